This design comes from an exercise in tuning for small area and few clock cycles per item on the open sky130 flow, not from production work.
Where RTL was checked, it was by simulation tests only, not by an equivalence proof against the original.
Runs are listed by start time; runs that overlapped did not see each other's results, and the first one shown may already differ from the original design.
The series may have gaps, and a smaller design here may also do less where the tests do not look.
Only the layout flow was run in runs 4 and 8; the RTL was not checked for function there.

--- flow/config.mk ---
export PLATFORM = sky130hd
export DESIGN_NAME = cordic_pipe
export DESIGN_NICKNAME = cordic_pipe
export VERILOG_FILES = /design/flow/design.v
export SDC_FILE = /design/flow/constraint.sdc
export NUM_CORES = 4
export LEC_CHECK = 0
export CAP_MARGIN = 20
export CORE_MARGIN = 2
export CORE_UTILIZATION = 40
export SLEW_MARGIN = 20
--- flow/run.sh ---
#!/bin/bash
# synth_recipe.tcl (not shown) runs the flow's synth.tcl, then flattens the netlist and writes it again
# the make line also repeats each setting of config.mk as NAME=value (left out here)
make -C /OpenROAD-flow-scripts/flow DESIGN_CONFIG=/design/flow/config.mk WORK_HOME=/design/flow/orfs CLKGATE_MAP_FILE= SYNTH_SCRIPT=/design/flow/synth_recipe.tcl finish
--- flow/constraint.sdc ---
create_clock -name core_clock -period 5.0 [get_ports {clk}]
set_input_delay 1.0000 -clock core_clock [delete_from_list [all_inputs] [get_ports {clk}]]
set_output_delay 1.0000 -clock core_clock [all_outputs]
set_load 0.01 [all_outputs]
--- flow/design.v ---
package cordic_pkg;
    localparam logic CORDIC_ROT = 1'b0;
    localparam logic CORDIC_VEC = 1'b1;
    localparam logic [63:0] PI_Q30      = 64'd3373259426;
    localparam logic [63:0] HALF_PI_Q30 = 64'd1686629713;
    localparam logic [63:0] K_Q30       = 64'd652032875;
    function automatic logic [31:0] atan_q30(input int i);
        case (i)
            0: atan_q30 = 32'd843314857;
            1: atan_q30 = 32'd497837829;
            2: atan_q30 = 32'd263043837;
            3: atan_q30 = 32'd133525159;
            4: atan_q30 = 32'd67021687;
            5: atan_q30 = 32'd33543516;
            6: atan_q30 = 32'd16775851;
            7: atan_q30 = 32'd8388437;
            8: atan_q30 = 32'd4194283;
            9: atan_q30 = 32'd2097149;
            10: atan_q30 = 32'd1048576;
            11: atan_q30 = 32'd524288;
            12: atan_q30 = 32'd262144;
            13: atan_q30 = 32'd131072;
            14: atan_q30 = 32'd65536;
            15: atan_q30 = 32'd32768;
            16: atan_q30 = 32'd16384;
            17: atan_q30 = 32'd8192;
            18: atan_q30 = 32'd4096;
            19: atan_q30 = 32'd2048;
            20: atan_q30 = 32'd1024;
            21: atan_q30 = 32'd512;
            22: atan_q30 = 32'd256;
            23: atan_q30 = 32'd128;
            24: atan_q30 = 32'd64;
            25: atan_q30 = 32'd32;
            26: atan_q30 = 32'd16;
            27: atan_q30 = 32'd8;
            28: atan_q30 = 32'd4;
            29: atan_q30 = 32'd2;
            30: atan_q30 = 32'd1;
            31: atan_q30 = 32'd0;
            default: atan_q30 = 32'd0;
        endcase
    endfunction
    function automatic logic [63:0] q30_to_q(input logic [63:0] v, input int frac);
        logic [63:0] half;
        if (frac >= 30) begin
            q30_to_q = v << (frac - 30);
        end else begin
            half = 64'd1 << (29 - frac);
            q30_to_q = (v + half) >> (30 - frac);
        end
    endfunction
    function automatic logic [63:0] atan_q(input int i, input int frac);
        atan_q = q30_to_q({32'd0, atan_q30(i)}, frac);
    endfunction
endpackage
module cordic_stage
#(
    parameter int WIDTH = 32,
    parameter int FRAC  = 15,
    parameter int TAG_W = 8,
    parameter int SHIFT = 0
) (
    input  logic             clk,
    input  logic             rst,
    input  logic             en,
    input  logic             in_valid,
    input  logic             in_mode,
    input  logic [WIDTH-1:0] in_x,
    input  logic [WIDTH-1:0] in_y,
    input  logic [WIDTH-1:0] in_z,
    input  logic [TAG_W-1:0] in_tag,
    output logic             out_valid,
    output logic             out_mode,
    output logic [WIDTH-1:0] out_x,
    output logic [WIDTH-1:0] out_y,
    output logic [WIDTH-1:0] out_z,
    output logic [TAG_W-1:0] out_tag
);
    localparam logic signed [WIDTH-1:0] ATAN = WIDTH'(cordic_pkg::atan_q(SHIFT, FRAC));
    logic signed [WIDTH-1:0] sx, sy, sz;
    logic signed [WIDTH-1:0] x_sh, y_sh;
    logic signed [WIDTH-1:0] nx, ny, nz;
    logic                    d_pos;
    always_comb begin
        sx    = $signed(in_x);
        sy    = $signed(in_y);
        sz    = $signed(in_z);
        x_sh  = sx >>> SHIFT;
        y_sh  = sy >>> SHIFT;
        d_pos = (in_mode == cordic_pkg::CORDIC_VEC) ? sy[WIDTH-1] : !sz[WIDTH-1];
        if (d_pos) begin
            nx = sx - y_sh;
            ny = sy + x_sh;
            nz = sz - ATAN;
        end else begin
            nx = sx + y_sh;
            ny = sy - x_sh;
            nz = sz + ATAN;
        end
    end
    always_ff @(posedge clk) begin
        if (rst) begin
            out_valid <= 1'b0;
            out_mode  <= cordic_pkg::CORDIC_ROT;
            out_x     <= '0;
            out_y     <= '0;
            out_z     <= '0;
            out_tag   <= '0;
        end else if (en) begin
            out_valid <= in_valid;
            out_mode  <= in_mode;
            out_x     <= nx;
            out_y     <= ny;
            out_z     <= nz;
            out_tag   <= in_tag;
        end
    end
endmodule
module cordic_pipe
#(
    parameter int WIDTH = 32,
    parameter int FRAC  = 15,
    parameter int ITER  = 16,
    parameter int TAG_W = 8
) (
    input  logic             clk,
    input  logic             rst,
    input  logic             in_valid,
    output logic             in_ready,
    input  logic             in_mode,
    input  logic [WIDTH-1:0] in_x,
    input  logic [WIDTH-1:0] in_y,
    input  logic [WIDTH-1:0] in_z,
    input  logic [TAG_W-1:0] in_tag,
    output logic             out_valid,
    input  logic             out_ready,
    output logic [WIDTH-1:0] out_x,
    output logic [WIDTH-1:0] out_y,
    output logic [WIDTH-1:0] out_z,
    output logic [TAG_W-1:0] out_tag
);
    localparam logic signed [WIDTH-1:0] HALF_PI = WIDTH'(cordic_pkg::q30_to_q(cordic_pkg::HALF_PI_Q30, FRAC));
    logic en;
    logic [ITER:0] v_s;
    logic [ITER:0] m_s;
    logic [ITER:0][WIDTH-1:0] x_s;
    logic [ITER:0][WIDTH-1:0] y_s;
    logic [ITER:0][WIDTH-1:0] z_s;
    logic [ITER:0][TAG_W-1:0] tag_s;
    logic signed [WIDTH-1:0] sx, sy, sz;
    logic signed [WIDTH-1:0] px, py, pz;
    assign en       = !out_valid || out_ready;
    assign in_ready = en;
    always_comb begin
        sx = $signed(in_x);
        sy = $signed(in_y);
        sz = $signed(in_z);
        px = sx;
        py = sy;
        pz = sz;
        if (in_mode == cordic_pkg::CORDIC_VEC) begin
            if (!sx[WIDTH-1]) begin
                pz = '0;
            end else if (!sy[WIDTH-1]) begin
                px = sy;
                py = -sx;
                pz = HALF_PI;
            end else begin
                px = -sy;
                py = sx;
                pz = -HALF_PI;
            end
        end else if (sz > HALF_PI) begin
            px = -sy;
            py = sx;
            pz = sz - HALF_PI;
        end else if (sz < -HALF_PI) begin
            px = sy;
            py = -sx;
            pz = sz + HALF_PI;
        end
    end
    always_ff @(posedge clk) begin
        if (rst) begin
            v_s[0]   <= 1'b0;
            m_s[0]   <= cordic_pkg::CORDIC_ROT;
            x_s[0]   <= '0;
            y_s[0]   <= '0;
            z_s[0]   <= '0;
            tag_s[0] <= '0;
        end else if (en) begin
            v_s[0]   <= in_valid;
            m_s[0]   <= in_mode;
            x_s[0]   <= px;
            y_s[0]   <= py;
            z_s[0]   <= pz;
            tag_s[0] <= in_tag;
        end
    end
    for (genvar i = 0; i < ITER; i++) begin : g_stage
        cordic_stage #(
            .WIDTH (WIDTH),
            .FRAC  (FRAC),
            .TAG_W (TAG_W),
            .SHIFT (i)
        ) u_stage (
            .clk       (clk),
            .rst       (rst),
            .en        (en),
            .in_valid  (v_s[i]),
            .in_mode   (m_s[i]),
            .in_x      (x_s[i]),
            .in_y      (y_s[i]),
            .in_z      (z_s[i]),
            .in_tag    (tag_s[i]),
            .out_valid (v_s[i+1]),
            .out_mode  (m_s[i+1]),
            .out_x     (x_s[i+1]),
            .out_y     (y_s[i+1]),
            .out_z     (z_s[i+1]),
            .out_tag   (tag_s[i+1])
        );
    end
    assign out_valid = v_s[ITER];
    assign out_x     = x_s[ITER];
    assign out_y     = y_s[ITER];
    assign out_z     = z_s[ITER];
    assign out_tag   = tag_s[ITER];
endmodule
==> results of run 1 <==
## flip-flops by register name, summed over array words and instances, names as in the netlist
signal,flops
g_stage.u_stage.out_z,512
y_s,32
g_stage.u_stage.out_y,512
g_stage.u_stage.in_mode,1
g_stage.u_stage.out_x,511
v_s,1
tag_s,8
x_s,32
g_stage.u_stage.out_mode,15
g_stage.u_stage.out_valid,16
z_s,32
g_stage.u_stage.out_tag,128
## metal layers
| layer | GRT usage, % | vias up | share of wire (%) |
|---|---|---|---|
| met3 | 2.12 | 500 | 4.4 |
| met1 | 33.4 | 66991 | 47 |
| li1 | - | 71155 | - |
| met2 | 40.4 | 2935 | 46 |
| met5 | 0 | - | 0 |
| met4 | 4.77 | 0 | 1.9 |
## layout by cell type (no fill, tap or decap), drive strengths merged, types with 41 or more instances in the layout
cell type      synthesis  layout
a221oi                70      70
or4                   71      71
and3                 116     116
fa                    49      49
o21ai               1341    1341
o21bai               181     181
nor3b                 44      44
o21a                 179     179
or2                  104     104
a21o                 735     735
a31oi                198     198
o22ai                111     111
xor2                 791     791
nand2b               221     221
nand2               3167    3167
nor3                 352     352
mux2i                 41      41
nand3b                41      41
ha                  1583    1583
o211ai               109     109
nor4                 101     101
clkinv                 4      57
o41ai                 72      72
a211oi               411     411
a21oi               2481    2481
a21boi                41      41
nand3                323     323
buf                   67     406
inv                  573     587
and2                  76      76
o31ai                205     205
clkdlybuf4s50          0     210
nand4                118     118
nor2                1315    1315
clkbuf               829     294
dfxtp               1800    1800
or3                  204     204
nor2b                137     137
a211o                 44      44
xnor2               1132    1132
## synthesized netlist by cell type (137+ instances only)
cell / n
nand2_1: 3167
a21oi_1: 2479
dfxtp_1: 1800
ha_1: 1583
nor2_1: 1315
o21ai_0: 1264
xnor2_1: 1132
clkbuf_1: 829
xor2_1: 790
a21o_1: 735
inv_1: 570
a211oi_1: 410
nor3_1: 348
nand3_1: 323
nand2b_1: 221
o31ai_1: 205
or3_1: 202
a31oi_1: 198
o21bai_1: 181
o21a_1: 179
nor2b_1: 137
## per-stage QoR
stage | std cells | hold WS [ns] | instance area [sq um]
floorplan | 19937 | 0.429 | 149000
global placement | 24626 | 0.434 | 158000
detailed placement | 24626 | 0.443 | 158000
CTS | 25027 | 0.402 | 165000
global route | 25032 | 0.420 | 166000
finish | 25033 | 0.388 | 166000
## cells by family (layout without fill, tap and decap cells)
group | after synthesis | after routing
AOI/OAI and AO/OA | 6577 | 6577
xor gates and xnor gates | 1923 | 1923
adders and majority gates | 1632 | 1632
buffers and inverters | 1473 | 1594
DFF | 1800 | 1800
muxes | 72 | 72
other | 0 | 3
and+or+nand+nor | 6460 | 6460
## what timing repair did
action                     in CTS  in global routing
pin swaps                       0                  5
resized for setup               1                 71
setup buffers                   0                  3
setup endpoints to repair       1                 53
## cell type report
| class | instances | area [sq um] |
|---|---|---|
| Clock buffer | 294 | 6230 |
| Multi-Input combinational cell | 16664 | 108000 |
| Tap cell | 4972 | 6220 |
| Clock inverter | 107 | 1200 |
| Antenna cell | 3 | 7.51 |
| Timing Repair Buffer | 616 | 5710 |
| Inverter | 577 | 2180 |
| Fill cell | 38373 | 206000 |
| Sequential cell | 1800 | 36000 |
## path summary, 6_finish.rpt
path,end,startpoint,cells past startpoint
hold reg to reg,g_stage[13].u_stage.out_z[0],g_stage[12].u_stage.out_z[0],2
hold / removal,g_stage[13].u_stage.out_z[0],g_stage[12].u_stage.out_z[0],2
setup reg to reg,g_stage[11].u_stage.out_x[31],g_stage[10].u_stage.out_y[15],21
setup / recovery,g_stage[11].u_stage.out_x[31],g_stage[10].u_stage.out_y[15],21
## worst reg2reg max path, cell delays in order, from the launching register on
cell	delay [ns]
dfxtp_1	0.31
or4_4	0.54
or3_4	0.36
or4_4	0.47
or3_4	0.37
buf_4	0.15
nor3_4	0.19
buf_4	0.15
a21oi_1	0.07
xnor2_1	0.14
ha_1	0.36
nand2_2	0.11
nor2_4	0.06
nand4_1	0.10
a211oi_2	0.06
buf_4	0.16
o211a_1	0.27
a311o_1	0.37
a31oi_1	0.17
xnor2_1	0.14
nand2_1	0.06
a21oi_1	0.15
==> impl_metrics.csv, run 1 <==
group,metric,value,unit
floorplan,ios,215,
routing,ant_nets,0,
global_routing,gr-total-overflow,0,
timing,relSlewSlack,20.1,%
synthesis,synth_comb_area_leader,"compound AO/OA/AOI/OAI gates",
setup_path,crit_chain,"or4_4, or3_4, or4_4, or3_4, buf_4, nor3_4, buf_4, a21oi_1, xnor2_1, ha_1, nand2_2, nor2_4, nand4_1, a211oi_2, buf_4, o211a_1, a311o_1, a31oi_1, xnor2_1, nand2_1, a21oi_1",
clocking,cts_buffer_depth,4,
cells_and_area,nets,21618,
setup_path,slowest_delay,0.54,ns
routing,dr.pass1.iters,8,
setup_path,cp_top_family,"simple AND/OR/NAND/NOR gates",
setup_path,cp-start-kind,"flip-flop",
cells_and_area,final_core_util,44.5,%
synthesis,synth-simple-area-share,19.3,%
floorplan,die_h,615,microns
synthesis,syn_area,0.149,sq mm
outcome,status,"timing/DRC/antenna clean",
setup_path,critPathRequiredTime,5.83,ns
clocking,cts_buffers,218,
job,drv_cap,0,
floorplan,dieArea,0.378,sq mm
placement,dp_slack,0.0379,ns
clocking,clk_latency,0.96,ns
setup_path,critPathArrivalTime,5.66,ns
placement,gp_congestion,0.938,
global_routing,grt_pass1_vias,131705,
clocking,clockRootBuffer,"clkbuf_16",
synthesis,synth_compound_area_share,27.1,%
synthesis,ys.flop_type,"dfxtp_1",
setup_path,path_buf_inv,3,
routing,vias,141581,
floorplan,core_area,0.372,sq mm
setup_path,timing.reg2reg.setup_slack,0.17,ns
clocking,clk_pin_slew,0.07,ns
timing,finalHoldViolCount,0,
cells_and_area,drive_gt1_share,5.31,%
clocking,cts_hold_buf,0,
placement,port_buffers,214,
synthesis,netlist_instances,19937,
global_routing,grtUsageTotal,24.0,%
synthesis,synthMuxAreaShare,0.509,%
synthesis,ys_ff_latch,1800,
synthesis,ys_warn_count,17,
setup_path,crit_top_cell,"buf_4",
placement,dpl.hpwl,361000,microns
synthesis,synth-edff-count,0,
routing,drc_errors,0,
floorplan,dieWidth,615,microns
global_routing,grt_pass1_wl,750000,microns
worst_hold_path,min_path_type,"flip-flop to flip-flop",
cells_and_area,areaGrowthSynthToFinish,11.0,%
synthesis,synthArstFlopShare,0,%
global_routing,grt_max_degree,188,
routing,totalWireLength,476000,microns
synthesis,ys_top_cells_by_area,"dfxtp_1 (24%), ha_1 (13%), a21oi_1 (8.3%)",
global_routing,antenna_found_initial,4,
timing,setup-violations-final,0,
synthesis,syn-num-nets,21678,
timing,fmax,207,MHz
setup_path,worstPathMaxFanout,4,
floorplan,fp-row-count,224,
routing,via_per_inst,5.66,
synthesis,ys_seq_area_share,24.2,%
clocking,cts_max_level,4,
synthesis,synthAdderAreaFrac,13.9,%
timing,final.setup.tns,0,ns
routing,post_drt_wl_per_cell,19.0,microns
setup_path,cp-end-kind,"flip-flop",
synthesis,postSynthAreaPerCell,7.48,sq um
synthesis,synth_top_area_share,24.2,%
timing,finalClockSkew,0.0832,ns
timing,worst_pin_slew,1.20,ns
clocking,cts_tree,"done",
synthesis,synth_cell_types,103,
timing,min_period,4.83,ns
routing,drtIter0Drc,10532,
setup_path,crit_type,"flip-flop to flip-flop",
timing,finalCritPeriodShare,96.5,%
synthesis,synth-xor-area-share,11.3,%
clocking,cts_sinks,1800,
timing,setup_slack,0.173,ns
timing,drv_slew,0,
floorplan,initial_utilization,40.1,%
synthesis,yosysTopAreaCell,"dfxtp_1",
setup_path,crit_slowest_cell,"or4_4",
Testbench counts, summed over its fixed seeds: cycles 3,336, items 3,200.
Power of run 1 is not shown: the default activity estimate is doubtful for this run.
==> run 2, diff against run 1 <==
==> flow/design.v (replaced) <==
package cordic_pkg;
    localparam logic CORDIC_ROT = 1'b0;
    localparam logic CORDIC_VEC = 1'b1;
    localparam logic [31:0] HALF_PI = 32'd51472;
    function automatic logic [31:0] atan_q15(input int i);
        case (i)
            0: atan_q15 = 32'd25736;
            1: atan_q15 = 32'd15193;
            2: atan_q15 = 32'd8027;
            3: atan_q15 = 32'd4075;
            4: atan_q15 = 32'd2045;
            5: atan_q15 = 32'd1024;
            6: atan_q15 = 32'd512;
            7: atan_q15 = 32'd256;
            8: atan_q15 = 32'd128;
            9: atan_q15 = 32'd64;
            10: atan_q15 = 32'd32;
            11: atan_q15 = 32'd16;
            12: atan_q15 = 32'd8;
            13: atan_q15 = 32'd4;
            14: atan_q15 = 32'd2;
            15: atan_q15 = 32'd1;
            default: atan_q15 = 32'd0;
        endcase
    endfunction
endpackage
module cordic_stage
#(
    parameter int SHIFT = 0
) (
    input  logic        mode,
    input  logic [1:0]  hc,
    input  logic [31:0] in_x,
    input  logic [31:0] in_y,
    input  logic [18:0] in_w,
    output logic [31:0] out_x,
    output logic [31:0] out_y,
    output logic [18:0] out_w
);
    localparam logic [18:0] ATAN = 19'(cordic_pkg::atan_q15(SHIFT));
    logic [31:0] x_sh, y_sh;
    logic        z_pos;
    logic        up;
    always_comb begin
        case (hc)
            2'd0:    z_pos = !in_w[18];
            2'd1:    z_pos = !in_w[18] && in_w[17];
            2'd2:    z_pos = 1'b0;
            default: z_pos = 1'b1;
        endcase
    end
    assign up   = (mode == cordic_pkg::CORDIC_VEC) ? in_y[31] : z_pos;
    assign x_sh = $signed(in_x) >>> SHIFT;
    assign y_sh = $signed(in_y) >>> SHIFT;
    cordic_add u_add_x (.a(in_x), .b(y_sh ^ {32{up}}),  .ci(up),  .s(out_x));
    cordic_add u_add_y (.a(in_y), .b(x_sh ^ {32{!up}}), .ci(!up), .s(out_y));
    assign out_w = up ? in_w - ATAN : in_w + ATAN;
endmodule
module cordic_add (
    input  logic [31:0] a,
    input  logic [31:0] b,
    input  logic        ci,
    output logic [31:0] s
);
    logic [5:0][32:0] g;
    logic [5:0][32:0] p;
    assign g[0][0]    = ci;
    assign p[0][0]    = 1'b0;
    assign g[0][32:1] = a & b;
    assign p[0][32:1] = a ^ b;
    for (genvar l = 0; l < 5; l++) begin : g_lvl
        for (genvar i = 0; i <= 32; i++) begin : g_bit
            if ((i >> l) & 1) begin : g_comb
                localparam int J = ((i >> l) << l) - 1;
                assign g[l+1][i] = g[l][i] | (p[l][i] & g[l][J]);
                assign p[l+1][i] = p[l][i] & p[l][J];
            end else begin : g_pass
                assign g[l+1][i] = g[l][i];
                assign p[l+1][i] = p[l][i];
            end
        end
    end
    assign s = p[0][32:1] ^ g[5][31:0];
endmodule
module cordic_neg (
    input  logic [31:0] v,
    output logic [31:0] n
);
    logic [5:0][31:0] o;
    assign o[0] = v;
    for (genvar l = 0; l < 5; l++) begin : g_lvl
        for (genvar i = 0; i < 32; i++) begin : g_bit
            if ((i >> l) & 1) begin : g_comb
                localparam int J = ((i >> l) << l) - 1;
                assign o[l+1][i] = o[l][i] | o[l][J];
            end else begin : g_pass
                assign o[l+1][i] = o[l][i];
            end
        end
    end
    assign n = v ^ {o[5][30:0], 1'b0};
endmodule
module cordic_pipe
#(
    parameter int WIDTH = 32,
    parameter int FRAC  = 15,
    parameter int ITER  = 16,
    parameter int TAG_W = 8
) (
    input  logic             clk,
    input  logic             rst,
    input  logic             in_valid,
    output logic             in_ready,
    input  logic             in_mode,
    input  logic [WIDTH-1:0] in_x,
    input  logic [WIDTH-1:0] in_y,
    input  logic [WIDTH-1:0] in_z,
    input  logic [TAG_W-1:0] in_tag,
    output logic             out_valid,
    input  logic             out_ready,
    output logic [WIDTH-1:0] out_x,
    output logic [WIDTH-1:0] out_y,
    output logic [WIDTH-1:0] out_z,
    output logic [TAG_W-1:0] out_tag
);
    localparam logic [15:0] REG_AFTER = 16'b1111111111111110;
    localparam logic signed [31:0] HP  = cordic_pkg::HALF_PI;
    localparam logic signed [18:0] AT0 = 19'(cordic_pkg::atan_q15(0));
    localparam logic signed [18:0] HP19 = 19'(cordic_pkg::HALF_PI);
    logic en;
    assign en       = !out_valid || out_ready;
    assign in_ready = en;
    logic [31:0] s_xy, d_xy, ns_xy, nd_xy;
    logic        vec, x_neg, y_neg, x_min, z_gt, z_lt, z_neg;
    logic [1:0]  sel;
    logic [31:0] x1, y1;
    logic [18:0] w1;
    logic [14:0] hi1;
    logic [1:0]  hc1;
    cordic_add u_s  (.a(in_x), .b(in_y),  .ci(1'b0), .s(s_xy));
    cordic_add u_d  (.a(in_x), .b(~in_y), .ci(1'b1), .s(d_xy));
    cordic_neg u_ns (.v(s_xy), .n(ns_xy));
    cordic_neg u_nd (.v(d_xy), .n(nd_xy));
    assign vec   = (in_mode == cordic_pkg::CORDIC_VEC);
    assign x_neg = in_x[31];
    assign y_neg = in_y[31];
    assign z_neg = in_z[31];
    assign x_min = (in_x == 32'h8000_0000);
    assign z_gt  = $signed(in_z) > HP;
    assign z_lt  = $signed(in_z) < -HP;
    logic [18:0] zl, w_up, w_dn, w_r2, w_r3;
    assign zl   = {2'b00, in_z[16:0]};
    assign w_up = zl - AT0;
    assign w_dn = zl + AT0;
    assign w_r2 = zl - (HP19 + AT0);
    assign w_r3 = zl + (HP19 + AT0);
    always_comb begin
        if (vec) begin
            if (!x_neg) begin
                sel = y_neg ? 2'd0 : 2'd1;
                w1  = y_neg ? -AT0 : AT0;
            end else if (!y_neg) begin
                sel = x_min ? 2'd1 : 2'd2;
                w1  = x_min ? HP19 - AT0 : HP19 + AT0;
            end else begin
                sel = 2'd3;
                w1  = -HP19 - AT0;
            end
        end else if (z_gt) begin
            sel = 2'd3;
            w1  = w_r2;
        end else if (z_lt) begin
            sel = 2'd2;
            w1  = w_r3;
        end else begin
            sel = z_neg ? 2'd1 : 2'd0;
            w1  = z_neg ? w_dn : w_up;
        end
    end
    always_comb begin
        case (sel)
            2'd0:    begin x1 = d_xy;  y1 = s_xy;  end
            2'd1:    begin x1 = s_xy;  y1 = nd_xy; end
            2'd2:    begin x1 = nd_xy; y1 = ns_xy; end
            default: begin x1 = ns_xy; y1 = d_xy;  end
        endcase
    end
    assign hi1 = vec ? 15'd0 : in_z[31:17];
    always_comb begin
        if (vec || hi1 == 15'd0)  hc1 = 2'd0;
        else if (&hi1)            hc1 = 2'd1;
        else if (hi1[14])         hc1 = 2'd2;
        else                      hc1 = 2'd3;
    end
    logic [ITER:1]             b_v,  a_v;
    logic [ITER:1]             b_m,  a_m;
    logic [ITER:1][1:0]        b_c,  a_c;
    logic [ITER:1][14:0]       b_h,  a_h;
    logic [ITER:1][31:0]       b_x,  a_x;
    logic [ITER:1][31:0]       b_y,  a_y;
    logic [ITER:1][18:0]       b_w,  a_w;
    logic [ITER:1][TAG_W-1:0]  b_t,  a_t;
    assign a_v[1] = in_valid;
    assign a_m[1] = in_mode;
    assign a_c[1] = hc1;
    assign a_h[1] = hi1;
    assign a_x[1] = x1;
    assign a_y[1] = y1;
    assign a_w[1] = w1;
    assign a_t[1] = in_tag;
    for (genvar k = 1; k <= ITER; k++) begin : g_node
        localparam logic REG = (k == 1) ? 1'b1 : REG_AFTER[k-1];
        if (REG) begin : g_reg
            logic             r_v;
            logic             r_m;
            logic [1:0]       r_c;
            logic [14:0]      r_h;
            logic [31:0]      r_x, r_y;
            logic [18:0]      r_w;
            logic [TAG_W-1:0] r_t;
            always_ff @(posedge clk) begin
                if (rst) r_v <= 1'b0;
                else if (en) r_v <= a_v[k];
            end
            always_ff @(posedge clk) begin
                if (en) begin
                    r_m <= a_m[k];
                    r_c <= a_c[k];
                    r_h <= a_h[k];
                    r_x <= a_x[k];
                    r_y <= a_y[k];
                    r_w <= a_w[k];
                    r_t <= a_t[k];
                end
            end
            assign b_v[k] = r_v;
            assign b_m[k] = r_m;
            assign b_c[k] = r_c;
            assign b_h[k] = r_h;
            assign b_x[k] = r_x;
            assign b_y[k] = r_y;
            assign b_w[k] = r_w;
            assign b_t[k] = r_t;
        end else begin : g_wire
            assign b_v[k] = a_v[k];
            assign b_m[k] = a_m[k];
            assign b_c[k] = a_c[k];
            assign b_h[k] = a_h[k];
            assign b_x[k] = a_x[k];
            assign b_y[k] = a_y[k];
            assign b_w[k] = a_w[k];
            assign b_t[k] = a_t[k];
        end
        if (k < ITER) begin : g_rot
            cordic_stage #(.SHIFT(k)) u_stage (
                .mode  (b_m[k]),
                .hc    (b_c[k]),
                .in_x  (b_x[k]),
                .in_y  (b_y[k]),
                .in_w  (b_w[k]),
                .out_x (a_x[k+1]),
                .out_y (a_y[k+1]),
                .out_w (a_w[k+1])
            );
            assign a_v[k+1] = b_v[k];
            assign a_m[k+1] = b_m[k];
            assign a_c[k+1] = b_c[k];
            assign a_h[k+1] = b_h[k];
            assign a_t[k+1] = b_t[k];
        end
    end
    assign out_valid = b_v[ITER];
    assign out_x     = b_x[ITER];
    assign out_y     = b_y[ITER];
    assign out_z     = {b_h[ITER] + {{13{b_w[ITER][18]}}, b_w[ITER][18:17]}, b_w[ITER][16:0]};
    assign out_tag   = b_t[ITER];
endmodule
==> impl_metrics.csv, run 2 <==
group,metric,value,unit
synthesis,synth_top_area_share,46.9,%
timing,setup-violations-final,0,
synthesis,ys_warn_count,16,
clocking,cts_tree,"done",
timing,hold_ws,0.402,ns
cells_and_area,final_cell_mix,"edfxtp_1 (1,740), ha_1 (1,189), xnor2_1 (1,061)",
clocking,cts_max_level,4,
synthesis,netlist_instances,9580,
timing,finalClockSkew,0.114,ns
global_routing,antenna_found_initial,4,
setup_path,slowest_delay,0.58,ns
global_routing,grt_pass1_wl,411000,microns
cells_and_area,largest_reg_flops,512,
synthesis,synthArstFlopShare,0,%
timing,relSlewSlack,33.3,%
timing,worst_pin_slew,0.998,ns
setup_path,crit_type,"flip-flop to output port",
clocking,cts_sinks,1756,
setup_path,cp-start-kind,"flip-flop",
worst_hold_path,holdPathEnd,"g_node[3].g_reg.r_t[2]",
cells_and_area,instances_no_fill,14335,
placement,dpl.hpwl,206000,microns
synthesis,ys_seq_area_share,47.2,%
cells_and_area,fillCellCount,24998,
cells_and_area,drive_gt1_share,11.4,%
cells_and_area,top_register,"g_node.g_reg.r_x",
timing,finalHoldViolCount,0,
setup_path,worstPathMaxFanout,4,
synthesis,yosysMostFrequentCell,"edfxtp_1",
routing,post_drt_wl_per_cell,18.2,microns
timing,drv_slew,0,
floorplan,core_area,0.277,sq mm
timing,finalCritPeriodShare,96.5,%
placement,port_buffers,214,
timing,rsz0062_at_grt,"true",
synthesis,ys.flop_type,"edfxtp_1",
synthesis,synth_cell_types,103,
setup_path,crit_top_cell,"a21oi_2",
routing,ant_nets,0,
worst_hold_path,hp-start,"g_node[2].g_reg.r_t[2]",
cells_and_area,areaGrowthSynthToFinish,16.9,%
floorplan,die_h,532,microns
routing,vias,73346,
clocking,clk_pin_slew,0.06,ns
setup_path,rr_worst_depth,19,
synthesis,synth-edff-count,1740,
routing,drtIter0Drc,3807,
synthesis,synth_commonest_cells,"edfxtp_1 (1,740), ha_1 (1,191), xnor2_1 (1,069)",
global_routing,grtUsageTotal,18.1,%
cells_and_area,final_area,0.130,sq mm
placement,gp_congestion,0.880,
floorplan,ios,215,
setup_path,timing.reg2reg.setup_slack,0.19,ns
clocking,clockRootBuffer,"clkbuf_16",
setup_path,cp-end-kind,"output port",
floorplan,dieWidth,532,microns
synthesis,postSynthAreaPerCell,11.6,sq um
setup_path,crit_slowest_cell,"clkdlybuf4s50_1",
cells_and_area,final_common_cell,"edfxtp_1",
setup_path,reg2reg_to,"g_node[6].g_reg.r_y[31]",
timing,fmax,207,MHz
clocking,cts_buffers,205,
setup_path,critPathRequiredTime,4.00,ns
setup_path,r2r-start,"g_node[5].g_reg.r_w[17]",
outcome,status,"timing/DRC/antenna clean",
floorplan,fp-row-count,193,
global_routing,gr-total-overflow,0,
routing,drc_errors,0,
synthesis,syn_area,0.111,sq mm
clocking,cts_buffer_depth,4,
routing,dr.pass1.iters,5,
synthesis,yosysTopAreaCell,"edfxtp_1",
global_routing,grt_max_degree,156,
setup_path,crit_chain,"buf_6, ha_1, a21o_1, a21oi_2, o21ai_0, a21oi_2, o21ai_2, a21oi_2, o21ai_0, a21oi_1, buf_4, xnor2_1, clkdlybuf4s50_1",
setup_path,critPathArrivalTime,3.83,ns
floorplan,dieArea,0.283,sq mm
placement,placed_cells,13902,
routing,via_per_inst,5.12,
routing,totalWireLength,260000,microns
worst_hold_path,min_path_type,"flip-flop to flip-flop",
placement,placed_area,0.122,sq mm
synthesis,syn-num-nets,11024,
floorplan,initial_utilization,40.3,%
cells_and_area,largestRegisters,"g_node.g_reg.r_x: 512 flops, g_node.g_reg.r_y: 511 flops, g_node.g_reg.r_w: 304 flops",
cells_and_area,nets,11899,
synthesis,ys_top_cells_by_area,"edfxtp_1 (47%), ha_1 (13%), xnor2_1 (8.4%)",
global_routing,grt_pass1_vias,75029,
timing,min_period,4.83,ns
synthesis,ys_ff_latch,1756,
clocking,clk_latency,0.92,ns
job,drv_cap,0,
worst_hold_path,holdPathStages,0,
run 2: cell types whose count changed after synthesis, sizes merged, moves of 392 or more:
cell	before	now
a21oi	2481	605
clkbuf	829	104
dfxtp	1800	16
edfxtp	0	1740
ha	1583	1191
nand2	3167	398
nor2	1315	752
o21ai	1341	305
run 2: stage by stage:
step                      util, %  setup TNS [ns]  setup WS (ns)
final                        47.1               0          0.174
after global routing         47.1          -0.418         -0.119
after CTS                    46.8         -0.0639        -0.0639
after detailed placement     44.2          -18.08         -0.899
after global placement       44.2          -17.78         -0.865
after floorplan                 -        -1725.86          -1.42
run 2: worst max-delay path: cells and delay by family, from the launching register on:
kind	cells	cell delay, ns
buf+inv	3	0.90
flops	1	0.43
xor+xnor	1	0.12
fa+ha+maj	1	0.27
compound gates	8	1.22
run 2: repair_timing:
action / CTS / global route
setup endpoints to repair: 19 / 99
pin swaps: 8 / 54
cloned: 0 / 2
hold buffers: 0 / 0
setup buffers: 16 / 33
gates resized for setup: 21 / 142
run 2: worst max-delay path by stage:
stage                                  start                 endpoint
floorplan                          out_ready                 in_ready
global placement                     in_y[4]  g_node[1].g_reg.r_x[25]
detailed placement                   in_x[4]  g_node[1].g_reg.r_y[25]
CTS                  g_node[16].g_reg.r_h[0]                out_z[31]
global route        g_node[16].g_reg.r_w[18]                out_z[31]
finish              g_node[16].g_reg.r_w[18]                out_z[26]
run 2: logic make-up after synthesis:
kind of cell    synth area share, %
simple gates                   9.26
compound gates                 11.8
flops                          47.2
xor+xnor                       13.3
fa+ha+maj                      16.0
buf+inv                        2.35
mux                           0.228
run 2: routing by layer:
layer / share of wire (%) / track usage, % / vias to the layer above
met1: 43 / 22.2 / 35223
met2: 51 / 33.0 / 1025
met5: 0.0069 / 0 / -
li1: - / - / 36709
met3: 3.0 / 1.94 / 387
met4: 3.1 / 5.72 / 2
run 2: cell type report:
class	instances	area, sq um	area share, %
multi-input combinational	7210	56900	43.7
sequential	1756	52600	40.4
timing repair buffer	899	7800	5.99
clock buffer	237	5340	4.10
tap	3705	4640	3.56
clock inverter	141	1510	1.16
inverter	383	1460	1.12
antenna	4	10.0	0.00768
Testbench counts for the RTL of run 2, summed over its fixed seeds: cycles 3,328, items 3,200.
Power of run 2 is not shown: default switching activity piles up to over one toggle a cycle in this logic, so the estimate is an artifact.
==> run 3, diff against run 2 <==
--- a/flow/config.mk
+++ b/flow/config.mk
@@ -7,5 +7,5 @@
 export LEC_CHECK = 0
 export CAP_MARGIN = 20
 export CORE_MARGIN = 2
-export CORE_UTILIZATION = 40
+export CORE_UTILIZATION = 65
 export SLEW_MARGIN = 20
==> impl_metrics.csv, run 3 <==
group,metric,value,unit
outcome,status,"timing/DRC/antenna clean",
synthesis,synth-xor-area-share,13.3,%
floorplan,fp-row-count,151,
floorplan,initial_utilization,65.6,%
synthesis,ys_top_cells_by_area,"edfxtp_1 (47%), ha_1 (13%), xnor2_1 (8.4%)",
placement,dpl.hpwl,191000,microns
synthesis,synth-simple-area-share,9.26,%
clocking,clk_pin_slew,0.07,ns
floorplan,dieWidth,418,microns
synthesis,synthAdderAreaFrac,16.0,%
setup_path,cp_top_family,"compound AO/OA/AOI/OAI gates",
synthesis,synth_top_area_share,46.9,%
synthesis,synth-edff-count,1740,
synthesis,netlist_instances,9580,
synthesis,ys_ff_latch,1756,
routing,dr.pass1.iters,6,
cells_and_area,final_area,0.127,sq mm
clocking,cts_buffer_depth,3,
setup_path,critPathArrivalTime,5.38,ns
synthesis,syn-num-nets,11024,
cells_and_area,nets,11734,
synthesis,postSynthAreaPerCell,11.6,sq um
setup_path,worstPathMaxFanout,8,
clocking,cts_max_level,4,
synthesis,synth_compound_area_share,11.8,%
cells_and_area,largestRegisters,"g_node.g_reg.r_x: 512 flops, g_node.g_reg.r_y: 511 flops, g_node.g_reg.r_w: 304 flops",
setup_path,slowest_delay,0.41,ns
cells_and_area,fillCellCount,11229,
routing,vias,74479,
placement,gp_congestion,0.902,
synthesis,synthArstFlopShare,0,%
cells_and_area,multi_input_area,0.0570,sq mm
routing,post_drt_wl_per_cell,19.9,microns
timing,finalClockSkew,0.0577,ns
cells_and_area,largest_reg_flops,512,
setup_path,cp-start-kind,"flip-flop",
clocking,cts_buffers,185,
routing,drc_errors,0,
clocking,clockRootBuffer,"clkbuf_16",
timing,min_period,4.83,ns
synthesis,syn_area,0.111,sq mm
worst_hold_path,min_path_type,"flip-flop to flip-flop",
routing,via_per_inst,5.88,
global_routing,grt_max_degree,180,
timing,drv_slew,0,
timing,rsz0062_at_grt,"true",
global_routing,antenna_found_initial,2,
routing,drtIter0Drc,5187,
cells_and_area,final_common_cell,"edfxtp_1",
timing,worst_pin_slew,1.08,ns
setup_path,crit_slowest_cell,"edfxtp_1",
cells_and_area,top_register,"g_node.g_reg.r_x",
cells_and_area,num_antenna_cells,0,
setup_path,crit_type,"flip-flop to flip-flop",
global_routing,grtUsageTotal,28.6,%
setup_path,crit_chain,"nor2b_1, o31ai_4, o21a_4, clkinvlp_4, buf_4, xnor2_1, ha_1, o21a_1, o211ai_1, a31o_2, o31a_1, nand3b_1, o21ai_1, o211ai_1, buf_4, a311oi_2, o21a_1, o21ai_2, a211o_1",
synthesis,yosysMostFrequentCell,"edfxtp_1",
timing,setup-violations-final,0,
setup_path,cp-end-kind,"flip-flop",
clocking,cts_tree,"done",
floorplan,die_h,418,microns
synthesis,synth_cell_types,103,
cells_and_area,drive_gt1_share,10.0,%
job,drv_cap,0,
synthesis,synth_comb_area_leader,"adder cells",
floorplan,dieArea,0.175,sq mm
setup_path,path_buf_inv,3,
routing,totalWireLength,252000,microns
floorplan,ios,215,
synthesis,yosysTopAreaCell,"edfxtp_1",
global_routing,grt_pass1_wl,396000,microns
placement,port_buffers,214,
clocking,clk_latency,0.85,ns
placement,placed_area,0.119,sq mm
cells_and_area,areaGrowthSynthToFinish,14.0,%
synthesis,ys.flop_type,"edfxtp_1",
cells_and_area,seq_area,0.0526,sq mm
global_routing,grt_pass1_vias,75586,
routing,ant_nets,0,
setup_path,critPathRequiredTime,5.55,ns
synthesis,ys_seq_area_share,47.2,%
floorplan,core_area,0.170,sq mm
global_routing,gr-total-overflow,0,
timing,relSlewSlack,28.0,%
synthesis,ys_warn_count,16,
synthesis,synthMuxAreaShare,0.228,%
clocking,cts_sinks,1756,
timing,finalCritPeriodShare,96.5,%
cells_and_area,final_cell_mix,"edfxtp_1 (1,740), ha_1 (1,186), xnor2_1 (1,060)",
timing,finalHoldViolCount,0,
clocking,cts_hold_buf,0,
timing,fmax,207,MHz
synthesis,synth_commonest_cells,"edfxtp_1 (1,740), ha_1 (1,191), xnor2_1 (1,069)",
setup_path,timing.reg2reg.setup_slack,0.17,ns
## run 3: worst register-to-register path: stages (launching register included)
cell,delay (ns)
edfxtp_1,0.41
nor2b_1,0.20
o31ai_4,0.24
o21a_4,0.22
clkinvlp_4,0.19
buf_4,0.24
xnor2_1,0.14
ha_1,0.33
o21a_1,0.13
o211ai_1,0.08
a31o_2,0.25
o31a_1,0.30
nand3b_1,0.25
o21ai_1,0.41
o211ai_1,0.18
buf_4,0.18
a311oi_2,0.26
o21a_1,0.22
o21ai_2,0.08
a211o_1,0.27
## run 3: what timing repair did
item / in CTS / in global routing
cloned: 0 / 2
gates resized for setup: 29 / 140
hold endpoints to repair: 0 / 0
setup buffers: 5 / 37
setup endpoints to repair: 26 / 90
pin swaps: 6 / 39
## run 3: final timing paths
| path | start | to | cells past startpoint |
|---|---|---|---|
| setup / recovery | g_node[1].g_reg.r_c[0] | g_node[2].g_reg.r_x[31] | 19 |
| hold / removal | g_node[1].g_reg.r_h[7] | g_node[2].g_reg.r_h[7] | 0 |
| setup reg to reg | g_node[1].g_reg.r_c[0] | g_node[2].g_reg.r_x[31] | 19 |
| hold reg to reg | g_node[1].g_reg.r_h[7] | g_node[2].g_reg.r_h[7] | 0 |
## run 3: cells by family after synthesis
| group | count (synthesis) |
|---|---|
| AO/OA/AOI/OAI | 2007 |
| XOR/XNOR | 1688 |
| adder cells (fa/ha/maj) | 1335 |
| buffers and inverters | 614 |
| flip-flops | 1756 |
| multiplexers | 23 |
| AND/OR/NAND/NOR | 2157 |
## run 3: layer usage
metal  GRT usage (%)  part of all wire [%]  vias to the layer above
met2            52.0                    52                     1480
met1            35.3                    41                    36200
met4            8.99                   3.2                        0
met5               0                     0                        -
met3            3.32                   3.8                      480
li1                -                     -                    36319
## run 3: per-stage QoR
stage / instances / setup TNS [ns] / hold slack (ns) / util [%] / worst slack, ns
CTS: 12628 / 0 / 0.389 / 74.2 / 0.000512
finish: 12667 / 0 / 0.405 / 74.8 / 0.175
detailed placement: 12278 / -17.33 / 0.405 / 70.3 / -0.714
global route: 12667 / -0.164 / 0.406 / 74.8 / -0.0635
floorplan: 9580 / -1725.86 / 0.400 / - / -1.42
global placement: 12278 / -15.61 / 0.400 / 70.3 / -0.784
## run 3: final cells by class
cell class / count / share of cell area (%)
clock inverter: 139 / 1.44
inverter: 383 / 1.16
sequential: 1756 / 41.4
clock buffer: 207 / 3.72
timing repair buffer: 754 / 5.24
tap: 2218 / 2.18
multi-input combinational: 7210 / 44.9
Power of run 3 is left out for the same reason.
==> run 4, diff against run 3 <==
--- a/flow/design.v
+++ b/flow/design.v
@@ -24,37 +24,47 @@
         endcase
     endfunction
 endpackage
+module cordic_dir (
+    input  logic        mode,
+    input  logic [1:0]  hc,
+    input  logic        y_msb,
+    input  logic [18:0] w,
+    output logic        up
+);
+    logic z_pos;
+    always_comb begin
+        case (hc)
+            2'd0:    z_pos = !w[18];
+            2'd1:    z_pos = !w[18] && w[17];
+            2'd2:    z_pos = 1'b0;
+            default: z_pos = 1'b1;
+        endcase
+    end
+    assign up = (mode == cordic_pkg::CORDIC_VEC) ? y_msb : z_pos;
+endmodule
 module cordic_stage
 #(
     parameter int SHIFT = 0
 ) (
     input  logic        mode,
     input  logic [1:0]  hc,
+    input  logic        up,
     input  logic [31:0] in_x,
     input  logic [31:0] in_y,
     input  logic [18:0] in_w,
     output logic [31:0] out_x,
     output logic [31:0] out_y,
-    output logic [18:0] out_w
+    output logic [18:0] out_w,
+    output logic        out_up
 );
     localparam logic [18:0] ATAN = 19'(cordic_pkg::atan_q15(SHIFT));
     logic [31:0] x_sh, y_sh;
-    logic        z_pos;
-    logic        up;
-    always_comb begin
-        case (hc)
-            2'd0:    z_pos = !in_w[18];
-            2'd1:    z_pos = !in_w[18] && in_w[17];
-            2'd2:    z_pos = 1'b0;
-            default: z_pos = 1'b1;
-        endcase
-    end
-    assign up   = (mode == cordic_pkg::CORDIC_VEC) ? in_y[31] : z_pos;
     assign x_sh = $signed(in_x) >>> SHIFT;
     assign y_sh = $signed(in_y) >>> SHIFT;
     cordic_add u_add_x (.a(in_x), .b(y_sh ^ {32{up}}),  .ci(up),  .s(out_x));
     cordic_add u_add_y (.a(in_y), .b(x_sh ^ {32{!up}}), .ci(!up), .s(out_y));
     assign out_w = up ? in_w - ATAN : in_w + ATAN;
+    cordic_dir u_dir (.mode(mode), .hc(hc), .y_msb(out_y[31]), .w(out_w), .up(out_up));
 endmodule
 module cordic_add (
     input  logic [31:0] a,
@@ -123,7 +133,7 @@
     output logic [WIDTH-1:0] out_z,
     output logic [TAG_W-1:0] out_tag
 );
-    localparam logic [15:0] REG_AFTER = 16'b1111111111111110;
+    localparam logic [15:0] REG_AFTER = 16'b1101010101010100;
     localparam logic signed [31:0] HP  = cordic_pkg::HALF_PI;
     localparam logic signed [18:0] AT0 = 19'(cordic_pkg::atan_q15(0));
     localparam logic signed [18:0] HP19 = 19'(cordic_pkg::HALF_PI);
@@ -194,6 +204,7 @@
     end
     logic [ITER:1]             b_v,  a_v;
     logic [ITER:1]             b_m,  a_m;
+    logic [ITER:1]             b_u,  a_u;
     logic [ITER:1][1:0]        b_c,  a_c;
     logic [ITER:1][14:0]       b_h,  a_h;
     logic [ITER:1][31:0]       b_x,  a_x;
@@ -202,6 +213,7 @@
     logic [ITER:1][TAG_W-1:0]  b_t,  a_t;
     assign a_v[1] = in_valid;
     assign a_m[1] = in_mode;
+    cordic_dir u_dir1 (.mode(in_mode), .hc(hc1), .y_msb(y1[31]), .w(w1), .up(a_u[1]));
     assign a_c[1] = hc1;
     assign a_h[1] = hi1;
     assign a_x[1] = x1;
@@ -213,6 +225,7 @@
         if (REG) begin : g_reg
             logic             r_v;
             logic             r_m;
+            logic             r_u;
             logic [1:0]       r_c;
             logic [14:0]      r_h;
             logic [31:0]      r_x, r_y;
@@ -225,6 +238,7 @@
             always_ff @(posedge clk) begin
                 if (en) begin
                     r_m <= a_m[k];
+                    r_u <= a_u[k];
                     r_c <= a_c[k];
                     r_h <= a_h[k];
                     r_x <= a_x[k];
@@ -235,6 +249,7 @@
             end
             assign b_v[k] = r_v;
             assign b_m[k] = r_m;
+            assign b_u[k] = r_u;
             assign b_c[k] = r_c;
             assign b_h[k] = r_h;
             assign b_x[k] = r_x;
@@ -244,6 +259,7 @@
         end else begin : g_wire
             assign b_v[k] = a_v[k];
             assign b_m[k] = a_m[k];
+            assign b_u[k] = a_u[k];
             assign b_c[k] = a_c[k];
             assign b_h[k] = a_h[k];
             assign b_x[k] = a_x[k];
@@ -255,12 +271,14 @@
             cordic_stage #(.SHIFT(k)) u_stage (
                 .mode  (b_m[k]),
                 .hc    (b_c[k]),
+                .up    (b_u[k]),
                 .in_x  (b_x[k]),
                 .in_y  (b_y[k]),
                 .in_w  (b_w[k]),
                 .out_x (a_x[k+1]),
                 .out_y (a_y[k+1]),
-                .out_w (a_w[k+1])
+                .out_w (a_w[k+1]),
+                .out_up(a_u[k+1])
             );
             assign a_v[k+1] = b_v[k];
             assign a_m[k+1] = b_m[k];
--- a/flow/config.mk
+++ b/flow/config.mk
@@ -5,7 +5,8 @@
 export SDC_FILE = /design/flow/constraint.sdc
 export NUM_CORES = 4
 export LEC_CHECK = 0
+export ABC_AREA = 1
 export CAP_MARGIN = 20
 export CORE_MARGIN = 2
-export CORE_UTILIZATION = 65
+export CORE_UTILIZATION = 40
 export SLEW_MARGIN = 20
==> impl_metrics.csv, run 4 <==
group,metric,value,unit
timing,worst_pin_slew,0.849,ns
global_routing,grt_pass1_wl,425000,microns
synthesis,synth-simple-area-share,17.9,%
cells_and_area,final_cell_mix,"buf_4 (2,305), nand2_1 (2,129), inv_1 (1,672)",
setup_path,cp-end-kind,"flip-flop",
setup_path,crit_top_cell,"nand2_2",
outcome,status,"finished with violations",
cells_and_area,largest_reg_flops,288,
placement,dp_slack,-0.547,ns
floorplan,core_area,0.238,sq mm
global_routing,gr-total-overflow,0,
timing,setup_slack,-0.352,ns
synthesis,synth-xor-area-share,14.1,%
setup_path,slowest_delay,0.43,ns
setup_path,worstPathMaxFanout,8,
synthesis,synthArstFlopShare,0,%
synthesis,synthMuxAreaShare,0,%
placement,dpl.hpwl,213000,microns
synthesis,ys_seq_area_share,31.0,%
timing,setup-violations-final,146,
clocking,clk_latency,0.84,ns
placement,gp_congestion,0.916,
global_routing,grtUsageTotal,21.2,%
clocking,cts_hold_buf,0,
job,drv_cap,0,
clocking,clk_pin_slew,0.06,ns
timing,rsz0062_at_grt,"true",
clocking,cts_buffers,113,
floorplan,dieWidth,494,microns
setup_path,critPathArrivalTime,5.84,ns
routing,drtIter0Drc,3688,
cells_and_area,largestRegisters,"g_node.g_reg.r_x: 288 flops, g_node.g_reg.r_y: 287 flops, g_node.g_reg.r_w: 171 flops",
synthesis,postSynthAreaPerCell,8.31,sq um
routing,vias,84645,
synthesis,ys_top_cells_by_area,"edfxtp_1 (31%), ha_1 (15%), xor2_1 (9.7%)",
clocking,cts_sinks,991,
synthesis,synth_compound_area_share,10.4,%
cells_and_area,top_register,"g_node.g_reg.r_x",
setup_path,crit_type,"flip-flop to flip-flop",
placement,port_buffers,214,
setup_path,cp-start-kind,"flip-flop",
cells_and_area,drive_gt1_share,24.8,%
cells_and_area,fillCellCount,21460,
synthesis,synth_top_area_share,30.8,%
synthesis,syn_area,0.0958,sq mm
clocking,cts_buffer_depth,3,
synthesis,synth-edff-count,982,
timing,finalHoldViolCount,0,
clocking,cts_tree,"done",
routing,via_per_inst,4.89,
outcome,so_faults,"negative setup slack",
synthesis,ys_ff_latch,991,
global_routing,antenna_found_initial,2,
clocking,cts_max_level,3,
clocking,clockRootBuffer,"clkbuf_16",
timing,hold_ws,0.361,ns
synthesis,ys_warn_count,2,
floorplan,dieArea,0.244,sq mm
timing,finalCritPeriodShare,107,%
setup_path,crit_slowest_cell,"edfxtp_1",
floorplan,fp-row-count,179,
global_routing,grt_max_degree,134,
synthesis,synth_cell_types,81,
synthesis,yosysTopAreaCell,"edfxtp_1",
timing,fmax,187,MHz
floorplan,ios,215,
routing,totalWireLength,263000,microns
cells_and_area,nets,15475,
floorplan,die_h,494,microns
timing,drv_slew,0,
routing,dr.pass1.iters,7,
cells_and_area,areaGrowthSynthToFinish,32.7,%
timing,min_period,5.35,ns
synthesis,synth_commonest_cells,"nand2_1 (2,241), inv_1 (1,713), ha_1 (1,174)",
timing,relSlewSlack,43.4,%
synthesis,synthAdderAreaFrac,18.3,%
routing,drc_errors,0,
routing,ant_nets,0,
routing,post_drt_wl_per_cell,15.2,microns
cells_and_area,final_common_cell,"buf_4",
global_routing,grt_pass1_vias,86657,
synthesis,ys.flop_type,"edfxtp_1",
synthesis,netlist_instances,11533,
synthesis,yosysMostFrequentCell,"nand2_1",
timing,finalClockSkew,0.103,ns
floorplan,initial_utilization,40.3,%
setup_path,critPathRequiredTime,5.49,ns
worst_hold_path,min_path_type,"flip-flop to flip-flop",
synthesis,syn-num-nets,12958,
cells_and_area,final_core_util,53.4,%
synthesis,synth_comb_area_leader,"adder cells",
## run 4: changes by cell type after synthesis, sizes merged, moves of 91 or more
cell,before,now
nand2,398,2328
inv,382,1743
edfxtp,1740,982
xnor2,1069,472
nand3,114,615
xor2,619,1066
a21oi,605,903
a21o,344,96
o21a,221,14
nor2b,146,0
nand2b,111,0
nor3,248,157
## run 4: logic make-up after synthesis
logic type / after synthesis
adder cells (fa/ha/maj): 1316
AO/OA/AOI/OAI: 1696
flip-flops: 991
buffers and inverters: 1971
XOR/XNOR: 1538
AND/OR/NAND/NOR: 4021
## run 4: cell type report
| class | instances | area [sq um] | share of cell area, % |
|---|---|---|---|
| Multi-Input combinational cell | 8572 | 61900 | 48.6 |
| Antenna cell | 1 | 2.50 | 0.00197 |
| Sequential cell | 991 | 29700 | 23.3 |
| Clock buffer | 132 | 2900 | 2.28 |
| Clock inverter | 81 | 975 | 0.766 |
| Timing Repair Buffer | 2623 | 21200 | 16.7 |
| Inverter | 1749 | 6610 | 5.20 |
| Tap cell | 3167 | 3960 | 3.11 |
## run 4: repair_timing
| action | CTS | global route |
|---|---|---|
| pin swaps | 176 | 215 |
| endpoints found under the setup margin | 304 | 379 |
| cloned | 7 | 1 |
| resized for setup | 467 | 341 |
| setup buffers | 143 | 62 |
## run 4: final timing paths
check        slack [ns]               startpoint  cells after the start                  endpoint
max reg2reg       -0.35      g_node[9].g_reg.r_u                     40  g_node[11].g_reg.r_x[30]
max               -0.35      g_node[9].g_reg.r_u                     40  g_node[11].g_reg.r_x[30]
min reg2reg        0.36  g_node[13].g_reg.r_w[0]                      0   g_node[15].g_reg.r_w[0]
min                0.36  g_node[13].g_reg.r_w[0]                      0   g_node[15].g_reg.r_w[0]
## run 4: worst max-delay path: cells and delay by family, from the launching register on
family	cells	cell delay, ns
flip-flops	1	0.43
AND/OR/NAND/NOR	18	1.41
AO/OA/AOI/OAI	12	1.73
buffers and inverters	6	0.68
adder cells (fa/ha/maj)	2	0.57
XOR/XNOR	2	0.29
## run 4: stage by stage
| step | cells | TNS, ns | instance area (sq um) |
|---|---|---|---|
| after global placement | 16892 | -40.92 | 118000 |
| after global routing | 17316 | -110.58 | 127000 |
| after floorplan | 11533 | -18.79 | 96300 |
| after detailed placement | 16892 | -64.06 | 118000 |
| after CTS | 17254 | -11.56 | 125000 |
| final | 17316 | -14.95 | 127000 |
## run 4: layer usage
layer  GRT usage (%)  share of wire (%)  routed length [microns]
met1            24.6                 42                   110000
met3            1.76                2.5                     6690
met2            40.6                 53                   138000
met4            6.55                3.0                     7920
met5               0                  0                        0
Power of run 4 is left out for the same reason.
==> run 5, diff against run 4 <==
==> flow/design.v: back to that of run 2 <==
--- a/flow/config.mk
+++ b/flow/config.mk
@@ -5,8 +5,10 @@
 export SDC_FILE = /design/flow/constraint.sdc
 export NUM_CORES = 4
 export LEC_CHECK = 0
-export ABC_AREA = 1
 export CAP_MARGIN = 20
 export CORE_MARGIN = 2
-export CORE_UTILIZATION = 40
+export CORE_UTILIZATION = 65
+export CTS_BUF_LIST = sky130_fd_sc_hd__clkbuf_16
+export CTS_CLUSTER_DIAMETER = 60
+export CTS_CLUSTER_SIZE = 24
 export SLEW_MARGIN = 20
==> impl_metrics.csv, run 5 <==
group,metric,value,unit
outcome,status,"timing/DRC/antenna clean",
cells_and_area,top_register,"g_node.g_reg.r_x",
timing,drv_slew,0,
clocking,cts_buffers,144,
clocking,clockRootBuffer,"clkbuf_16",
synthesis,yosysMostFrequentCell,"edfxtp_1",
cells_and_area,areaGrowthSynthToFinish,12.5,%
clocking,cts_buffer_depth,3,
setup_path,timing.reg2reg.setup_slack,0.17,ns
placement,gp_congestion,0.902,
synthesis,ys_top_cells_by_area,"edfxtp_1 (47%), ha_1 (13%), xnor2_1 (8.4%)",
floorplan,dieWidth,418,microns
synthesis,postSynthAreaPerCell,11.6,sq um
placement,placed_area,0.119,sq mm
global_routing,grt_pass1_vias,74519,
clocking,clk_latency,0.84,ns
cells_and_area,largest_reg_flops,512,
synthesis,ys_warn_count,16,
global_routing,grt_pass1_wl,389000,microns
synthesis,ys_seq_area_share,47.2,%
cells_and_area,drive_gt1_share,9.48,%
clocking,cts_hold_buf,0,
cells_and_area,largestRegisters,"g_node.g_reg.r_x: 512 flops, g_node.g_reg.r_y: 511 flops, g_node.g_reg.r_w: 304 flops",
timing,finalHoldViolCount,0,
global_routing,gr-total-overflow,0,
floorplan,ios,215,
synthesis,synth_cell_types,103,
routing,dr.pass1.iters,8,
job,drv_cap,0,
floorplan,fp-row-count,151,
routing,drc_errors,0,
cells_and_area,final_common_cell,"edfxtp_1",
synthesis,synth_commonest_cells,"edfxtp_1 (1,740), ha_1 (1,191), xnor2_1 (1,069)",
routing,drtIter0Drc,5038,
synthesis,synth-edff-count,1740,
global_routing,antenna_found_initial,1,
placement,dpl.hpwl,191000,microns
timing,worst_pin_slew,1.08,ns
setup_path,crit_type,"flip-flop to flip-flop",
timing,setup-violations-final,0,
timing,finalCritPeriodShare,96.5,%
cells_and_area,final_area,0.125,sq mm
floorplan,die_h,418,microns
synthesis,syn-num-nets,11024,
cells_and_area,nets,11689,
synthesis,ys_ff_latch,1756,
floorplan,core_area,0.170,sq mm
setup_path,cp-start-kind,"flip-flop",
routing,ant_nets,0,
clocking,cts_tree,"done",
routing,post_drt_wl_per_cell,19.6,microns
routing,vias,73877,
cells_and_area,final_cell_mix,"edfxtp_1 (1,740), ha_1 (1,184), xnor2_1 (1,060)",
routing,totalWireLength,246000,microns
timing,finalClockSkew,0.0466,ns
worst_hold_path,min_path_type,"flip-flop to flip-flop",
global_routing,grtUsageTotal,28.0,%
setup_path,worstPathMaxFanout,14,
global_routing,grt_max_degree,180,
synthesis,syn_area,0.111,sq mm
timing,relSlewSlack,28.0,%
synthesis,synth_top_area_share,46.9,%
setup_path,critPathRequiredTime,5.57,ns
clocking,cts_max_level,4,
timing,min_period,4.83,ns
timing,fmax,207,MHz
setup_path,critPathArrivalTime,5.40,ns
synthesis,synthArstFlopShare,0,%
clocking,clk_pin_slew,0.09,ns
cells_and_area,num_antenna_cells,0,
synthesis,ys.flop_type,"edfxtp_1",
floorplan,initial_utilization,65.6,%
clocking,cts_sinks,1756,
setup_path,cp-end-kind,"flip-flop",
synthesis,netlist_instances,9580,
synthesis,yosysTopAreaCell,"edfxtp_1",
floorplan,dieArea,0.175,sq mm
routing,via_per_inst,5.87,
placement,port_buffers,214,
==> run 5: changes by cell type in the layout (fill, tap and decap cells not counted), sizes merged, moves of 298 or more <==
cell,change
a21oi,-298
buf,-1872
edfxtp,+758
inv,-1317
nand2,-1930
nand3,-501
xnor2,+596
xor2,-447
==> run 5: kinds of logic (layout without fill, tap and decap cells) <==
family / Yosys count / in the layout / share of synthesized area (%)
AO/OA/AOI/OAI: 2007 / 2007 / 11.8
XOR/XNOR: 1688 / 1688 / 13.3
adder cells (fa/ha/maj): 1335 / 1335 / 16.0
buffers and inverters: 614 / 1401 / 2.35
flip-flops: 1756 / 1756 / 47.2
multiplexers: 23 / 23 / 0.228
AND/OR/NAND/NOR: 2157 / 2157 / 9.26
==> run 5: cell type report <==
| class | count | area [sq um] |
|---|---|---|
| clock inverters | 123 | 1390 |
| flip-flops and latches | 1756 | 52600 |
| well taps | 2218 | 2780 |
| inverters | 383 | 1460 |
| clock buffers | 145 | 3630 |
| repair buffers | 750 | 6590 |
| fillers | 11445 | 44400 |
| multi-input cells | 7210 | 57000 |
==> run 5: repair_timing <==
action,4_1_cts,5_1_grt
resized for setup,31,140
endpoints found under the hold margin,0,0
endpoints found under the setup margin,25,91
pin swaps,7,41
setup buffers,6,32
gates cloned,0,1
==> run 5: final timing paths <==
path                            startpoint                  endpoint  cells after the start
hold reg to reg     g_node[2].g_reg.r_h[7]    g_node[3].g_reg.r_h[7]                      0
setup reg to reg  g_node[15].g_reg.r_w[17]  g_node[16].g_reg.r_y[31]                     21
setup / recovery  g_node[15].g_reg.r_w[17]  g_node[16].g_reg.r_y[31]                     21
hold / removal      g_node[2].g_reg.r_h[7]    g_node[3].g_reg.r_h[7]                      0
==> run 5: critical path: stages, from the launching register on <==
cell,delay [ns]
edfxtp_1,0.42
nand2b_1,0.19
a22o_2,0.29
nor2_4,0.12
a21oi_4,0.05
buf_4,0.17
buf_6,0.16
xnor2_1,0.19
ha_1,0.31
a21o_1,0.19
a21o_1,0.16
a21oi_1,0.13
o21ai_0,0.24
o21a_1,0.33
o211a_1,0.27
nor3_1,0.23
o21bai_1,0.13
a21o_1,0.24
a211oi_2,0.25
o21bai_1,0.13
a21o_1,0.20
xor2_1,0.14
==> run 5: through the flow <==
stage / TNS, ns / setup slack [ns] / cells / utilization [%] / hold WS (ns)
after floorplan: -1725.86 / -1.42 / 9580 / - / 0.400
after global placement: -15.61 / -0.784 / 12278 / 70.3 / 0.400
after detailed placement: -17.33 / -0.714 / 12278 / 70.3 / 0.405
after CTS: 0 / 0.0120 / 12552 / 73.3 / 0.377
after global routing: -0.111 / -0.0344 / 12585 / 73.9 / 0.372
final: 0 / 0.173 / 12585 / 73.9 / 0.394
==> run 5: routing by layer <==
metal | GRT usage, % | part of all wire (%) | vias to the layer above
li1 | - | - | 36217
met1 | 34.8 | 42 | 35772
met2 | 51.1 | 52 | 1438
met3 | 3.35 | 3.8 | 450
met4 | 8.27 | 2.9 | 0
met5 | 0 | 0 | -
Testbench counts for the RTL of run 5, summed over its fixed seeds: cycles 3,328, items 3,200.
Power of run 5 is left out for the same reason.
==> run 6, diff against run 5 <==
--- a/flow/config.mk
+++ b/flow/config.mk
@@ -8,7 +8,7 @@
 export CAP_MARGIN = 20
 export CORE_MARGIN = 2
 export CORE_UTILIZATION = 65
-export CTS_BUF_LIST = sky130_fd_sc_hd__clkbuf_16
-export CTS_CLUSTER_DIAMETER = 60
-export CTS_CLUSTER_SIZE = 24
+export CTS_BUF_LIST = sky130_fd_sc_hd__clkbuf_8
+export CTS_CLUSTER_DIAMETER = 50
+export CTS_CLUSTER_SIZE = 16
 export SLEW_MARGIN = 20
==> impl_metrics.csv, run 6 <==
group,metric,value,unit
outcome,status,"timing/DRC/antenna clean",
floorplan,dieArea,0.175,sq mm
timing,rsz0062_at_grt,"true",
routing,totalWireLength,245000,microns
setup_path,cp-end-kind,"output port",
placement,dpl.hpwl,191000,microns
synthesis,synth_commonest_cells,"edfxtp_1 (1,740), ha_1 (1,191), xnor2_1 (1,069)",
timing,finalCritPeriodShare,97.5,%
synthesis,ys_top_cells_by_area,"edfxtp_1 (47%), ha_1 (13%), xnor2_1 (8.4%)",
setup_path,critPathArrivalTime,3.87,ns
floorplan,dieWidth,418,microns
global_routing,grt_pass1_vias,74367,
floorplan,die_h,418,microns
floorplan,ios,215,
cells_and_area,final_cell_mix,"edfxtp_1 (1,740), ha_1 (1,188), xnor2_1 (1,061)",
synthesis,synth_top_area_share,46.9,%
synthesis,syn-num-nets,11024,
synthesis,postSynthAreaPerCell,11.6,sq um
timing,setup-violations-final,0,
floorplan,fp-row-count,151,
placement,gp_congestion,0.902,
synthesis,synthArstFlopShare,0,%
clocking,clk_latency,1.00,ns
cells_and_area,top_register,"g_node.g_reg.r_x",
clocking,cts_buffer_depth,3,
global_routing,antenna_found_initial,3,
setup_path,cp-start-kind,"flip-flop",
clocking,clockRootBuffer,"clkbuf_8",
clocking,cts_buffers,175,
global_routing,grt_pass1_wl,387000,microns
global_routing,gr-total-overflow,0,
floorplan,core_area,0.170,sq mm
global_routing,grtUsageTotal,27.8,%
timing,relSlewSlack,30.6,%
routing,post_drt_wl_per_cell,19.4,microns
routing,via_per_inst,5.85,
setup_path,r2r-start,"g_node[10].g_reg.r_c[0]",
synthesis,yosysMostFrequentCell,"edfxtp_1",
timing,worst_pin_slew,1.04,ns
worst_hold_path,hp-start,"g_node[1].g_reg.r_h[7]",
cells_and_area,areaGrowthSynthToFinish,11.6,%
routing,vias,73901,
placement,port_buffers,214,
cells_and_area,final_common_cell,"edfxtp_1",
setup_path,crit_type,"flip-flop to output port",
clocking,clk_pin_slew,0.09,ns
worst_hold_path,min_path_type,"flip-flop to flip-flop",
synthesis,ys_warn_count,16,
timing,drv_slew,0,
synthesis,ys.flop_type,"edfxtp_1",
clocking,cts_max_level,4,
setup_path,critPathRequiredTime,4.00,ns
cells_and_area,nets,11726,
synthesis,netlist_instances,9580,
timing,finalHoldViolCount,0,
global_routing,grt_max_degree,180,
routing,drtIter0Drc,5022,
cells_and_area,drive_gt1_share,9.82,%
timing,final.setup.tns,0,ns
clocking,cts_tree,"done",
routing,dr.pass1.iters,5,
routing,ant_nets,0,
synthesis,yosysTopAreaCell,"edfxtp_1",
synthesis,syn_area,0.111,sq mm
job,drv_cap,0,
synthesis,synth_cell_types,103,
synthesis,ys_seq_area_share,47.2,%
synthesis,synth-edff-count,1740,
clocking,cts_sinks,1756,
routing,drc_errors,0,
setup_path,startpoint,"g_node[16].g_reg.r_w[18]",
timing,min_period,4.87,ns
timing,finalClockSkew,0.0560,ns
synthesis,ys_ff_latch,1756,
setup_path,worstPathMaxFanout,3,
cells_and_area,largestRegisters,"g_node.g_reg.r_x: 512 flops, g_node.g_reg.r_y: 511 flops, g_node.g_reg.r_w: 304 flops",
setup_path,timing.reg2reg.setup_slack,0.20,ns
timing,fmax,205,MHz
cells_and_area,largest_reg_flops,512,
floorplan,initial_utilization,65.6,%
[run 6: changes by cell type in the layout (fill, tap and decap cells not counted), moves of 6 or more]
cell,before,now
inv_6,16,25
buf_4,497,504
dlymetal6s2s_1,8,0
bufinv_16,7,19
clkbuf_16,146,2
clkdlybuf4s50_1,203,209
clkinv_8,20,8
diode_2,0,6
clkbuf_8,0,176
[run 6: path summary, 6_finish.rpt]
| check | to | depth (start not counted) |
|---|---|---|
| setup / recovery | out_z[31] | 16 |
| setup reg to reg | g_node[11].g_reg.r_x[31] | 20 |
| hold reg to reg | g_node[2].g_reg.r_h[7] | 0 |
| hold / removal | g_node[2].g_reg.r_h[7] | 0 |
[run 6: critical path, cell delays in order (launching register included)]
cell,delay [ns]
edfxtp_1,0.43
buf_4,0.17
ha_4,0.22
nor2b_1,0.14
o21ai_2,0.18
a21boi_2,0.09
o21ai_2,0.19
a21boi_2,0.08
o21ai_1,0.19
a21boi_1,0.11
o21ai_1,0.15
nand2b_1,0.09
a31o_2,0.23
a21o_1,0.19
a21oi_2,0.14
xnor2_1,0.12
buf_2,0.15
[run 6: cell type report]
cell class | count | area (sq um)
clock buffer | 176 | 2420
inverter | 383 | 1460
clock inverter | 131 | 1540
antenna | 6 | 15.0
fill | 11590 | 45500
multi-input combinational | 7210 | 56900
tap | 2218 | 2780
timing repair buffer | 756 | 6620
sequential | 1756 | 52600
[run 6: routing by layer]
layer / up-vias / global-route usage (%) / part of all wire, %
met2: 1390 / 50.5 / 51
li1: 36259 / - / -
met1: 35797 / 34.5 / 42
met5: - / 0 / 0
met4: 0 / 8.71 / 3.0
met3: 455 / 3.41 / 3.7
[run 6: repair_timing]
| action | CTS | global route |
|---|---|---|
| resized for setup | 37 | 112 |
| setup buffers | 5 | 38 |
| setup endpoints to repair | 26 | 80 |
| pin swaps | 8 | 36 |
| hold buffers | 0 | 0 |
| cloned | 0 | 2 |
[run 6: through the flow]
stage	std cells	cell area [sq um]	hold WS [ns]	setup WS, ns	util [%]
2_1_floorplan	9580	111000	0.400	-1.42	-
3_3_place_gp	12278	119000	0.400	-0.784	70.3
3_5_place_dp	12278	119000	0.405	-0.714	70.3
4_1_cts	12590	124000	0.377	-0.171	72.7
5_1_grt	12634	124000	0.379	-0.102	73.2
6_report	12636	124000	0.382	0.126	73.2
[run 6: logic make-up (layout without fill, tap and decap cells)]
logic type                 after synthesis  count (layout)  synth area share, %
buffers and inverters                  614            1446                 2.35
xor gates and xnor gates              1688            1688                 13.3
muxes                                   23              23                0.228
adders and majority gates             1335            1335                 16.0
other                                    0               6                    0
and+or+nand+nor                       2157            2157                 9.26
AOI/OAI and AO/OA                     2007            2007                 11.8
DFF                                   1756            1756                 47.2
Power of run 6 is left out for the same reason.
==> run 7, diff against run 6 <==
--- a/flow/config.mk
+++ b/flow/config.mk
@@ -7,7 +7,7 @@
 export LEC_CHECK = 0
 export CAP_MARGIN = 20
 export CORE_MARGIN = 2
-export CORE_UTILIZATION = 65
+export CORE_UTILIZATION = 75
 export CTS_BUF_LIST = sky130_fd_sc_hd__clkbuf_8
 export CTS_CLUSTER_DIAMETER = 50
 export CTS_CLUSTER_SIZE = 16
==> impl_metrics.csv, run 7 <==
group,metric,value,unit
cells_and_area,fillCellCount,7993,
setup_path,crit_slowest_cell,"fa_2",
setup_path,slowest_delay,0.42,ns
global_routing,grt_pass1_wl,406000,microns
routing,ant_nets,0,
global_routing,grt_max_degree,186,
cells_and_area,areaGrowthSynthToFinish,10.8,%
clocking,cts_tree,"done",
setup_path,r2r-start,"g_node[5].g_reg.r_w[17]",
synthesis,synth_top_area_share,46.9,%
global_routing,gr-total-overflow,0,
timing,finalHoldViolCount,0,
setup_path,path_buf_inv,2,
setup_path,critPathArrivalTime,4.04,ns
clocking,clockRootBuffer,"clkbuf_8",
cells_and_area,top_register,"g_node.g_reg.r_x",
timing,fmax,198,MHz
floorplan,initial_utilization,75.5,%
setup_path,cp-start-kind,"flip-flop",
setup_path,critPathRequiredTime,4.00,ns
job,drv_cap,0,
floorplan,ios,215,
synthesis,yosysTopAreaCell,"edfxtp_1",
synthesis,synth-xor-area-share,13.3,%
timing,hold_ws,0.391,ns
synthesis,syn_area,0.111,sq mm
placement,gp_congestion,0.944,
synthesis,synth-edff-count,1740,
placement,dpl.hpwl,196000,microns
clocking,cts_buffer_depth,3,
synthesis,yosysMostFrequentCell,"edfxtp_1",
synthesis,synthArstFlopShare,0,%
setup_path,cp-end-kind,"output port",
timing,min_period,5.04,ns
synthesis,synth_commonest_cells,"edfxtp_1 (1,740), ha_1 (1,191), xnor2_1 (1,069)",
routing,drtIter0Drc,6356,
synthesis,synth_cell_types,103,
synthesis,synth-simple-area-share,9.26,%
setup_path,reg2reg_to,"g_node[6].g_reg.r_y[31]",
worst_hold_path,min_path_type,"flip-flop to flip-flop",
routing,via_per_inst,6.22,
timing,setup-violations-final,1,
cells_and_area,largest_reg_flops,512,
setup_path,startpoint,"g_node[16].g_reg.r_w[17]",
synthesis,ys_top_cells_by_area,"edfxtp_1 (47%), ha_1 (13%), xnor2_1 (8.4%)",
setup_path,cp_top_family,"compound AO/OA/AOI/OAI gates",
setup_path,rr_worst_depth,19,
clocking,clk_pin_slew,0.11,ns
cells_and_area,final_cell_mix,"edfxtp_1 (1,740), ha_1 (1,189), xnor2_1 (1,064)",
setup_path,crit_chain,"ha_2, inv_2, fa_2, nor2b_2, o21ai_2, a21boi_2, o21ai_2, a21boi_2, o21ai_2, a21boi_2, o21ai_1, nand2b_1, a31o_2, a21o_1, a21oi_2, xnor2_1, buf_2",
clocking,cts_sinks,1756,
timing,finalCritPeriodShare,101,%
clocking,clk_latency,0.98,ns
global_routing,grt_pass1_vias,78691,
synthesis,synthAdderAreaFrac,16.0,%
placement,port_buffers,214,
routing,totalWireLength,261000,microns
cells_and_area,drive_gt1_share,9.48,%
setup_path,worstPathMaxFanout,2,
floorplan,fp-row-count,141,
cells_and_area,instances_no_fill,12304,
timing,rsz0062_at_grt,"true",
synthesis,synth_compound_area_share,11.8,%
timing,drv_slew,0,
outcome,so_faults,"negative setup slack",
global_routing,antenna_found_initial,7,
synthesis,ys_ff_latch,1756,
timing,setup_slack,-0.0449,ns
timing,relSlewSlack,24.2,%
synthesis,synth_comb_area_leader,"adder cells",
synthesis,postSynthAreaPerCell,11.6,sq um
routing,drc_errors,0,
synthesis,ys_seq_area_share,47.2,%
setup_path,crit_type,"flip-flop to output port",
global_routing,grtUsageTotal,33.7,%
cells_and_area,nets,11679,
placement,dp_slack,-0.802,ns
cells_and_area,largestRegisters,"g_node.g_reg.r_x: 512 flops, g_node.g_reg.r_y: 511 flops, g_node.g_reg.r_w: 304 flops",
floorplan,core_area,0.148,sq mm
synthesis,syn-num-nets,11024,
clocking,cts_max_level,4,
routing,post_drt_wl_per_cell,21.2,microns
timing,worst_pin_slew,1.14,ns
synthesis,ys.flop_type,"edfxtp_1",
setup_path,timing.reg2reg.setup_slack,0.07,ns
placement,placed_cells,11927,
outcome,status,"finished with violations",
cells_and_area,final_common_cell,"edfxtp_1",
routing,dr.pass1.iters,6,
setup_path,path_depth,17,
synthesis,synthMuxAreaShare,0.228,%
floorplan,dieWidth,390,microns
setup_path,crit_end,"out_z[31]",
timing,finalClockSkew,0.0592,ns
clocking,cts_buffers,171,
floorplan,dieArea,0.152,sq mm
synthesis,ys_warn_count,16,
floorplan,die_h,390,microns
synthesis,netlist_instances,9580,
routing,vias,76585,
-- run 7: through the flow --
stage	setup TNS [ns]	util, %	cell area, sq um
after floorplan	-1725.86	-	111000
after global placement	-13.96	80.3	119000
after detailed placement	-16.56	80.3	119000
after CTS	-0.130	83.0	123000
after global routing	-1.17	83.7	124000
final	-0.0449	83.7	124000
-- run 7: repair_timing --
action | CTS | global route
setup buffers | 11 | 50
pin swaps | 8 | 39
hold buffers | 0 | 0
cloned | 1 | 3
hold endpoints to repair | 0 | 0
setup endpoints to repair | 29 | 98
resized for setup | 37 | 131
-- run 7: layer usage --
layer	share of wire (%)	GRT usage [%]	wire length, microns
met1	38	39.3	98500
met2	52	61.8	137000
met3	5.1	4.31	13300
met4	4.8	14.9	12600
met5	0.010	0	27
-- run 7: cell type report --
class | count | area [sq um] | area share [%]
clock inverters | 135 | 1360 | 1.10
inverters | 383 | 1460 | 1.18
flip-flops and latches | 1756 | 52600 | 42.6
multi-input cells | 7210 | 57000 | 46.1
diodes | 5 | 12.5 | 0.0101
well taps | 1930 | 2410 | 1.95
repair buffers | 713 | 6390 | 5.17
clock buffers | 172 | 2370 | 1.92
-- run 7: worst min-delay path by stage --
stage	depth (start not counted)	to	slack [ns]	startpoint
finish	0	g_node[14].g_reg.r_w[1]	0.39	g_node[13].g_reg.r_w[1]
global route	0	g_node[4].g_reg.r_h[4]	0.41	g_node[3].g_reg.r_h[4]
CTS	0	g_node[14].g_reg.r_w[1]	0.38	g_node[13].g_reg.r_w[1]
detailed placement	0	g_node[10].g_reg.r_h[4]	0.40	g_node[9].g_reg.r_h[4]
global placement	0	g_node[6].g_reg.r_h[4]	0.40	g_node[5].g_reg.r_h[4]
floorplan	0	g_node[10].g_reg.r_h[0]	0.40	g_node[9].g_reg.r_h[0]
-- run 7: logic make-up (layout without fill, tap and decap cells) --
group,Yosys count,after routing
buffers and inverters,614,1403
and+or+nand+nor,2157,2157
DFF,1756,1756
AOI/OAI and AO/OA,2007,2007
muxes,23,23
adders and majority gates,1335,1335
xor gates and xnor gates,1688,1688
other,0,5
-- run 7: worst reg2reg max path, cell delays in order, from the launching register on --
cell and delay, ns:
edfxtp_1 0.44, nand2b_1 0.24, a221oi_4 0.33, a21oi_4 0.11, xnor2_1 0.14, ha_1 0.34, a21o_1 0.20, a21o_1 0.18
a21oi_1 0.26, or4b_1 0.58, a21oi_2 0.25, buf_4 0.16, nor3_1 0.07, o21a_1 0.21, o211a_1 0.26, o21a_1 0.19
o21ai_1 0.22, a21oi_1 0.16, a21oi_1 0.23, xnor2_1 0.11
Power of run 7 is left out for the same reason.
==> run 8, diff against run 7 <==
--- a/flow/design.v
+++ b/flow/design.v
@@ -24,37 +24,47 @@
         endcase
     endfunction
 endpackage
+module cordic_dir (
+    input  logic        mode,
+    input  logic [1:0]  hc,
+    input  logic        y_msb,
+    input  logic [18:0] w,
+    output logic        up
+);
+    logic z_pos;
+    always_comb begin
+        case (hc)
+            2'd0:    z_pos = !w[18];
+            2'd1:    z_pos = !w[18] && w[17];
+            2'd2:    z_pos = 1'b0;
+            default: z_pos = 1'b1;
+        endcase
+    end
+    assign up = (mode == cordic_pkg::CORDIC_VEC) ? y_msb : z_pos;
+endmodule
 module cordic_stage
 #(
     parameter int SHIFT = 0
 ) (
     input  logic        mode,
     input  logic [1:0]  hc,
+    input  logic        up,
     input  logic [31:0] in_x,
     input  logic [31:0] in_y,
     input  logic [18:0] in_w,
     output logic [31:0] out_x,
     output logic [31:0] out_y,
-    output logic [18:0] out_w
+    output logic [18:0] out_w,
+    output logic        out_up
 );
     localparam logic [18:0] ATAN = 19'(cordic_pkg::atan_q15(SHIFT));
     logic [31:0] x_sh, y_sh;
-    logic        z_pos;
-    logic        up;
-    always_comb begin
-        case (hc)
-            2'd0:    z_pos = !in_w[18];
-            2'd1:    z_pos = !in_w[18] && in_w[17];
-            2'd2:    z_pos = 1'b0;
-            default: z_pos = 1'b1;
-        endcase
-    end
-    assign up   = (mode == cordic_pkg::CORDIC_VEC) ? in_y[31] : z_pos;
     assign x_sh = $signed(in_x) >>> SHIFT;
     assign y_sh = $signed(in_y) >>> SHIFT;
     cordic_add u_add_x (.a(in_x), .b(y_sh ^ {32{up}}),  .ci(up),  .s(out_x));
     cordic_add u_add_y (.a(in_y), .b(x_sh ^ {32{!up}}), .ci(!up), .s(out_y));
     assign out_w = up ? in_w - ATAN : in_w + ATAN;
+    cordic_dir u_dir (.mode(mode), .hc(hc), .y_msb(out_y[31]), .w(out_w), .up(out_up));
 endmodule
 module cordic_add (
     input  logic [31:0] a,
@@ -194,6 +204,7 @@
     end
     logic [ITER:1]             b_v,  a_v;
     logic [ITER:1]             b_m,  a_m;
+    logic [ITER:1]             b_u,  a_u;
     logic [ITER:1][1:0]        b_c,  a_c;
     logic [ITER:1][14:0]       b_h,  a_h;
     logic [ITER:1][31:0]       b_x,  a_x;
@@ -202,6 +213,7 @@
     logic [ITER:1][TAG_W-1:0]  b_t,  a_t;
     assign a_v[1] = in_valid;
     assign a_m[1] = in_mode;
+    cordic_dir u_dir1 (.mode(in_mode), .hc(hc1), .y_msb(y1[31]), .w(w1), .up(a_u[1]));
     assign a_c[1] = hc1;
     assign a_h[1] = hi1;
     assign a_x[1] = x1;
@@ -213,6 +225,7 @@
         if (REG) begin : g_reg
             logic             r_v;
             logic             r_m;
+            logic             r_u;
             logic [1:0]       r_c;
             logic [14:0]      r_h;
             logic [31:0]      r_x, r_y;
@@ -225,6 +238,7 @@
             always_ff @(posedge clk) begin
                 if (en) begin
                     r_m <= a_m[k];
+                    r_u <= a_u[k];
                     r_c <= a_c[k];
                     r_h <= a_h[k];
                     r_x <= a_x[k];
@@ -235,6 +249,7 @@
             end
             assign b_v[k] = r_v;
             assign b_m[k] = r_m;
+            assign b_u[k] = r_u;
             assign b_c[k] = r_c;
             assign b_h[k] = r_h;
             assign b_x[k] = r_x;
@@ -244,6 +259,7 @@
         end else begin : g_wire
             assign b_v[k] = a_v[k];
             assign b_m[k] = a_m[k];
+            assign b_u[k] = a_u[k];
             assign b_c[k] = a_c[k];
             assign b_h[k] = a_h[k];
             assign b_x[k] = a_x[k];
@@ -255,12 +271,14 @@
             cordic_stage #(.SHIFT(k)) u_stage (
                 .mode  (b_m[k]),
                 .hc    (b_c[k]),
+                .up    (b_u[k]),
                 .in_x  (b_x[k]),
                 .in_y  (b_y[k]),
                 .in_w  (b_w[k]),
                 .out_x (a_x[k+1]),
                 .out_y (a_y[k+1]),
-                .out_w (a_w[k+1])
+                .out_w (a_w[k+1]),
+                .out_up(a_u[k+1])
             );
             assign a_v[k+1] = b_v[k];
             assign a_m[k+1] = b_m[k];
--- a/flow/config.mk
+++ b/flow/config.mk
@@ -7,7 +7,7 @@
 export LEC_CHECK = 0
 export CAP_MARGIN = 20
 export CORE_MARGIN = 2
-export CORE_UTILIZATION = 75
+export CORE_UTILIZATION = 65
 export CTS_BUF_LIST = sky130_fd_sc_hd__clkbuf_8
 export CTS_CLUSTER_DIAMETER = 50
 export CTS_CLUSTER_SIZE = 16
==> impl_metrics.csv, run 8 <==
group,metric,value,unit
outcome,status,"timing/DRC/antenna clean",
clocking,clk_pin_slew,0.09,ns
routing,dr.pass1.iters,6,
timing,worst_pin_slew,1.07,ns
setup_path,reg2reg_to,"g_node[10].g_reg.r_u",
timing,min_period,4.96,ns
timing,relSlewSlack,28.7,%
clocking,cts_tree,"done",
synthesis,syn-num-nets,11246,
synthesis,synth_commonest_cells,"edfxtp_1 (1,752), ha_1 (1,191), xnor2_1 (1,063)",
synthesis,yosysMostFrequentCell,"edfxtp_1",
global_routing,antenna_found_initial,9,
timing,setup-violations-final,0,
clocking,clk_latency,1.01,ns
routing,drc_errors,0,
timing,finalHoldViolCount,0,
placement,gp_congestion,0.943,
setup_path,rr_worst_depth,16,
routing,vias,74332,
cells_and_area,top_register,"g_node.g_reg.r_x",
setup_path,r2r-start,"g_node[9].g_reg.r_u",
floorplan,core_area,0.172,sq mm
setup_path,timing.reg2reg.setup_slack,0.27,ns
floorplan,die_h,421,microns
clocking,cts_max_level,4,
timing,drv_slew,0,
setup_path,cp-end-kind,"output port",
routing,ant_nets,0,
global_routing,grtUsageTotal,27.4,%
routing,drtIter0Drc,4723,
worst_hold_path,hp-start,"g_node[8].g_reg.r_w[1]",
setup_path,crit_end,"out_z[31]",
placement,port_buffers,214,
cells_and_area,largest_reg_flops,512,
synthesis,synth_cell_types,97,
floorplan,dieArea,0.177,sq mm
synthesis,postSynthAreaPerCell,11.5,sq um
clocking,cts_sinks,1768,
synthesis,ys_top_cells_by_area,"edfxtp_1 (47%), ha_1 (13%), xnor2_1 (8.2%)",
setup_path,cp-start-kind,"flip-flop",
synthesis,ys.flop_type,"edfxtp_1",
timing,rsz0062_at_grt,"true",
cells_and_area,largestRegisters,"g_node.g_reg.r_x: 512 flops, g_node.g_reg.r_y: 511 flops, g_node.g_reg.r_w: 304 flops",
global_routing,gr-total-overflow,0,
clocking,cts_buffers,173,
synthesis,synth_top_area_share,46.6,%
floorplan,fp-row-count,152,
timing,finalClockSkew,0.0829,ns
placement,dp_slack,-1.04,ns
setup_path,crit_type,"flip-flop to output port",
synthesis,ys_ff_latch,1768,
cells_and_area,nets,11841,
setup_path,critPathArrivalTime,3.96,ns
synthesis,netlist_instances,9802,
routing,via_per_inst,5.79,
synthesis,synthArstFlopShare,0,%
clocking,clockRootBuffer,"clkbuf_8",
setup_path,startpoint,"g_node[16].g_reg.r_w[17]",
cells_and_area,areaGrowthSynthToFinish,10.5,%
synthesis,ys_warn_count,2,
setup_path,worstPathMaxFanout,2,
timing,setup_slack,0.0438,ns
synthesis,syn_area,0.113,sq mm
global_routing,grt_pass1_wl,385000,microns
cells_and_area,final_common_cell,"edfxtp_1",
global_routing,grt_pass1_vias,74353,
cells_and_area,drive_gt1_share,8.60,%
routing,post_drt_wl_per_cell,19.0,microns
placement,dpl.hpwl,192000,microns
clocking,cts_buffer_depth,3,
global_routing,grt_max_degree,207,
job,drv_cap,0,
synthesis,synth-edff-count,1752,
cells_and_area,final_core_util,72.5,%
setup_path,critPathRequiredTime,4.00,ns
synthesis,ys_seq_area_share,46.9,%
floorplan,ios,215,
cells_and_area,final_cell_mix,"edfxtp_1 (1,752), ha_1 (1,184), xnor2_1 (1,060)",
timing,fmax,202,MHz
routing,totalWireLength,244000,microns
floorplan,dieWidth,421,microns
timing,finalCritPeriodShare,99.1,%
synthesis,yosysTopAreaCell,"edfxtp_1",
worst_hold_path,min_path_type,"flip-flop to flip-flop",
clocking,cts_hold_buf,0,
floorplan,initial_utilization,65.6,%
## run 8: cell types whose count changed after synthesis, moves of 45 or more
cell      previous run  this run
inv_1              380       617
nor2_1             751       652
o21a_1             221       162
nor2b_1            146       203
a21o_1             344       299
o21bai_1           135        90
## run 8: what timing repair did
action                                  4_1_cts  5_1_grt
resized for setup                            39       40
pin swaps                                     8       30
setup buffers                                10       18
endpoints found under the setup margin        8       25
## run 8: final cells by class
type,count,area (sq um)
flip-flops and latches,1768,52900
multi-input cells,7172,56700
clock buffers,174,2390
repair buffers,664,5880
fillers,11812,47300
clock inverters,133,1610
inverters,618,2340
diodes,4,10.0
well taps,2310,2890
## run 8: worst min-delay path by stage
stage	slack (ns)	to	cells after the start
floorplan	0.40	g_node[10].g_reg.r_h[0]	0
detailed placement	0.40	g_node[11].g_reg.r_h[13]	0
CTS	0.35	g_node[9].g_reg.r_w[1]	0
finish	0.36	g_node[9].g_reg.r_w[1]	0
global placement	0.40	g_node[13].g_reg.r_t[7]	0
global route	0.38	g_node[9].g_reg.r_w[1]	0
## run 8: per-layer routing
layer | vias to the layer above | part of all wire (%) | global-route usage, %
li1 | 36539 | - | -
met1 | 35633 | 42 | 34.2
met2 | 1703 | 50 | 48.6
met3 | 453 | 4.6 | 3.71
met4 | 4 | 3.6 | 10.1
met5 | - | 0.011 | 0
## run 8: metrics by stage
step	hold WS, ns	setup TNS (ns)	std cells	instance area (sq um)
6_report	0.358	0	12843	125000
5_1_grt	0.381	-0.499	12841	125000
4_1_cts	0.351	-0.0104	12823	124000
3_5_place_dp	0.405	-22.69	12506	120000
3_3_place_gp	0.400	-19.51	12506	120000
2_1_floorplan	0.400	-1788.68	9802	113000
## run 8: logic make-up after synthesis
kind of cell             Yosys count  share of synthesized area, %
XOR/XNOR                        1724                          13.4
AND/OR/NAND/NOR                 2107                          9.17
adder cells (fa/ha/maj)         1335                          15.7
buffers and inverters            862                          3.14
AO/OA/AOI/OAI                   1965                          11.3
multiplexers                      41                         0.400
flip-flops                      1768                          46.9
## run 8: critical path: stages (launching register included)
cell and delay (ns):
edfxtp_1 0.34, ha_2 0.22, inv_2 0.05, fa_2 0.37, nor2b_2 0.14, o21ai_2 0.09, a21boi_2 0.20, o21ai_2 0.09
a21boi_2 0.19, o21ai_2 0.10, a21boi_2 0.17, o21ai_1 0.09, nand2b_1 0.13, a21oi_2 0.07, o21bai_2 0.18, buf_6 0.14
and4_1 0.20, nor3_2 0.05, buf_2 0.15
Power of run 8 is left out for the same reason.
==> run 9, diff against run 8 <==
==> flow/design.v: back to that of run 2 <==
--- a/flow/config.mk
+++ b/flow/config.mk
@@ -9,6 +9,6 @@
 export CORE_MARGIN = 2
 export CORE_UTILIZATION = 65
 export CTS_BUF_LIST = sky130_fd_sc_hd__clkbuf_8
-export CTS_CLUSTER_DIAMETER = 50
-export CTS_CLUSTER_SIZE = 16
+export CTS_CLUSTER_DIAMETER = 55
+export CTS_CLUSTER_SIZE = 18
 export SLEW_MARGIN = 20
==> impl_metrics.csv, run 9 <==
group,metric,value,unit
clocking,cts_tree,"done",
clocking,clk_latency,1.00,ns
synthesis,netlist_instances,9580,
timing,rsz0062_at_grt,"true",
setup_path,cp-end-kind,"output port",
synthesis,ys_top_cells_by_area,"edfxtp_1 (47%), ha_1 (13%), xnor2_1 (8.4%)",
synthesis,ys_ff_latch,1756,
placement,dpl.hpwl,191000,microns
synthesis,synth_cell_types,103,
cells_and_area,nets,11709,
cells_and_area,drive_gt1_share,9.49,%
routing,vias,73812,
setup_path,cp-start-kind,"flip-flop",
setup_path,critPathArrivalTime,3.82,ns
timing,finalCritPeriodShare,96.3,%
routing,post_drt_wl_per_cell,19.3,microns
routing,drc_errors,0,
synthesis,yosysTopAreaCell,"edfxtp_1",
clocking,cts_max_level,4,
global_routing,antenna_found_initial,4,
routing,m1WireLength,102000,microns
clocking,clk_pin_slew,0.11,ns
setup_path,rr_worst_depth,20,
routing,dr_wl_met3,9000,microns
timing,setup-violations-final,0,
timing,drv_slew,0,
clocking,cts_sinks,1756,
routing,highest_layer,"met4",
clocking,cts_buffer_depth,3,
global_routing,grt_max_degree,180,
global_routing,grt_pass1_vias,74326,
timing,fmax,208,MHz
synthesis,yosysMostFrequentCell,"edfxtp_1",
global_routing,gr-total-overflow,0,
timing,finalClockSkew,0.0525,ns
synthesis,synthArstFlopShare,0,%
synthesis,synth-edff-count,1740,
cells_and_area,top_register,"g_node.g_reg.r_x",
setup_path,crit_slowest_cell,"edfxtp_1",
setup_path,crit_type,"flip-flop to output port",
floorplan,fp-row-count,151,
global_routing,grtUsageTotal,27.8,%
timing,relSlewSlack,30.0,%
synthesis,ys_warn_count,16,
routing,totalWireLength,244000,microns
synthesis,ys_seq_area_share,47.2,%
routing,dr.pass1.iters,6,
cells_and_area,areaGrowthSynthToFinish,11.1,%
floorplan,ios,215,
worst_hold_path,holdPathStages,0,
worst_hold_path,holdPathEnd,"g_node[7].g_reg.r_h[14]",
synthesis,ys.flop_type,"edfxtp_1",
timing,finalHoldViolCount,0,
synthesis,syn-num-nets,11024,
cells_and_area,final_common_cell,"edfxtp_1",
synthesis,synth_commonest_cells,"edfxtp_1 (1,740), ha_1 (1,191), xnor2_1 (1,069)",
setup_path,worstPathMaxFanout,2,
floorplan,initial_utilization,65.6,%
placement,port_buffers,214,
floorplan,dieArea,0.175,sq mm
outcome,status,"timing/DRC/antenna clean",
worst_hold_path,hp-start,"g_node[6].g_reg.r_h[14]",
setup_path,critPathRequiredTime,4.00,ns
floorplan,core_area,0.170,sq mm
setup_path,r2r-start,"g_node[10].g_reg.r_c[0]",
worst_hold_path,min_path_type,"flip-flop to flip-flop",
setup_path,slowest_delay,0.45,ns
synthesis,syn_area,0.111,sq mm
job,drv_cap,0,
global_routing,grt_pass1_wl,386000,microns
synthesis,synth_top_area_share,46.9,%
timing,setup_slack,0.185,ns
cells_and_area,largestRegisters,"g_node.g_reg.r_x: 512 flops, g_node.g_reg.r_y: 511 flops, g_node.g_reg.r_w: 304 flops",
timing,worst_pin_slew,1.05,ns
setup_path,timing.reg2reg.setup_slack,0.19,ns
floorplan,die_h,418,microns
clocking,clockRootBuffer,"clkbuf_8",
placement,dp_slack,-0.714,ns
setup_path,reg2reg_to,"g_node[11].g_reg.r_x[31]",
clocking,cts_buffers,158,
floorplan,dieWidth,418,microns
synthesis,postSynthAreaPerCell,11.6,sq um
timing,min_period,4.82,ns
setup_path,crit_chain,"ha_4, inv_2, fa_2, nor2b_1, o21ai_2, a21boi_2, o21ai_2, a21boi_2, o21ai_1, a21boi_1, o21ai_1, nand2b_1, a31o_2, a21o_1, a21oi_2, xnor2_1, buf_2",
cells_and_area,largest_reg_flops,512,
cells_and_area,final_cell_mix,"edfxtp_1 (1,740), ha_1 (1,188), xnor2_1 (1,062)",
routing,wl_met2,125000,microns
placement,gp_congestion,0.902,
routing,via_per_inst,5.85,
routing,ant_nets,0,
routing,drtIter0Drc,4999,
-- run 9: cell types whose count changed after synthesis, sizes merged, moves of 24 or more --
cell	before	now
a21o	299	344
a31o	33	8
a31oi	65	41
inv	618	382
nor2	653	752
nor2b	204	146
nor3	224	248
o21a	162	221
o21bai	91	135
xor2	661	619
-- run 9: what timing repair did --
item | 4_1_cts | 5_1_grt
cloned | 0 | 1
resized for setup | 39 | 103
setup buffers | 5 | 39
hold buffers | 0 | 0
endpoints found under the hold margin | 0 | 0
pin swaps | 8 | 37
endpoints found under the setup margin | 29 | 80
-- run 9: per-stage QoR --
| step | instances | instance area [sq um] | setup TNS [ns] | hold WS [ns] | utilization (%) |
|---|---|---|---|---|---|
| after global placement | 12278 | 119000 | -15.61 | 0.400 | 70.3 |
| after floorplan | 9580 | 111000 | -1725.86 | 0.400 | - |
| after CTS | 12569 | 123000 | -0.128 | 0.412 | 72.4 |
| after global routing | 12616 | 124000 | -0.314 | 0.429 | 72.9 |
| final | 12616 | 124000 | 0 | 0.411 | 72.9 |
| after detailed placement | 12278 | 119000 | -17.33 | 0.405 | 70.3 |
-- run 9: worst max path at each step --
| stage | from | to | slack, ns | depth (start not counted) |
|---|---|---|---|---|
| 2_1_floorplan | out_ready | in_ready | -1.42 | 4 |
| 3_3_place_gp | in_y[4] | g_node[1].g_reg.r_y[24] | -0.78 | 23 |
| 3_5_place_dp | in_y[4] | g_node[1].g_reg.r_y[24] | -0.71 | 23 |
| 4_1_cts | g_node[16].g_reg.r_h[0] | out_z[31] | -0.13 | 17 |
| 5_1_grt | g_node[16].g_reg.r_h[0] | out_z[31] | -0.07 | 17 |
| 6_report | g_node[16].g_reg.r_h[0] | out_z[31] | 0.18 | 17 |
-- run 9: worst max-delay path: cells and delay by family (launching register included) --
kind / cells / cell delay (ns)
AOI/OAI and AO/OA: 10 / 1.50
xor gates and xnor gates: 1 / 0.12
adders and majority gates: 2 / 0.40
buffers and inverters: 2 / 0.20
DFF: 1 / 0.45
and+or+nand+nor: 2 / 0.15
-- run 9: area by class of cell --
cell class | instances | area (sq um)
inverters | 383 | 1460
fillers | 11724 | 46000
clock buffers | 158 | 2170
multi-input cells | 7210 | 56900
flip-flops and latches | 1756 | 52600
clock inverters | 128 | 1300
well taps | 2218 | 2780
repair buffers | 756 | 6610
diodes | 7 | 17.5
-- run 9: cell families after synthesis --
| kind of cell | count (synthesis) | share of synthesized area [%] |
|---|---|---|
| xor+xnor | 1688 | 13.3 |
| flops | 1756 | 47.2 |
| compound gates | 2007 | 11.8 |
| fa+ha+maj | 1335 | 16.0 |
| mux | 23 | 0.228 |
| simple gates | 2157 | 9.26 |
| buf+inv | 614 | 2.35 |
-- run 9: layer usage --
| layer | up-vias | track usage [%] |
|---|---|---|
| li1 | 36220 | - |
| met1 | 35757 | 34.5 |
| met2 | 1389 | 50.4 |
| met3 | 446 | 3.21 |
| met4 | 0 | 8.81 |
| met5 | - | 0 |
Testbench counts for the RTL of run 9, summed over its fixed seeds: cycles 3,328, items 3,200.
Power of run 9 is left out for the same reason.

re-timing with driven ports:
Ports are ideal in the flow. The routed layouts listed here were re-timed in OpenROAD.
Step 1 assumes that a clkbuf_16 drives the clock port and a buf_2 every other input.
Step 2 times the ports against the registers' clock, not the clock port: input delays grow and output delays shrink by t, the midpoint of the rising clock arrivals with the driver on.
Slacks: ideal / step 1 / step 2; pairs: ideal / step 1.
run | t (ns) | slack for setup (ns) | hold WS [ns]
run 1 | 1.032 | 0.173 / 0.173 / 0.159 | 0.388 / 0.388 / 0.388
run 2 | 0.947 | 0.174 / 0.086 / -0.683 | 0.402 / 0.402 / 0.402
run 3 | 0.907 | 0.175 / 0.122 / -0.618 | 0.405 / 0.405 / 0.405
run 4 | 0.869 | -0.352 / -0.352 / -0.352 | 0.361 / 0.361 / 0.361
run 5 | 0.906 | 0.173 / 0.100 / -0.646 | 0.394 / 0.394 / 0.394
run 6 | 1.059 | 0.126 / 0.044 / -0.727 | 0.382 / 0.382 / 0.382
run 7 | 1.038 | -0.045 / -0.132 / -0.663 | 0.391 / 0.391 / 0.391
run 8 | 1.056 | 0.044 / -0.042 / -0.835 | 0.358 / 0.358 / 0.358
run 9 | 1.050 | 0.185 / 0.105 / -0.726 | 0.411 / 0.411 / 0.411
Met with ideal ports but missed after step 2: setup timing in 6 of these runs. The setup slack of run 9, which loses most, moves by -0.080 ns with the drivers and by -0.911 ns with both steps.
